Context: an optimization exercise on an open-source flow, tuned for a short achievable clock period and few clock cycles. The choices shown serve that exercise and are no tape-out recipe.
Only simulation tests tie the RTL to the original design; equivalence was not proved.
The runs stand in the order in which they began. Some may have run side by side, so a run need not build on the results above it, and the first need not be the original design.
Not every run is shown, and edits may drop behaviour that the tests do not exercise.

[design/flow/run.sh]
#!/bin/bash
# synth_recipe.tcl (not shown) runs the flow's synth.tcl, then flattens the netlist and writes it again
# the make line also repeats each setting of config.mk as NAME=value (left out here)
make -C /OpenROAD-flow-scripts/flow DESIGN_CONFIG=/design/flow/config.mk WORK_HOME=/design/flow/orfs CLKGATE_MAP_FILE= SYNTH_SCRIPT=/design/flow/synth_recipe.tcl finish
[design/flow/config.mk]
export PLATFORM = sky130hd
export DESIGN_NAME = mano_cpu
export DESIGN_NICKNAME = mano_cpu
export VERILOG_FILES = /design/flow/design.v
export SDC_FILE = /design/flow/constraint.sdc
export NUM_CORES = 4
export LEC_CHECK = 0
export CAP_MARGIN = 20
export CELL_PAD_IN_SITES_DETAIL_PLACEMENT = 1
export CELL_PAD_IN_SITES_GLOBAL_PLACEMENT = 2
export CORE_MARGIN = 2
export CORE_UTILIZATION = 30
export SLEW_MARGIN = 20
export SYNTH_MEMORY_MAX_BITS = 8192
[design/flow/constraint.sdc]
create_clock -name core_clock -period 9.0 [get_ports {clk}]
set_input_delay 1.8000 -clock core_clock [delete_from_list [all_inputs] [get_ports {clk}]]
set_output_delay 1.8000 -clock core_clock [all_outputs]
set_load 0.01 [all_outputs]
[design/flow/design.v]
module mano_cpu #(
  parameter int ADDR_W = 12,
  parameter int MEM_AW = 8
) (
  input  logic                clk,
  input  logic                rst,
  input  logic                start,
  input  logic                mem_we,
  input  logic [MEM_AW-1:0]   mem_addr,
  input  logic [ADDR_W+3:0]   mem_wdata,
  output logic [ADDR_W+3:0]   mem_rdata,
  input  logic [7:0]          in_data,
  input  logic                in_valid,
  output logic                in_ready,
  output logic [7:0]          out_data,
  output logic                out_valid,
  input  logic                out_ready,
  output logic                running,
  output logic [ADDR_W-1:0]   pc,
  output logic [ADDR_W+3:0]   ac,
  output logic [ADDR_W+3:0]   ir,
  output logic                e,
  output logic [3:0]          sc
);
  localparam int DW = ADDR_W + 4;
  localparam int MW = 1 << MEM_AW;
  localparam logic [ADDR_W-1:0] A_ONE = {{(ADDR_W-1){1'b0}}, 1'b1};
  localparam logic [DW-1:0]     D_ONE = {{(DW-1){1'b0}}, 1'b1};
  typedef enum logic [3:0] {
    T0 = 4'd0, T1 = 4'd1, T2 = 4'd2, T3 = 4'd3, T4 = 4'd4, T5 = 4'd5, T6 = 4'd6
  } tstate_e;
  tstate_e           t;
  logic              s, r, ind, e_q, ien, fgi, fgo;
  logic [ADDR_W-1:0] pc_q, ar;
  logic [DW-1:0]     ir_q, tr, dr, ac_q;
  logic [7:0]        inpr, outr;
  logic [DW-1:0]     mem [MW];
  logic [DW-1:0]     mrd;
  logic [2:0]        op;
  logic [11:0]       b;
  logic              we;
  logic [MEM_AW-1:0] wa;
  logic [DW-1:0]     wd;
  assign mrd = mem[s ? ar[MEM_AW-1:0] : mem_addr];
  assign op  = ir_q[DW-2:DW-4];
  assign b   = ar[ADDR_W-1 -: 12];
  assign mem_rdata = mrd;
  assign in_ready  = ~fgi;
  assign out_data  = outr;
  assign out_valid = ~fgo;
  assign running = s;
  assign pc      = pc_q;
  assign ac      = ac_q;
  assign ir      = ir_q;
  assign e       = e_q;
  assign sc      = t;
  always_comb begin
    we = 1'b0;
    wa = ar[MEM_AW-1:0];
    wd = ac_q;
    if (!s) begin
      we = mem_we;
      wa = mem_addr;
      wd = mem_wdata;
    end else if (r && t == T1) begin
      we = 1'b1;
      wd = tr;
    end else if (op != 3'd7) begin
      if (t == T4 && op == 3'd3) begin
        we = 1'b1;
      end else if (t == T4 && op == 3'd5) begin
        we = 1'b1;
        wd = {4'b0, pc_q};
      end else if (t == T6 && op == 3'd6) begin
        we = 1'b1;
        wd = dr;
      end
    end
  end
  always_ff @(posedge clk) begin
    if (!rst && we) mem[wa] <= wd;
  end
  always_ff @(posedge clk) begin
    if (rst) begin
      s    <= 1'b0;
      t    <= T0;
      pc_q <= '0;
      ar   <= '0;
      ir_q <= '0;
      tr   <= '0;
      dr   <= '0;
      ac_q <= '0;
      ind  <= 1'b0;
      e_q  <= 1'b0;
      ien  <= 1'b0;
      r    <= 1'b0;
      fgi  <= 1'b0;
      fgo  <= 1'b1;
      inpr <= '0;
      outr <= '0;
    end else begin
      if (in_valid && !fgi) begin
        inpr <= in_data;
        fgi  <= 1'b1;
      end
      if (!fgo && out_ready) fgo <= 1'b1;
      if (!s) begin
        if (start) s <= 1'b1;
      end else begin
        t <= tstate_e'(t + 4'd1);
        case (t)
          T0: begin
            if (r) begin
              ar <= '0;
              tr <= {4'b0, pc_q};
            end else begin
              ar <= pc_q;
            end
          end
          T1: begin
            if (r) begin
              pc_q <= '0;
            end else begin
              ir_q <= mrd;
              pc_q <= pc_q + A_ONE;
            end
          end
          T2: begin
            if (r) begin
              pc_q <= A_ONE;
              ien  <= 1'b0;
              r    <= 1'b0;
              t    <= T0;
            end else begin
              ar  <= ir_q[ADDR_W-1:0];
              ind <= ir_q[DW-1];
            end
          end
          default: begin
            if (ien && (fgi || fgo)) r <= 1'b1;
            if (op == 3'd7) begin
              t <= T0;
              if (!ind) begin
                if (b[11])      ac_q <= '0;
                else if (b[10]) e_q <= 1'b0;
                else if (b[9])  ac_q <= ~ac_q;
                else if (b[8])  e_q <= ~e_q;
                else if (b[7])  {ac_q, e_q} <= {e_q, ac_q};
                else if (b[6])  {e_q, ac_q} <= {ac_q, e_q};
                else if (b[5])  ac_q <= ac_q + D_ONE;
                else if (b[4])  begin if (!ac_q[DW-1]) pc_q <= pc_q + A_ONE; end
                else if (b[3])  begin if (ac_q[DW-1]) pc_q <= pc_q + A_ONE; end
                else if (b[2])  begin if (ac_q == '0) pc_q <= pc_q + A_ONE; end
                else if (b[1])  begin if (!e_q) pc_q <= pc_q + A_ONE; end
                else if (b[0])  s <= 1'b0;
              end else begin
                if (b[11]) begin
                  ac_q[7:0] <= inpr;
                  fgi       <= 1'b0;
                end else if (b[10]) begin
                  outr <= ac_q[7:0];
                  fgo  <= 1'b0;
                end
                else if (b[9]) begin if (fgi) pc_q <= pc_q + A_ONE; end
                else if (b[8]) begin if (fgo) pc_q <= pc_q + A_ONE; end
                else if (b[7]) ien <= 1'b1;
                else if (b[6]) ien <= 1'b0;
              end
            end else begin
              case (t)
                T3: if (ind) ar <= mrd[ADDR_W-1:0];
                T4: begin
                  case (op)
                    3'd3: t <= T0;
                    3'd4: begin pc_q <= ar; t <= T0; end
                    3'd5: ar <= ar + A_ONE;
                    default: dr <= mrd;
                  endcase
                end
                T5: begin
                  t <= T0;
                  case (op)
                    3'd0: ac_q <= ac_q & dr;
                    3'd1: {e_q, ac_q} <= {1'b0, ac_q} + {1'b0, dr};
                    3'd2: ac_q <= dr;
                    3'd5: pc_q <= ar;
                    3'd6: begin dr <= dr + D_ONE; t <= T6; end
                    default: ;
                  endcase
                end
                default: begin
                  t <= T0;
                  if (op == 3'd6 && dr == '0) pc_q <= pc_q + A_ONE;
                end
              endcase
            end
          end
        endcase
      end
    end
  end
endmodule
==> impl_metrics.ini, run 1 <==
[sta]
setup_viol = 0
holdWs_ns = 0.462
worst_pin_slew_ns = 1.25
rsz0062_at_grt = no
skew_ns = 0.0801
fmax_mhz = 116
period_share_pct = 96.1
slew_headroom_pct = 16.2
period_needed_ns = 8.65
hold_viol = 0
slew_viol_final = 0
final.setup.worst_slack_ns = 0.347

[detailed_routing]
post_drt_wl_per_cell_um = 32.4
ant_nets = 0
drt_iter0_markers = 9648
drcViolationCount = 0
first_pass_iters = 5
via_count = 87563
routed_wl_mm = 533
via_per_inst = 5.33

[synth]
yosysMostFrequentCell = edfxtp_1
synth_edf_count = 4096
synthTopCellsByCount = edfxtp_1, mux4_2, nand2_1
synth.area.top_cells = edfxtp_1, mux4_2, a22oi_1
synth_flop_cell = edfxtp_1
netlist_area_mm2 = 0.164
async_flop_share_pct = 0
syn_avg_cell_area_um2 = 20.1
ys_seq_area_share_pct = 76.2
yosys_warnings = 1
synth_top_area_cell = edfxtp_1
synth_cell_types = 78
yosysTopAreaCellShare_pct = 74.9
synthCells = 8163
synth-seq-cells = 4207

[outcome]
outcome = finished clean

[layout]
fillers = 53573
syn_to_final_growth_pct = 17.4
final_util_pct = 35.4
nNetsFinal = 8902
drive_gt1_share_pct = 27.4
stdcell_count = 16438

[global_routing]
grt_pass1_wl_mm = 745
grtUsageTotal_pct = 18.9
gr-total-overflow = 0
grt_pass1_vias = 90735
grt_max_degree = 173
grt_antenna_before_repair = 27

[cts]
cts_sinks = 4207
clock_path_buffers = 4
cts_htree_levels = 5
cts_buffers = 445
clk_pin_slew_ns = 0.06
insertion_delay_ns = 1.04
hold_buffers = 0
clockRootBuffer = clkbuf_16
cts_tree = done

[critical_path]
crit_required_ns = 7.20
slowest_stage = nor4_2
crit_type = input port to primary output
end_kind = primary output
cp.arrival_ns = 6.85
start_kind = input port
worstPathCellList = clkdlybuf4s50_1, mux2_8, buf_12, buf_12, mux4_2, a22oi_1, a21oi_1, nor4_2, buf_4, nand4_1, buf_4, clkdlybuf4s50_1
reg2reg_setup_slack_ns = 2.94
critPathMaxStageDelay_ns = 0.69
cp_max_fo = 38

[place]
gp_congestion = 0.845
hpwl_mm = 333
port_buffers = 113
dpl_worst_slack_ns = -0.225
dp.cells = 15614

[floorplan]
dieHeight_um = 744
die_width_um = 744
core-area_mm2 = 0.545
initial_core_util_pct = 30.1
rows = 271
io_pins = 114
die-area_mm2 = 0.554

[run]
drv_cap = 0

[worst_hold_path]
worst_hold_path_type = register to register
==> kinds of logic after synthesis <==
kind of cell / Yosys count / share of synthesized area (%)
AOI/OAI and AO/OA: 1017 / 4.21
xor gates and xnor gates: 28 / 0.149
adders and majority gates: 28 / 0.218
buffers and inverters: 557 / 1.70
DFF: 4207 / 76.2
muxes: 1068 / 14.3
and+or+nand+nor: 1258 / 3.21
==> timing repair <==
action,in CTS,in global routing
gates cloned,1,0
setup buffers,4,0
gates resized for setup,4,1
endpoints found under the setup margin,4,5
==> metrics by stage <==
step,instance area [um2],setup TNS [ns]
floorplan,164000,-2364.40
global placement,178000,-2.10
detailed placement,179000,-0.368
CTS,193000,0
global route,193000,0
finish,193000,0
==> worst max-delay path, delay by kind of cell <==
kind                   cells  cell delay (ns)
AOI/OAI and AO/OA          2             0.81
buffers and inverters      6             2.05
muxes                      2             1.02
and+or+nand+nor            2             1.00
==> placed cells by master, fill, tap and decap left out, types with 111 or more instances in the layout <==
| cell type | Yosys | final |
|---|---|---|
| a21oi_1 | 298 | 276 |
| buf_4 | 22 | 535 |
| a22oi_1 | 313 | 312 |
| clkbuf_16 | 0 | 451 |
| clkdlybuf4s50_1 | 0 | 111 |
| edfxtp_1 | 4096 | 4096 |
| mux4_2 | 1024 | 1024 |
| nand2_1 | 575 | 565 |
| nor2_1 | 421 | 269 |
==> state kept, by name, summed over array words and instances (netlist names), 8 cells and up <==
signal / cells
tr: 12
pc_q: 12
ar: 12
inpr: 8
mem: 4096
ac_q: 16
dr: 16
ir_q: 16
outr: 8
==> path summary, 6_finish.rpt <==
kind | start | to | depth (start not counted)
worst min-delay path | tr[3] | tr[3] | 2
worst min register to register | tr[3] | tr[3] | 2
worst max register to register | ir_q[13] | mem[52][8] | 14
worst max-delay path | mem_addr[1] | mem_rdata[7] | 12
==> area by class of cell <==
class	count	area [um2]	share of cell area, %
diodes	9	22.5	0.0117
clock buffers	535	11600	6.02
clock inverters	271	2420	1.25
inverters	40	150	0.0778
multi-input cells	3400	37500	19.4
flip-flops and latches	4207	125000	64.9
well taps	7234	9050	4.69
repair buffers	742	6960	3.61
==> layer usage <==
layer	track usage (%)	part of all wire, %
met5	0	0.0077
met4	6.27	3.7
met3	3.24	6.8
met2	30.4	47
met1	26.2	43
Testbench counts, summed over its fixed seeds: cycles 56,623.
Power of run 1 is not shown: the default activity estimate is doubtful for this run.
==> run 2: changes to the inputs <==
==> design/flow/design.v (replaced) <==
module mano_cpu #(
  parameter int ADDR_W = 12,
  parameter int MEM_AW = 8
) (
  input  logic                clk,
  input  logic                rst,
  input  logic                start,
  input  logic                mem_we,
  input  logic [MEM_AW-1:0]   mem_addr,
  input  logic [ADDR_W+3:0]   mem_wdata,
  output logic [ADDR_W+3:0]   mem_rdata,
  input  logic [7:0]          in_data,
  input  logic                in_valid,
  output logic                in_ready,
  output logic [7:0]          out_data,
  output logic                out_valid,
  input  logic                out_ready,
  output logic                running,
  output logic [ADDR_W-1:0]   pc,
  output logic [ADDR_W+3:0]   ac,
  output logic [ADDR_W+3:0]   ir,
  output logic                e,
  output logic [3:0]          sc
);
  localparam logic [15:0] HLT = 16'h7001;
  logic [255:0][15:0] mem;
  function automatic logic [255:0] dec8(input logic [7:0] a);
    logic [15:0] lo, hi;
    for (int i = 0; i < 16; i++) begin
      lo[i] = a[3:0] == i[3:0];
      hi[i] = a[7:4] == i[3:0];
    end
    for (int i = 0; i < 256; i++) dec8[i] = hi[i / 16] & lo[i % 16];
  endfunction
  function automatic logic [255:0] rot1(input logic [255:0] x);
    rot1 = {x[254:0], x[255]};
  endfunction
  function automatic logic [16:0] add16(input logic [15:0] x, input logic [15:0] y);
    logic [15:0] g, p, gg, pp, g2, p2;
    g = x & y;
    p = x ^ y;
    gg = g;
    pp = p;
    for (int d = 1; d < 16; d = d * 2) begin
      g2 = gg;
      p2 = pp;
      for (int i = d; i < 16; i++) begin
        g2[i] = gg[i] | (pp[i] & gg[i-d]);
        p2[i] = pp[i] & pp[i-d];
      end
      gg = g2;
      pp = p2;
    end
    add16 = {gg[15], p ^ {gg[14:0], 1'b0}};
  endfunction
  function automatic logic [15:0] inc16(input logic [15:0] x);
    logic [15:0] c;
    c[0] = 1'b1;
    for (int i = 1; i < 16; i++) c[i] = c[i-1] & x[i-1];
    inc16 = x ^ c;
  endfunction
  logic        s, r, ien, fgi, fgo, e_q;
  logic [15:0] ac_q, ir_q;
  logic [7:0]  inpr, outr;
  logic [11:0] pc_f;                  
  logic [255:0] pc_oh;                
  logic        v_e;
  logic [15:0] ir_e;
  logic [11:0] pc_e, ea_e;
  logic        sk_e;                  
  logic        df_e;                  
  logic [255:0] ea_oh;                
  logic        wz_pend;               
  logic [11:0] wz_data;
  logic [255:0] w_oh, ptr_oh, h_oh, sel3;
  logic [15:0]  w_f, ptr_f, dr;
  assign w_oh   = dec8(w_f[7:0]);
  assign ptr_oh = dec8(ptr_f[7:0]);
  assign h_oh   = dec8(mem_addr);
  assign sel3   = s ? ea_oh : h_oh;
  always_comb begin
    w_f   = '0;
    ptr_f = '0;
    dr    = '0;
    for (int i = 0; i < 256; i++) begin
      w_f   = w_f   | (mem[i] & {16{pc_oh[i]}});
      ptr_f = ptr_f | (mem[i] & {16{w_oh[i]}});
      dr    = dr    | (mem[i] & {16{sel3[i]}});
    end
  end
  assign mem_rdata = dr;
  assign in_ready  = ~fgi;
  assign out_data  = outr;
  assign out_valid = ~fgo;
  assign running   = s;
  assign pc        = pc_f;
  assign ac        = ac_q;
  assign ir        = ir_q;
  assign e         = e_q;
  assign sc        = {3'b000, v_e};
  logic [2:0]   op_f;
  logic         ind_f, hlt_f;
  logic [11:0]  ea_f, pcn_f;
  logic [255:0] eaoh_f, pcnoh_f;
  assign op_f   = w_f[14:12];
  assign ind_f  = w_f[15] && op_f != 3'd7;
  assign ea_f   = ind_f ? ptr_f[11:0] : w_f[11:0];
  assign eaoh_f = ind_f ? ptr_oh : w_oh;
  assign hlt_f  = w_f == HLT;
  logic         sk_f;
  always_comb begin
    case (op_f)
      3'd4: begin
        pcn_f   = ea_f;
        pcnoh_f = eaoh_f;
      end
      3'd5: begin
        pcn_f   = ea_f + 12'd1;
        pcnoh_f = rot1(eaoh_f);
      end
      default: begin
        pcn_f   = sk_f ? pc_f + 12'd2 : pc_f + 12'd1;
        pcnoh_f = sk_f ? rot1(rot1(pc_oh)) : rot1(pc_oh);
      end
    endcase
  end
  logic [2:0]  op_e;
  logic [11:0] b;
  logic        mr_e, rr_e, io_e, irq_e, halt_e, skip_e, we_e;
  logic [15:0] wd_e, dr_inc;
  logic [16:0] sum_e;
  logic [11:0] pc_e1, next_pc_e;
  assign op_e   = ir_e[14:12];
  assign b      = ir_e[11:0];
  assign mr_e   = op_e != 3'd7;
  assign rr_e   = !mr_e && !ir_e[15];
  assign io_e   = !mr_e && ir_e[15];
  assign irq_e  = ien && (fgi || fgo);
  assign halt_e = rr_e && b == 12'h001;
  assign pc_e1  = pc_e + 12'd1;
  assign dr_inc = inc16(dr);
  assign sum_e  = add16(ac_q, dr);
  logic [15:0] ac_r;
  logic        e_r, ldac_e;
  assign ldac_e = v_e && mr_e && (op_e == 3'd0 || op_e == 3'd1 || op_e == 3'd2);
  always_comb begin
    ac_r = ac_q;
    e_r  = e_q;
    if (v_e) begin
      if (rr_e) begin
        if (b[11])      ac_r = '0;
        else if (b[10]) e_r = 1'b0;
        else if (b[9])  ac_r = ~ac_q;
        else if (b[8])  e_r = ~e_q;
        else if (b[7])  {ac_r, e_r} = {e_q, ac_q};
        else if (b[6])  {e_r, ac_r} = {ac_q, e_q};
        else if (b[5])  ac_r = inc16(ac_q);
      end else if (io_e && b[11]) ac_r[7:0] = inpr;
    end
  end
  logic [15:0] ac_x;
  logic        e_x;
  always_comb begin
    ac_x = ac_r;
    e_x  = e_r;
    if (ldac_e) begin
      case (op_e)
        3'd0:    ac_x = ac_q & dr;
        3'd1:    {e_x, ac_x} = sum_e;
        default: ac_x = dr;
      endcase
    end
  end
  function automatic logic skip_cond(input logic [15:0] w, input logic [15:0] a, input logic ev,
                                     input logic fi, input logic fo);
    skip_cond = 1'b0;
    if (w[14:12] == 3'd7 && !w[15]) begin
      if (w[11:5] != '0)  skip_cond = 1'b0;
      else if (w[4])      skip_cond = !a[15];
      else if (w[3])      skip_cond = a[15];
      else if (w[2])      skip_cond = a == '0;
      else if (w[1])      skip_cond = !ev;
    end else if (w[14:12] == 3'd7) begin
      if (w[11:10] != '0) skip_cond = 1'b0;
      else if (w[9])      skip_cond = fi;
      else if (w[8])      skip_cond = fo;
    end
  endfunction
  assign skip_e = (mr_e && op_e == 3'd6 && dr == 16'hFFFF)
               || (df_e && skip_cond(ir_e, ac_q, e_q, fgi, fgo));
  assign we_e = v_e && mr_e && (op_e == 3'd3 || op_e == 3'd5 || op_e == 3'd6);
  always_comb begin
    case (op_e)
      3'd3:    wd_e = ac_q;
      3'd5:    wd_e = {4'b0, pc_e1};
      default: wd_e = dr_inc;
    endcase
  end
  always_comb begin
    if (skip_e || sk_e)            next_pc_e = pc_e + 12'd2;
    else if (mr_e && op_e == 3'd4) next_pc_e = ea_e;
    else if (mr_e && op_e == 3'd5) next_pc_e = ea_e + 12'd1;
    else                           next_pc_e = pc_e1;
  end
  logic ien_x, fgi_x, fgo_x;
  always_comb begin
    ien_x = ien;
    fgi_x = fgi;
    fgo_x = fgo;
    if (v_e && io_e) begin
      if (b[11])      fgi_x = 1'b0;
      else if (b[10]) fgo_x = 1'b0;
      else if (b[9] || b[8]) ;
      else if (b[7])  ien_x = 1'b1;
      else if (b[6])  ien_x = 1'b0;
    end
  end
  logic skw_f, df_f;
  assign skw_f = op_f == 3'd7 && (w_f[15] ? (w_f[11:10] == '0 && w_f[9:8] != '0)
                                          : (w_f[11:5] == '0 && w_f[4:1] != '0));
  assign df_f  = skw_f && ldac_e;
  assign sk_f  = !ldac_e && skip_cond(w_f, ac_r, e_r, fgi_x, fgo_x);
  logic stale_f;
  assign stale_f = (we_e && (ea_e[7:0] == pc_f[7:0] || (ind_f && ea_e[7:0] == w_f[7:0])))
                || (wz_pend && (pc_f[7:0] == 8'd0 || (ind_f && w_f[7:0] == 8'd0)));
  logic [255:0] wsel;
  logic [15:0]  wd;
  always_comb begin
    if (!s) begin
      wsel = mem_we ? h_oh : '0;
      wd   = mem_wdata;
    end else if (wz_pend) begin
      wsel = 256'd1;
      wd   = {4'b0, wz_data};
    end else begin
      wsel = we_e ? ea_oh : '0;
      wd   = wd_e;
    end
  end
  for (genvar i = 0; i < 256; i++) begin : g_mem
    always_ff @(posedge clk) begin
      if (!rst && wsel[i]) mem[i] <= wd;
    end
  end
  always_ff @(posedge clk) begin
    if (rst) begin
      s       <= 1'b0;
      r       <= 1'b0;
      ien     <= 1'b0;
      fgi     <= 1'b0;
      fgo     <= 1'b1;
      e_q     <= 1'b0;
      ac_q    <= '0;
      ir_q    <= '0;
      inpr    <= '0;
      outr    <= '0;
      pc_f    <= '0;
      pc_oh   <= 256'd1;
      v_e     <= 1'b0;
      wz_pend <= 1'b0;
    end else begin
      if (in_valid && !fgi) begin
        inpr <= in_data;
        fgi  <= 1'b1;
      end
      if (!fgo && out_ready) fgo <= 1'b1;
      wz_pend <= 1'b0;
      if (!s) begin
        v_e <= 1'b0;
        if (start) begin
          s <= 1'b1;
          if (r) begin
            r       <= 1'b0;
            ien     <= 1'b0;
            pc_f    <= 12'd1;
            pc_oh   <= 256'd2;
            wz_pend <= 1'b1;
            wz_data <= pc_f;
          end else begin
            v_e   <= 1'b1;
            ir_e  <= w_f;
            pc_e  <= pc_f;
            ea_e  <= ea_f;
            ea_oh <= eaoh_f;
            sk_e  <= sk_f;
            df_e  <= df_f;
            pc_f  <= pcn_f;
            pc_oh <= pcnoh_f;
          end
        end
      end else begin
        if (v_e) begin
          ir_q <= ir_e;
          ac_q <= ac_x;
          e_q  <= e_x;
          if (io_e) begin
            if (b[11]) begin
              fgi       <= 1'b0;
            end else if (b[10]) begin
              outr <= ac_q[7:0];
              fgo  <= 1'b0;
            end
            else if (b[9] || b[8]) ;
            else if (b[7]) ien <= 1'b1;
            else if (b[6]) ien <= 1'b0;
          end
        end
        if (v_e && halt_e) begin
          s   <= 1'b0;
          v_e <= 1'b0;
          if (irq_e) r <= 1'b1;
        end else if (v_e && irq_e) begin
          v_e     <= 1'b0;
          ien     <= 1'b0;
          pc_f    <= 12'd1;
          pc_oh   <= 256'd2;
          wz_pend <= 1'b1;
          wz_data <= next_pc_e;
        end else if (v_e && skip_e) begin
          v_e   <= 1'b0;
          pc_f  <= pc_f + 12'd1;
          pc_oh <= rot1(pc_oh);
        end else if (stale_f) begin
          v_e <= 1'b0;
        end else if (hlt_f) begin
          s     <= 1'b0;
          v_e   <= 1'b0;
          pc_f  <= pc_f + 12'd1;
          pc_oh <= rot1(pc_oh);
          ir_q  <= HLT;
          if (ien_x && (fgi_x || fgo_x)) r <= 1'b1;
        end else begin
          v_e   <= 1'b1;
          ir_e  <= w_f;
          pc_e  <= pc_f;
          ea_e  <= ea_f;
          ea_oh <= eaoh_f;
          sk_e  <= sk_f;
          df_e  <= df_f;
          pc_f  <= pcn_f;
          pc_oh <= pcnoh_f;
        end
      end
    end
  end
endmodule
--- a/design/flow/config.mk
+++ b/design/flow/config.mk
@@ -6,9 +6,12 @@
 export NUM_CORES = 4
 export LEC_CHECK = 0
+export ABC_CLOCK_PERIOD_IN_PS = 1500
 export CAP_MARGIN = 20
 export CELL_PAD_IN_SITES_DETAIL_PLACEMENT = 1
 export CELL_PAD_IN_SITES_GLOBAL_PLACEMENT = 2
 export CORE_MARGIN = 2
-export CORE_UTILIZATION = 30
+export CORE_UTILIZATION = 25
+export SETUP_SLACK_MARGIN = 2.5
 export SLEW_MARGIN = 20
 export SYNTH_MEMORY_MAX_BITS = 8192
+export TNS_END_PERCENT = 10
==> run 2 against run 1 <==
  * The run now fails in global routing
  * Synthesized area is 44% higher
  * Synthesized cell count is 140% higher
==> impl_metrics.ini, run 2 <==
[outcome]
outcome = aborted with a tool error
lastStage = global routing
stop_error = [ERROR GRT-0116] Global routing finished with congestion. Check the congestion regions in the DRC Viewer.

[floorplan]
dieHeight_um = 978
rows = 357
die_width_um = 978
initial_core_util_pct = 25.1
io_pins = 114

[cts]
cts_buffers = 624
hold_buffers = 0
clockRootBuffer = clkbuf_16
cts_htree_levels = 6
cts_sinks = 4730
clock_path_buffers = 5

[synth]
synthCells = 19738
ys_seq_area_share_pct = 58.5
synth_compound_area_share_pct = 25.5
synthAdderAreaFrac_pct = 0.283
synth.area.top_cells = edfxtp_1, a221oi_1, a22o_1
synth_flop_cell = edfxtp_1
async_flop_share_pct = 0
synth_edf_count = 4406
netlist_area_mm2 = 0.237
syn_avg_cell_area_um2 = 12.0
synth_cell_types = 102
yosysTopAreaCellShare_pct = 55.8
synth_comb_area_leader = compound AO/OA/AOI/OAI gates
yosys_warnings = 1
yosysMostFrequentCell = edfxtp_1
synth_top_area_cell = edfxtp_1
synth-seq-cells = 4730
yosys.area_share.simple_pct = 10.6
synth-xor-area-share_pct = 0.266
yosys-mux-area-fraction_pct = 0.959
synthTopCellsByCount = edfxtp_1, a221oi_1, a22o_1

[global_routing]
gr-total-overflow = 125373
grt_max_degree = 158
grt_pass1_vias = 424736
grt_pass1_wl_mm = 7000
grtUsageTotal_pct = 113

[place]
gp_congestion = 1.80
dp.cells = 37239
hpwl_mm = 4090
dpl_worst_slack_ns = -2.81
port_buffers = 110
==> run 2: cell count changes after synthesis, moves of 310 or more <==
cell      delta
a21oi_1    +503
a221oi_1  +2054
a22o_1    +2056
a22oi_1    +575
clkbuf_1  +1157
edfxtp_1   +310
mux4_2    -1024
nand2_1    +491
nand3_1    +637
nand4_1    +911
nor3_1     +361
==> run 2: worst min-delay path by stage <==
stage / start / end / cells past startpoint
after floorplan: inpr[4] / inpr[4] / 2
after global placement: ir_q[1] / ir_q[1] / 2
after detailed placement: ir_q[2] / ir_q[2] / 2
after CTS: ir_q[2] / ir_q[2] / 2
==> run 2: per-stage QoR <==
stage                     instance area, um2  hold slack, ns
after CTS                             349000           0.457
after detailed placement              323000           0.450
after global placement                321000           0.449
after floorplan                       239000           0.455
==> run 2: cell families after synthesis <==
| kind of cell | count (synthesis) |
|---|---|
| muxes | 223 |
| and+or+nand+nor | 4775 |
| other | 1 |
| DFF | 4730 |
| AOI/OAI and AO/OA | 7625 |
| adders and majority gates | 53 |
| buffers and inverters | 2259 |
| xor gates and xnor gates | 72 |
==> run 2: routing by layer <==
| metal | GRT overflow | track usage (%) |
|---|---|---|
| met1 | 25178 | 107 |
| met2 | 65357 | 131 |
| met3 | 18007 | 105 |
| met4 | 15021 | 109 |
| met5 | 1810 | 96.6 |
==> run 2: repair_timing <==
item	in CTS
pin swaps	119
endpoints found under the setup margin	4994
resized for setup	785
setup buffers	236
gates cloned	9
Testbench counts for the RTL of run 2, summed over its fixed seeds: cycles 10,257.
==> run 3: changes to the inputs <==
--- a/design/flow/design.v
+++ b/design/flow/design.v
@@ -56,8 +56,12 @@
   function automatic logic [15:0] inc16(input logic [15:0] x);
     logic [15:0] c;
-    c[0] = 1'b1;
-    for (int i = 1; i < 16; i++) c[i] = c[i-1] & x[i-1];
+    for (int i = 0; i < 16; i++) c[i] = &(x | ~((16'd1 << i) - 16'd1));
     inc16 = x ^ c;
   endfunction
+  function automatic logic [11:0] inc12(input logic [11:0] x);
+    logic [11:0] c;
+    for (int i = 0; i < 12; i++) c[i] = &(x | ~((12'd1 << i) - 12'd1));
+    inc12 = x ^ c;
+  endfunction
   logic        s, r, ien, fgi, fgo, e_q;
   logic [15:0] ac_q, ir_q;
@@ -116,9 +120,9 @@
       end
       3'd5: begin
-        pcn_f   = ea_f + 12'd1;
+        pcn_f   = inc12(ea_f);
         pcnoh_f = rot1(eaoh_f);
       end
       default: begin
-        pcn_f   = sk_f ? pc_f + 12'd2 : pc_f + 12'd1;
+        pcn_f   = sk_f ? pc_f + 12'd2 : inc12(pc_f);
         pcnoh_f = sk_f ? rot1(rot1(pc_oh)) : rot1(pc_oh);
       end
@@ -138,5 +142,5 @@
   assign irq_e  = ien && (fgi || fgo);
   assign halt_e = rr_e && b == 12'h001;
-  assign pc_e1  = pc_e + 12'd1;
+  assign pc_e1  = inc12(pc_e);
   assign dr_inc = inc16(dr);
   assign sum_e  = add16(ac_q, dr);
@@ -200,5 +204,5 @@
     if (skip_e || sk_e)            next_pc_e = pc_e + 12'd2;
     else if (mr_e && op_e == 3'd4) next_pc_e = ea_e;
-    else if (mr_e && op_e == 3'd5) next_pc_e = ea_e + 12'd1;
+    else if (mr_e && op_e == 3'd5) next_pc_e = inc12(ea_e);
     else                           next_pc_e = pc_e1;
   end
@@ -244,4 +248,12 @@
   end
   always_ff @(posedge clk) begin
+    ir_e  <= w_f;
+    pc_e  <= pc_f;
+    ea_e  <= ea_f;
+    ea_oh <= eaoh_f;
+    sk_e  <= sk_f;
+    df_e  <= df_f;
+  end
+  always_ff @(posedge clk) begin
     if (rst) begin
       s       <= 1'b0;
@@ -279,10 +291,4 @@
           end else begin
             v_e   <= 1'b1;
-            ir_e  <= w_f;
-            pc_e  <= pc_f;
-            ea_e  <= ea_f;
-            ea_oh <= eaoh_f;
-            sk_e  <= sk_f;
-            df_e  <= df_f;
             pc_f  <= pcn_f;
             pc_oh <= pcnoh_f;
@@ -319,5 +325,5 @@
         end else if (v_e && skip_e) begin
           v_e   <= 1'b0;
-          pc_f  <= pc_f + 12'd1;
+          pc_f  <= inc12(pc_f);
           pc_oh <= rot1(pc_oh);
         end else if (stale_f) begin
@@ -326,5 +332,5 @@
           s     <= 1'b0;
           v_e   <= 1'b0;
-          pc_f  <= pc_f + 12'd1;
+          pc_f  <= inc12(pc_f);
           pc_oh <= rot1(pc_oh);
           ir_q  <= HLT;
@@ -332,10 +338,4 @@
         end else begin
           v_e   <= 1'b1;
-          ir_e  <= w_f;
-          pc_e  <= pc_f;
-          ea_e  <= ea_f;
-          ea_oh <= eaoh_f;
-          sk_e  <= sk_f;
-          df_e  <= df_f;
           pc_f  <= pcn_f;
           pc_oh <= pcnoh_f;
--- a/design/flow/config.mk
+++ b/design/flow/config.mk
@@ -12,4 +12,5 @@
 export CORE_MARGIN = 2
 export CORE_UTILIZATION = 25
+export PLACE_DENSITY = 0.4
 export SETUP_SLACK_MARGIN = 2.5
 export SLEW_MARGIN = 20
==> run 3 against run 2 <==
  * The run again fails in global routing
  * Synthesized area is 1.6% lower
  * Synthesized cell count fell by 3.2%
==> impl_metrics.ini, run 3 <==
[place]
hpwl_mm = 4150
port_buffers = 110
gp_congestion = 1.78
dp.cells = 36871

[cts]
hold_buffers = 0
cts_sinks = 4730
clock_path_buffers = 5
clockRootBuffer = clkbuf_16
cts_buffers = 634
cts_htree_levels = 6

[synth]
ys_seq_area_share_pct = 58.2
synthTopCellsByCount = edfxtp_1, a221oi_1, a22o_1
async_flop_share_pct = 0
synth_flop_cell = edfxtp_1
synth.area.top_cells = edfxtp_1, a221oi_1, a22o_1
yosysMostFrequentCell = edfxtp_1
synth_cell_types = 106
synthCells = 19108
synth_edf_count = 4108
synth_top_area_cell = edfxtp_1
yosysTopAreaCellShare_pct = 52.9
syn_avg_cell_area_um2 = 12.2
yosys_warnings = 1
netlist_area_mm2 = 0.233
synth-seq-cells = 4730

[outcome]
stop_error = [ERROR GRT-0116] Global routing finished with congestion. Check the congestion regions in the DRC Viewer.
lastStage = global routing
outcome = aborted with a tool error

[floorplan]
rows = 354
dieHeight_um = 970
die_width_um = 970
io_pins = 114
initial_core_util_pct = 25.1

[global_routing]
grt_max_degree = 101
grt_pass1_wl_mm = 7000
grtUsageTotal_pct = 116
gr-total-overflow = 138129
grt_pass1_vias = 421696
run 3: cell count changes after synthesis, moves of 150 or more:
cell,before,now
mux2i_1,189,344
nand3_1,707,557
a21oi_1,801,312
edfxtp_1,4406,4108
a31oi_1,288,69
a22oi_1,888,1066
nor3_1,403,152
dfxtp_1,324,622
nand2_1,1066,884
run 3: kinds of logic after synthesis:
| group | synth area share, % |
|---|---|
| other | 0.00161 |
| adders and majority gates | 0.245 |
| and+or+nand+nor | 9.29 |
| DFF | 58.2 |
| AOI/OAI and AO/OA | 26.7 |
| buffers and inverters | 3.44 |
| muxes | 1.86 |
| xor gates and xnor gates | 0.285 |
run 3: worst min-delay path by stage:
| stage | startpoint | to | cells past startpoint |
|---|---|---|---|
| after CTS | ir_q[10] | ir_q[10] | 1 |
| after detailed placement | ir_q[10] | ir_q[10] | 1 |
| after global placement | ir_q[10] | ir_q[10] | 1 |
| after floorplan | pc_f[10] | pc_e[10] | 0 |
run 3: routing by layer:
layer / overflow / global-route usage (%)
met5: 1483 / 95.8
met3: 20029 / 108
met1: 29543 / 110
met2: 70970 / 134
met4: 16104 / 110
run 3: stage by stage:
stage | cell area, um2 | util, % | worst slack, ns
floorplan | 236000 | - | 0.874
global placement | 324000 | 34.9 | -4.60
detailed placement | 327000 | 35.2 | -3.08
CTS | 354000 | 38.0 | 0.0440
run 3: what timing repair did:
action / in CTS
setup buffers: 266
endpoints found under the setup margin: 4696
gates resized for setup: 787
cloned: 6
pin swaps: 110
Testbench counts for the RTL of run 3, summed over its fixed seeds: cycles 10,257.
==> run 4: changes to the inputs <==
--- a/design/flow/design.v
+++ b/design/flow/design.v
@@ -24,34 +24,5 @@
 );
   localparam logic [15:0] HLT = 16'h7001;
-  logic [255:0][15:0] mem;
-  function automatic logic [255:0] dec8(input logic [7:0] a);
-    logic [15:0] lo, hi;
-    for (int i = 0; i < 16; i++) begin
-      lo[i] = a[3:0] == i[3:0];
-      hi[i] = a[7:4] == i[3:0];
-    end
-    for (int i = 0; i < 256; i++) dec8[i] = hi[i / 16] & lo[i % 16];
-  endfunction
-  function automatic logic [255:0] rot1(input logic [255:0] x);
-    rot1 = {x[254:0], x[255]};
-  endfunction
-  function automatic logic [16:0] add16(input logic [15:0] x, input logic [15:0] y);
-    logic [15:0] g, p, gg, pp, g2, p2;
-    g = x & y;
-    p = x ^ y;
-    gg = g;
-    pp = p;
-    for (int d = 1; d < 16; d = d * 2) begin
-      g2 = gg;
-      p2 = pp;
-      for (int i = d; i < 16; i++) begin
-        g2[i] = gg[i] | (pp[i] & gg[i-d]);
-        p2[i] = pp[i] & pp[i-d];
-      end
-      gg = g2;
-      pp = p2;
-    end
-    add16 = {gg[15], p ^ {gg[14:0], 1'b0}};
-  endfunction
+  logic [4095:0] mem;                 
   function automatic logic [15:0] inc16(input logic [15:0] x);
     logic [15:0] c;
@@ -68,5 +39,4 @@
   logic [7:0]  inpr, outr;
   logic [11:0] pc_f;                  
-  logic [255:0] pc_oh;                
   logic        v_e;
   logic [15:0] ir_e;
@@ -74,23 +44,12 @@
   logic        sk_e;                  
   logic        df_e;                  
-  logic [255:0] ea_oh;                
   logic        wz_pend;               
   logic [11:0] wz_data;
-  logic [255:0] w_oh, ptr_oh, h_oh, sel3;
+  logic [7:0]   a3;
   logic [15:0]  w_f, ptr_f, dr;
-  assign w_oh   = dec8(w_f[7:0]);
-  assign ptr_oh = dec8(ptr_f[7:0]);
-  assign h_oh   = dec8(mem_addr);
-  assign sel3   = s ? ea_oh : h_oh;
-  always_comb begin
-    w_f   = '0;
-    ptr_f = '0;
-    dr    = '0;
-    for (int i = 0; i < 256; i++) begin
-      w_f   = w_f   | (mem[i] & {16{pc_oh[i]}});
-      ptr_f = ptr_f | (mem[i] & {16{w_oh[i]}});
-      dr    = dr    | (mem[i] & {16{sel3[i]}});
-    end
-  end
+  assign a3 = s ? ea_e[7:0] : mem_addr;
+  mano_cpu_rd u_rd_f (.m(mem), .a(pc_f[7:0]), .q(w_f));
+  mano_cpu_rd u_rd_p (.m(mem), .a(w_f[7:0]),  .q(ptr_f));
+  mano_cpu_rd u_rd_e (.m(mem), .a(a3),        .q(dr));
   assign mem_rdata = dr;
   assign in_ready  = ~fgi;
@@ -106,9 +65,7 @@
   logic         ind_f, hlt_f;
   logic [11:0]  ea_f, pcn_f;
-  logic [255:0] eaoh_f, pcnoh_f;
   assign op_f   = w_f[14:12];
   assign ind_f  = w_f[15] && op_f != 3'd7;
   assign ea_f   = ind_f ? ptr_f[11:0] : w_f[11:0];
-  assign eaoh_f = ind_f ? ptr_oh : w_oh;
   assign hlt_f  = w_f == HLT;
   logic         sk_f;
@@ -117,13 +74,10 @@
       3'd4: begin
         pcn_f   = ea_f;
-        pcnoh_f = eaoh_f;
       end
       3'd5: begin
         pcn_f   = inc12(ea_f);
-        pcnoh_f = rot1(eaoh_f);
       end
       default: begin
         pcn_f   = sk_f ? pc_f + 12'd2 : inc12(pc_f);
-        pcnoh_f = sk_f ? rot1(rot1(pc_oh)) : rot1(pc_oh);
       end
     endcase
@@ -143,6 +97,6 @@
   assign halt_e = rr_e && b == 12'h001;
   assign pc_e1  = inc12(pc_e);
-  assign dr_inc = inc16(dr);
-  assign sum_e  = add16(ac_q, dr);
+  mano_cpu_inc16 u_inc_d (.x(dr), .y(dr_inc));
+  mano_cpu_add16 u_add (.x(ac_q), .y(dr), .s(sum_e));
   logic [15:0] ac_r;
   logic        e_r, ldac_e;
@@ -228,15 +182,19 @@
   assign stale_f = (we_e && (ea_e[7:0] == pc_f[7:0] || (ind_f && ea_e[7:0] == w_f[7:0])))
                 || (wz_pend && (pc_f[7:0] == 8'd0 || (ind_f && w_f[7:0] == 8'd0)));
-  logic [255:0] wsel;
+  logic         we;
+  logic [7:0]   wa;
   logic [15:0]  wd;
   always_comb begin
     if (!s) begin
-      wsel = mem_we ? h_oh : '0;
+      we   = mem_we;
+      wa   = mem_addr;
       wd   = mem_wdata;
     end else if (wz_pend) begin
-      wsel = 256'd1;
+      we   = 1'b1;
+      wa   = 8'd0;
       wd   = {4'b0, wz_data};
     end else begin
-      wsel = we_e ? ea_oh : '0;
+      we   = we_e;
+      wa   = ea_e[7:0];
       wd   = wd_e;
     end
@@ -244,5 +202,5 @@
   for (genvar i = 0; i < 256; i++) begin : g_mem
     always_ff @(posedge clk) begin
-      if (!rst && wsel[i]) mem[i] <= wd;
+      if (!rst && we && wa == i[7:0]) mem[16*i +: 16] <= wd;
     end
   end
@@ -251,5 +209,4 @@
     pc_e  <= pc_f;
     ea_e  <= ea_f;
-    ea_oh <= eaoh_f;
     sk_e  <= sk_f;
     df_e  <= df_f;
@@ -268,5 +225,4 @@
       outr    <= '0;
       pc_f    <= '0;
-      pc_oh   <= 256'd1;
       v_e     <= 1'b0;
       wz_pend <= 1'b0;
@@ -286,5 +242,4 @@
             ien     <= 1'b0;
             pc_f    <= 12'd1;
-            pc_oh   <= 256'd2;
             wz_pend <= 1'b1;
             wz_data <= pc_f;
@@ -292,5 +247,4 @@
             v_e   <= 1'b1;
             pc_f  <= pcn_f;
-            pc_oh <= pcnoh_f;
           end
         end
@@ -320,5 +274,4 @@
           ien     <= 1'b0;
           pc_f    <= 12'd1;
-          pc_oh   <= 256'd2;
           wz_pend <= 1'b1;
           wz_data <= next_pc_e;
@@ -326,5 +279,4 @@
           v_e   <= 1'b0;
           pc_f  <= inc12(pc_f);
-          pc_oh <= rot1(pc_oh);
         end else if (stale_f) begin
           v_e <= 1'b0;
@@ -333,5 +285,4 @@
           v_e   <= 1'b0;
           pc_f  <= inc12(pc_f);
-          pc_oh <= rot1(pc_oh);
           ir_q  <= HLT;
           if (ien_x && (fgi_x || fgo_x)) r <= 1'b1;
@@ -339,5 +290,4 @@
           v_e   <= 1'b1;
           pc_f  <= pcn_f;
-          pc_oh <= pcnoh_f;
         end
       end
@@ -345,2 +295,53 @@
   end
 endmodule
+module mano_cpu_rd (
+  input  logic [4095:0] m,
+  input  logic [7:0]    a,
+  output logic [15:0]   q
+);
+  logic [63:0][15:0] l1;
+  logic [15:0][15:0] l2;
+  logic [3:0][15:0]  l3;
+  always_comb begin
+    for (int i = 0; i < 64; i++) l1[i] = m[16*(4*i + a[1:0]) +: 16];
+    for (int i = 0; i < 16; i++) l2[i] = l1[4*i + a[3:2]];
+    for (int i = 0; i < 4; i++)  l3[i] = l2[4*i + a[5:4]];
+    q = l3[a[7:6]];
+  end
+endmodule
+module mano_cpu_add16 (
+  input  logic [15:0] x,
+  input  logic [15:0] y,
+  output logic [16:0] s
+);
+  logic [15:0] g, p, gg, pp, g2, p2;
+  always_comb begin
+    g  = x & y;
+    p  = x ^ y;
+    gg = g;
+    pp = p;
+    for (int l = 0; l < 4; l++) begin
+      g2 = gg;
+      p2 = pp;
+      for (int i = 0; i < 16; i++) begin
+        if (i >= (1 << l)) begin
+          g2[i] = gg[i] | (pp[i] & gg[i-(1<<l)]);
+          p2[i] = pp[i] & pp[i-(1<<l)];
+        end
+      end
+      gg = g2;
+      pp = p2;
+    end
+    s = {gg[15], p ^ {gg[14:0], 1'b0}};
+  end
+endmodule
+module mano_cpu_inc16 (
+  input  logic [15:0] x,
+  output logic [15:0] y
+);
+  logic [15:0] c;
+  always_comb begin
+    for (int i = 0; i < 16; i++) c[i] = &(x | ~((16'd1 << i) - 16'd1));
+    y = x ^ c;
+  end
+endmodule
--- a/design/flow/config.mk
+++ b/design/flow/config.mk
@@ -11,8 +11,8 @@
 export CELL_PAD_IN_SITES_GLOBAL_PLACEMENT = 2
 export CORE_MARGIN = 2
-export CORE_UTILIZATION = 25
-export PLACE_DENSITY = 0.4
+export CORE_UTILIZATION = 30
 export SETUP_SLACK_MARGIN = 2.5
 export SLEW_MARGIN = 20
+export SYNTH_HIERARCHICAL = 1
 export SYNTH_MEMORY_MAX_BITS = 8192
 export TNS_END_PERCENT = 10
==> run 4 against run 3 <==
  * The run now finishes clean
  * Synthesized area shrank 2.6%
  * Synthesized cell count decreased by 29%
==> impl_metrics.ini, run 4 <==
[outcome]
outcome = finished clean

[detailed_routing]
via_per_inst = 6.31
highest_layer = met5
drcViolationCount = 0
met1Wirelength_mm = 417
via_count = 161823
ant_nets = 0
routed_wl_mm = 1120
first_pass_iters = 5
wl_met3_mm = 110
post_drt_wl_per_cell_um = 43.7
met2WireLength_mm = 508
drt_iter0_markers = 21824

[cts]
cts_buffers = 474
cts_sinks = 4218
cts_tree = done
insertion_delay_ns = 1.17
clk_pin_slew_ns = 0.06
cts_htree_levels = 5
clock_path_buffers = 4
clockRootBuffer = clkbuf_16
hold_buffers = 0

[sta]
hold_viol = 0
fmax_mhz = 124
rsz0062_at_grt = yes
slew_headroom_pct = 11.4
skew_ns = 0.128
worst_pin_slew_ns = 1.32
period_share_pct = 89.5
slew_viol_final = 0
setup_viol = 0
holdWs_ns = 0.463
period_needed_ns = 8.05

[critical_path]
start_kind = register
end_kind = register
slowest_stage = nor4b_4
r2r-start = pc_f[1]
worst_path_most_repeated_cell = buf_4
crit_type = register to register
critPathMaxStageDelay_ns = 0.56
reg2reg_setup_slack_ns = 0.95
cp_max_fo = 20
cp.arrival_ns = 9.14
rr_worst_depth = 32
crit_required_ns = 10.08
r2r-end = pc_f[11]

[floorplan]
dieHeight_um = 874
initial_core_util_pct = 30.1
rows = 319
die-area_mm2 = 0.764
core-area_mm2 = 0.755
die_width_um = 874
io_pins = 114

[layout]
nNetsFinal = 15178
final_cell_area_mm2 = 0.282
stdcell_count = 25652
drive_gt1_share_pct = 41.3
final_util_pct = 37.4
largest_reg_flops = 4096
layout_commonest_cell = edfxtp_1
regMostFlops = mem
mostFrequentLayoutCells = edfxtp_1, mux4_2, buf_4, mux2i_1, clkbuf_16
syn_to_final_growth_pct = 24.3
fillers = 74765

[global_routing]
gr-total-overflow = 0
grt_pass1_wl_mm = 1450
grt_pass1_vias = 159242
grt_antenna_before_repair = 62
grtUsageTotal_pct = 27.6
grt_max_degree = 113

[synth]
yosys_warnings = 10
syn_avg_cell_area_um2 = 16.8
synthCells = 13533
netlist_area_mm2 = 0.227

[place]
port_buffers = 110
gp_congestion = 0.951
dp.cells = 24084
hpwl_mm = 735
placed_cell_area_mm2 = 0.252

[worst_hold_path]
hp-start = ir_q[8]
worst_hold_path_type = register to register
hold_path_end = ir_q[8]
holdPathStages = 2

[run]
drv_cap = 0
==> run 4: worst max-delay path: cells and delay by family, from the launching register on <==
kind | cells | cell delay [ns]
AO/OA/AOI/OAI | 6 | 1.40
XOR/XNOR | 1 | 0.26
buffers and inverters | 12 | 2.77
flip-flops | 1 | 0.54
AND/OR/NAND/NOR | 13 | 2.81
==> run 4: repair_timing <==
item                                    4_1_cts  5_1_grt
gates cloned                                 55       72
pin swaps                                    99      188
resized for setup                           651      736
endpoints found under the setup margin     4150     3531
setup buffers                               185      332
==> run 4: per-layer routing <==
metal,global-route usage [%],up-vias
met1,35.0,88045
met5,0,-
met4,16.7,24
li1,-,61990
met2,43.3,9463
met3,6.18,2301
==> run 4: layout make-up <==
type                    count  area, um2  area share (%)
diodes                     38       95.1          0.0337
clock buffers             575      12300            4.37
clock inverters           309       2910            1.03
inverters                  63        324           0.115
multi-input cells        7890      99800            35.4
flip-flops and latches   4218     126000            44.5
well taps               10111      12700            4.48
repair buffers           2448      28600            10.1
==> run 4: how the worst max path moves through the flow <==
stage                           start  depth (start not counted)  slack (ns)            end
after global routing          pc_f[0]                         34        0.99       pc_f[11]
after CTS                     pc_f[0]                         35        1.10       pc_f[11]
after floorplan           mem_addr[0]                         23        0.71      mem[1003]
after detailed placement  mem_addr[2]                         26       -0.84        pc_f[6]
final                         pc_f[1]                         32        0.95       pc_f[11]
after global placement    mem_addr[2]                         15       -1.13  mem_rdata[13]
==> run 4: stage by stage <==
stage                     TNS [ns]  setup WS (ns)
after global routing             0          0.987
after floorplan                  0          0.707
after CTS                        0           1.10
final                            0          0.946
after detailed placement   -941.44         -0.835
after global placement     -828.47          -1.13
Testbench counts for the RTL of run 4, summed over its fixed seeds: cycles 10,257.
Power of run 4 is not shown: the default activity estimate is doubtful for this run.
==> run 5: changes to the inputs <==
--- a/design/flow/design.v
+++ b/design/flow/design.v
@@ -44,4 +44,5 @@
   logic        sk_e;                  
   logic        df_e;                  
+  logic        bump;                  
   logic        wz_pend;               
   logic [11:0] wz_data;
@@ -69,5 +70,6 @@
   assign ea_f   = ind_f ? ptr_f[11:0] : w_f[11:0];
   assign hlt_f  = w_f == HLT;
-  logic         sk_f;
+  logic         sk_f, bsai_f;
+  assign bsai_f = ind_f && op_f == 3'd5;
   always_comb begin
     case (op_f)
@@ -76,5 +78,5 @@
       end
       3'd5: begin
-        pcn_f   = inc12(ea_f);
+        pcn_f   = ind_f ? ea_f : inc12(w_f[11:0]);
       end
       default: begin
@@ -227,4 +229,5 @@
       v_e     <= 1'b0;
       wz_pend <= 1'b0;
+      bump    <= 1'b0;
     end else begin
       if (in_valid && !fgi) begin
@@ -234,4 +237,5 @@
       if (!fgo && out_ready) fgo <= 1'b1;
       wz_pend <= 1'b0;
+      bump    <= 1'b0;
       if (!s) begin
         v_e <= 1'b0;
@@ -247,4 +251,5 @@
             v_e   <= 1'b1;
             pc_f  <= pcn_f;
+            bump  <= bsai_f;
           end
         end
@@ -276,4 +281,7 @@
           wz_pend <= 1'b1;
           wz_data <= next_pc_e;
+        end else if (bump) begin
+          v_e  <= 1'b0;
+          pc_f <= inc12(pc_f);
         end else if (v_e && skip_e) begin
           v_e   <= 1'b0;
@@ -290,4 +298,5 @@
           v_e   <= 1'b1;
           pc_f  <= pcn_f;
+          bump  <= bsai_f;
         end
       end
==> design/flow/flow/run.sh (new file) <==
#!/bin/bash
# The standard layout (standard.sh, whole), except that the port
# buffers are inserted as sky130_fd_sc_hd__buf_8 cells rather than the
# resizer's default pick, a delay-buffer cell that the footprint-matched
# repair cannot resize away. All of make's output goes to layout.log here;
# each ORFS step also keeps its own log under orfs/logs.
set -euo pipefail
bash standard.sh "BUFFER_PORTS_ARGS=-buffer_cell sky130_fd_sc_hd__buf_8" finish > layout.log 2>&1
==> design/flow/standard.sh (new file) <==
#!/bin/bash
# synth_recipe.tcl (not shown) runs the flow's synth.tcl, then flattens the netlist and writes it again
# the make line also repeats each setting of config.mk as NAME=value (left out here)
make -C /OpenROAD-flow-scripts/flow DESIGN_CONFIG=/design/flow/config.mk WORK_HOME=/design/flow/orfs CLKGATE_MAP_FILE= SYNTH_SCRIPT=/design/flow/synth_recipe.tcl "${@:-finish}"
--- a/design/flow/config.mk
+++ b/design/flow/config.mk
@@ -11,5 +11,5 @@
 export CELL_PAD_IN_SITES_GLOBAL_PLACEMENT = 2
 export CORE_MARGIN = 2
-export CORE_UTILIZATION = 30
+export CORE_UTILIZATION = 35
 export SETUP_SLACK_MARGIN = 2.5
 export SLEW_MARGIN = 20
removed: design/flow/run.sh
==> run 5 against run 4 <==
  * Critical endpoint unchanged
  * Still clean on timing, DRC and antenna
  * Non-clock buffer count down 255
  * Sequential share of layout area is 0.47 points higher
  * Die area shrank 14%
  * Synthesized area about the same
  * Synthesized cell count about the same
==> impl_metrics.ini, run 5 <==
[outcome]
outcome = finished clean

[global_routing]
grt_pass1_vias = 164391
gr-total-overflow = 0
grt_antenna_before_repair = 69
grt_max_degree = 129
grtUsageTotal_pct = 33.5
grt_pass1_wl_mm = 1510

[sta]
hold_viol = 0
setup_viol = 0
rsz0062_at_grt = yes
period_needed_ns = 7.33
worst_pin_slew_ns = 1.29
slew_headroom_pct = 14.1
fmax_mhz = 136
slew_viol_final = 0
skew_ns = 0.123
period_share_pct = 81.4

[floorplan]
die-area_mm2 = 0.656
io_pins = 114
die_width_um = 810
dieHeight_um = 810
rows = 295
initial_core_util_pct = 35.2
core-area_mm2 = 0.646

[critical_path]
start_kind = register
cp_max_fo = 13
cp.arrival_ns = 8.35
end_kind = register
crit_required_ns = 10.02
crit_type = register to register

[layout]
drive_gt1_share_pct = 41.1
fillers = 61709
regMostFlops = mem
syn_to_final_growth_pct = 23.0
layout_commonest_cell = edfxtp_1
final_cell_area_mm2 = 0.279
mostFrequentLayoutCells = edfxtp_1, mux4_2, buf_4, mux2i_1, clkbuf_16
nNetsFinal = 14967
largest_reg_flops = 4096

[synth]
syn_avg_cell_area_um2 = 16.8
yosys_warnings = 10
netlist_area_mm2 = 0.227
synthCells = 13527

[place]
placed_cell_area_mm2 = 0.249
port_buffers = 110
hpwl_mm = 741
gp_congestion = 0.966

[cts]
cts_tree = done
insertion_delay_ns = 1.18
clockRootBuffer = clkbuf_16
hold_buffers = 0
clk_pin_slew_ns = 0.06
cts_htree_levels = 6
cts_buffers = 518
cts_sinks = 4219
clock_path_buffers = 4

[worst_hold_path]
worst_hold_path_type = register to register

[detailed_routing]
via_per_inst = 6.84
first_pass_iters = 6
drcViolationCount = 0
post_drt_wl_per_cell_um = 47.9
routed_wl_mm = 1140
ant_nets = 0
via_count = 163674
drt_iter0_markers = 22528

[run]
drv_cap = 0
[run 5: final timing paths]
| path | cells after the start | to | slack (ns) | start |
|---|---|---|---|---|
| worst max-delay path | 26 | pc_f[11] | 1.67 | pc_f[1] |
| worst min-delay path | 2 | ir_q[5] | 0.49 | ir_q[5] |
| worst max register to register | 26 | pc_f[11] | 1.67 | pc_f[1] |
| worst min register to register | 2 | ir_q[5] | 0.49 | ir_q[5] |
[run 5: critical path, stage by stage, from the launching register on]
cell and delay (ns):
dfxtp_4 0.40, buf_12 0.16, buf_4 0.18, or2_2 0.67, o221ai_1 0.43, a21oi_1 0.13, buf_4 0.22, nor3_1 0.74
nand4_1 0.18, buf_4 0.29, nor4b_4 0.35, buf_12 0.20, buf_4 0.20, and3b_1 0.21, and2_1 0.33, buf_4 0.25
o21ai_1 0.13, buf_4 0.22, nand4_1 0.28, buf_6 0.26, nor4b_4 0.31, buf_12 0.21, nor2_2 0.07, a2111oi_2 0.37
buf_4 0.17, a41oi_1 0.04, a31oi_1 0.19
[run 5: layout make-up]
type                            count  area [um2]  share of cell area, %
Inverter                           66         283                  0.101
Timing Repair Buffer             2193       26100                   9.33
Multi-Input combinational cell   7884      100000                   35.8
Sequential cell                  4219      126000                   45.0
Clock inverter                    265        2750                  0.983
Tap cell                         8613       10800                   3.86
Antenna cell                       28        70.1                 0.0251
Clock buffer                      656       13700                   4.89
[run 5: through the flow]
| step | setup slack, ns | setup TNS [ns] | util (%) | cells | hold WS [ns] |
|---|---|---|---|---|---|
| after CTS | 1.90 | 0 | 42.2 | 23576 | 0.495 |
| after global placement | -0.656 | -16.43 | 38.4 | 22389 | 0.484 |
| final | 1.67 | 0 | 43.3 | 23924 | 0.489 |
| after floorplan | 0.817 | 0 | - | 13529 | 0.417 |
| after global routing | 1.75 | 0 | 43.2 | 23901 | 0.510 |
| after detailed placement | -0.360 | -4.81 | 38.5 | 22410 | 0.484 |
[run 5: repair_timing]
action,4_1_cts,5_1_grt
resized for setup,756,603
pin swaps,123,184
setup endpoints to repair,4125,858
setup buffers,185,272
gates cloned,60,47
[run 5: routing by layer]
metal	vias to the layer above	track usage (%)	share of wire (%)	wire, um
met5	-	0	0.018	207
met4	34	21.9	8.3	94700
met3	2736	9.00	11	122000
met2	10685	51.4	45	511000
met1	88685	42.0	36	417000
li1	61534	-	-	-
Testbench counts for the RTL of run 5, summed over its fixed seeds: cycles 10,300.
Power of run 5 is not shown: the default activity estimate is doubtful for this run.
==> run 6: changes to the inputs <==
--- a/design/flow/design.v
+++ b/design/flow/design.v
@@ -72,15 +72,11 @@
   logic         sk_f, bsai_f;
   assign bsai_f = ind_f && op_f == 3'd5;
+  logic ptr_case;
+  assign ptr_case = ind_f && (op_f == 3'd4 || op_f == 3'd5);
   always_comb begin
     case (op_f)
-      3'd4: begin
-        pcn_f   = ea_f;
-      end
-      3'd5: begin
-        pcn_f   = ind_f ? ea_f : inc12(w_f[11:0]);
-      end
-      default: begin
-        pcn_f   = sk_f ? pc_f + 12'd2 : inc12(pc_f);
-      end
+      3'd4:    pcn_f = w_f[11:0];
+      3'd5:    pcn_f = inc12(w_f[11:0]);
+      default: pcn_f = sk_f ? pc_f + 12'd2 : inc12(pc_f);
     endcase
   end
@@ -207,4 +203,29 @@
     end
   end
+  logic [11:0] pcn_o, pc_f_d;
+  logic        use_ptr;
+  always_comb begin
+    use_ptr = 1'b0;
+    pcn_o   = pc_f;
+    if (!s) begin
+      if (start) begin
+        if (r) pcn_o = 12'd1;
+        else begin
+          pcn_o   = pcn_f;
+          use_ptr = ptr_case;
+        end
+      end
+    end else if (v_e && halt_e) pcn_o = pc_f;
+    else if (v_e && irq_e)      pcn_o = 12'd1;
+    else if (bump)              pcn_o = inc12(pc_f);
+    else if (v_e && skip_e)     pcn_o = inc12(pc_f);
+    else if (stale_f)           pcn_o = pc_f;
+    else if (hlt_f)             pcn_o = inc12(pc_f);
+    else begin
+      pcn_o   = pcn_f;
+      use_ptr = ptr_case;
+    end
+  end
+  mano_cpu_mux12 u_pc_mux (.s(use_ptr), .a(ptr_f[11:0]), .b(pcn_o), .y(pc_f_d));
   always_ff @(posedge clk) begin
     ir_e  <= w_f;
@@ -238,4 +259,5 @@
       wz_pend <= 1'b0;
       bump    <= 1'b0;
+      pc_f    <= pc_f_d;
       if (!s) begin
         v_e <= 1'b0;
@@ -245,10 +267,8 @@
             r       <= 1'b0;
             ien     <= 1'b0;
-            pc_f    <= 12'd1;
             wz_pend <= 1'b1;
             wz_data <= pc_f;
           end else begin
             v_e   <= 1'b1;
-            pc_f  <= pcn_f;
             bump  <= bsai_f;
           end
@@ -278,13 +298,10 @@
           v_e     <= 1'b0;
           ien     <= 1'b0;
-          pc_f    <= 12'd1;
           wz_pend <= 1'b1;
           wz_data <= next_pc_e;
         end else if (bump) begin
           v_e  <= 1'b0;
-          pc_f <= inc12(pc_f);
         end else if (v_e && skip_e) begin
           v_e   <= 1'b0;
-          pc_f  <= inc12(pc_f);
         end else if (stale_f) begin
           v_e <= 1'b0;
@@ -292,10 +309,8 @@
           s     <= 1'b0;
           v_e   <= 1'b0;
-          pc_f  <= inc12(pc_f);
           ir_q  <= HLT;
           if (ien_x && (fgi_x || fgo_x)) r <= 1'b1;
         end else begin
           v_e   <= 1'b1;
-          pc_f  <= pcn_f;
           bump  <= bsai_f;
         end
@@ -355,2 +370,10 @@
   end
 endmodule
+module mano_cpu_mux12 (
+  input  logic        s,
+  input  logic [11:0] a,
+  input  logic [11:0] b,
+  output logic [11:0] y
+);
+  assign y = s ? a : b;
+endmodule
==> run 6 against run 5 <==
  * Worst setup slack lost 0.056 ns
  * Sequential cell count is the same
  * First-iteration DRC count shrank 6.6%
  * Clock-buffer cell count shrank 71
  * Hold slack gained 0.0027 ns
  * Critical path type is now input port to primary output
==> impl_metrics.ini, run 6 <==
[cts]
cts_sinks = 4219
clockRootBuffer = clkbuf_16
insertion_delay_ns = 1.15
clock_path_buffers = 4
cts_buffers = 485
cts_htree_levels = 5
clk_pin_slew_ns = 0.06
cts_tree = done

[floorplan]
core-area_mm2 = 0.649
io_pins = 114
die-area_mm2 = 0.657
die_width_um = 811
initial_core_util_pct = 35.1
dieHeight_um = 811
rows = 296

[synth]
syn_avg_cell_area_um2 = 16.8
synthCells = 13555
yosys_warnings = 10
netlist_area_mm2 = 0.228

[global_routing]
grt_pass1_vias = 164302
grtUsageTotal_pct = 33.1
grt_antenna_before_repair = 63
gr-total-overflow = 0
grt_max_degree = 97
grt_pass1_wl_mm = 1490

[detailed_routing]
drcViolationCount = 0
drt_iter0_markers = 21039
post_drt_wl_per_cell_um = 47.0
routed_wl_mm = 1120
via_per_inst = 6.77
ant_nets = 0
first_pass_iters = 6
via_count = 161016

[layout]
layout_commonest_cell = edfxtp_1
regMostFlops = mem
nNetsFinal = 14800
syn_to_final_growth_pct = 21.4
drive_gt1_share_pct = 39.7
mostFrequentLayoutCells = edfxtp_1, mux4_2, mux2i_1, buf_4, clkbuf_16
largest_reg_flops = 4096

[critical_path]
start_kind = input port
cp.arrival_ns = 5.58
worst_path_most_repeated_cell = buf_12
cp_max_fo = 35
cp_num_buf_inv = 10
crit_type = input port to primary output
critPathMaxStageDelay_ns = 0.44
crit_required_ns = 7.20
worstPathCellList = buf_8, inv_1, o21ai_4, buf_12, or2_4, buf_12, buf_6, o22ai_1, a211oi_1, buf_4, a211oi_4, nand4_1, buf_12, nor4b_4, buf_4, buf_12, buf_8
end_kind = primary output
crit_family = buffers and inverters
slowest_stage = nand4_1

[outcome]
outcome = finished clean

[sta]
hold_viol = 0
worst_pin_slew_ns = 1.30
slew_viol_final = 0
skew_ns = 0.120
rsz0062_at_grt = yes
setup_viol = 0
period_needed_ns = 7.38
tns_ns = 0
slew_headroom_pct = 13.1
fmax_mhz = 135
period_share_pct = 82.0

[worst_hold_path]
worst_hold_path_type = register to register

[place]
hpwl_mm = 722
port_buffers = 110
gp_congestion = 0.981

[run]
drv_cap = 0
run 6: cell types whose count changed in the layout (fill, tap and decap cells not counted), sizes merged, moves of 25 or more:
cell	before	now
clkinv	189	225
nand2	295	259
buf	2114	1974
clkbuf	704	595
bufbuf	31	56
mux2	32	60
run 6: path summary, 6_finish.rpt:
check                                 start      endpoint  slack [ns]  cells past startpoint
worst max-delay path            mem_addr[2]  mem_rdata[8]        1.62                     17
worst min-delay path                ir_q[8]       ir_q[8]        0.49                      2
worst max register to register      pc_f[3]       pc_f[5]        1.91                     24
worst min register to register      ir_q[8]       ir_q[8]        0.49                      2
run 6: final cells by class:
type	instances	area, um2
fill	62101	372000
sequential	4219	126000
multi-input combinational	7909	99000
timing repair buffer	2040	25100
clock buffer	585	12700
tap	8642	10800
clock inverter	300	2850
inverter	60	272
antenna	34	85.1
run 6: routing by layer:
layer / global-route usage, % / wire (um) / up-vias
met5: 0.0950 / 338 / -
met3: 8.64 / 113000 / 2710
met4: 22.5 / 97000 / 40
met2: 51.1 / 501000 / 10046
met1: 41.0 / 406000 / 87002
li1: - / - / 61218
run 6: through the flow:
stage          hold WS [ns]  worst slack, ns  util, %  area, um2  std cells
6_report              0.492             1.62     42.6     276000      23789
5_1_grt               0.515             1.67     42.6     276000      23757
4_1_cts               0.496             1.74     42.4     275000      23679
3_5_place_dp          0.483           -0.151     38.2     248000      22385
3_3_place_gp          0.477           -0.451     38.2     248000      22380
2_1_floorplan         0.392            0.667        -     228000      13557
run 6: worst register-to-register path, stage by stage (launching register included):
cell       delay [ns]
dfxtp_4          0.62
buf_6            0.33
nand4bb_2        0.33
or2_4            0.35
buf_4            0.30
a21oi_1          0.18
nor3_1           0.39
nand4_1          0.15
buf_4            0.21
nor4b_4          0.45
buf_6            0.35
buf_4            0.32
buf_4            0.29
or2_2            0.29
buf_4            0.19
buf_4            0.18
a21oi_1          0.09
buf_4            0.17
nor3_1           0.36
nand4_1          0.37
buf_4            0.26
nor4b_2          0.23
buf_4            0.28
mux2_4           0.20
nor2b_1          0.12
run 6: repair_timing:
| item | in CTS | in global routing |
|---|---|---|
| pin swaps | 158 | 82 |
| setup buffers | 289 | 66 |
| endpoints found under the setup margin | 3640 | 3000 |
| hold buffers | 0 | 0 |
| gates cloned | 120 | 10 |
| gates resized for setup | 977 | 137 |
Testbench counts for the RTL of run 6, summed over its fixed seeds: cycles 10,300.
Power of run 6 is not shown: the default activity estimate is doubtful for this run.
==> run 7: changes to the inputs <==
--- a/design/flow/design.v
+++ b/design/flow/design.v
@@ -47,11 +47,10 @@
   logic        wz_pend;               
   logic [11:0] wz_data;
-  logic [7:0]   a3;
-  logic [15:0]  w_f, ptr_f, dr;
-  assign a3 = s ? ea_e[7:0] : mem_addr;
+  logic [15:0]  w_f, ptr_f, dr, hr;
   mano_cpu_rd u_rd_f (.m(mem), .a(pc_f[7:0]), .q(w_f));
   mano_cpu_rd u_rd_p (.m(mem), .a(w_f[7:0]),  .q(ptr_f));
-  mano_cpu_rd u_rd_e (.m(mem), .a(a3),        .q(dr));
-  assign mem_rdata = dr;
+  mano_cpu_rd u_rd_e (.m(mem), .a(ea_e[7:0]), .q(dr));
+  mano_cpu_rd u_rd_h (.m(mem), .a(mem_addr),  .q(hr));
+  assign mem_rdata = hr;
   assign in_ready  = ~fgi;
   assign out_data  = outr;
==> run 7 against run 6 <==
  * Highest routed layer unchanged
  * Global-route usage is 3.2 points higher
  * Final cell count is 16% higher
  * Die area is 15% higher
  * Sequential share of layout area is 5.1 points lower
  * Clock skew is 0.028 ns lower
  * Via count is 23% higher
  * Synthesized area is 15% higher
  * Design area is 13% higher
  * Fmax is 3.0% lower
  * Clock-buffer cell count is 61 higher
  * Critical path depth is 5 lower
  * First-iteration DRC count is 44% higher
  * Largest cell class is now multi-input gates
==> impl_metrics.ini, run 7 <==
[detailed_routing]
via_count = 198659
routed_wl_mm = 1420
first_pass_iters = 8
drcViolationCount = 0
post_drt_wl_per_cell_um = 51.6
drt_iter0_markers = 30230
via_per_inst = 7.21
ant_nets = 0

[floorplan]
initial_core_util_pct = 35.1
core-area_mm2 = 0.744
dieHeight_um = 868
die-area_mm2 = 0.753
rows = 317
io_pins = 114
die_width_um = 868

[global_routing]
grt_pass1_vias = 192477
grt_max_degree = 129
grt_pass1_wl_mm = 1850
grt_antenna_before_repair = 92
gr-total-overflow = 0
grtUsageTotal_pct = 36.3

[sta]
skew_ns = 0.0920
slew_viol_final = 0
setup_viol = 0
period_share_pct = 84.6
final.setup.worst_slack_ns = 1.39
rsz0062_at_grt = yes
slew_headroom_pct = 9.79
period_needed_ns = 7.61
hold_viol = 0
worst_pin_slew_ns = 1.35
fmax_mhz = 131

[critical_path]
rr_worst_depth = 21
start_kind = input port
crit_type = input port to primary output
end_kind = primary output
cp.arrival_ns = 5.81
cp_max_fo = 6
crit_required_ns = 7.20
worst_path_most_repeated_cell = buf_16
slowest_stage = nor4b_4
worstPathCellList = buf_16, buf_16, buf_16, buf_16, buf_12, mux4_2, o22ai_2, a22oi_2, nand4_1, nor4b_4, buf_4, buf_8
critPathMaxStageDelay_ns = 1.14

[layout]
stdcell_count = 27571
mostFrequentLayoutCells = edfxtp_1, mux4_2, mux2i_1, buf_4, o221ai_1
layout_commonest_cell = edfxtp_1
drive_gt1_share_pct = 40.3
regMostFlops = mem
largest_reg_flops = 4096
syn_to_final_growth_pct = 19.4
nNetsFinal = 17290

[place]
dp.cells = 26002
hpwl_mm = 925
gp_congestion = 0.994
port_buffers = 110
dpl_worst_slack_ns = -0.583

[synth]
syn_avg_cell_area_um2 = 16.0
yosys_warnings = 10
synthCells = 16324
netlist_area_mm2 = 0.261

[worst_hold_path]
holdPathStages = 2
worst_hold_path_type = register to register

[cts]
clk_pin_slew_ns = 0.05
clockRootBuffer = clkbuf_16
hold_buffers = 0
clock_path_buffers = 4
cts_sinks = 4219
cts_tree = done
insertion_delay_ns = 1.17
cts_htree_levels = 6
cts_buffers = 526

[outcome]
outcome = finished clean

[run]
drv_cap = 0
run 7: cell types whose count changed in the layout (fill, tap and decap cells not counted), moves of 56 or more:
cell       change
buf_4         +56
o221ai_1     +166
a21oi_1      +179
clkbuf_16     +86
mux4_2       +809
a22oi_1      +160
mux2i_1      +474
o22ai_1      +127
run 7: final timing paths:
path,from,endpoint,slack [ns]
max,mem_addr[0],mem_rdata[0],1.39
min,ir_q[5],ir_q[5],0.48
max reg2reg,pc_f[2],pc_f[5],1.50
min reg2reg,ir_q[5],ir_q[5],0.48
run 7: final cells by class:
cell class / count / area (um2)
fill: 72340 / 432000
multi-input combinational: 10263 / 130000
sequential: 4219 / 126000
antenna: 65 / 163
timing repair buffer: 2128 / 26000
tap: 9889 / 12400
inverter: 67 / 307
clock inverter: 294 / 2920
clock buffer: 646 / 14000
run 7: metal layers:
| layer | vias up | share of wire (%) | track usage [%] |
|---|---|---|---|
| met2 | 14271 | 43 | 53.9 |
| met1 | 107075 | 36 | 45.0 |
| li1 | 73526 | - | - |
| met4 | 66 | 9.5 | 26.9 |
| met3 | 3721 | 12 | 10.9 |
| met5 | - | 0.030 | 0 |
run 7: worst max-delay path, delay by kind of cell:
kind | cells | cell delay (ns)
compound gates | 2 | 0.56
mux | 1 | 0.35
buf+inv | 7 | 1.13
simple gates | 2 | 1.87
run 7: repair_timing:
action                                   CTS  global route
setup buffers                            323           117
gates resized for setup                  725           466
endpoints found under the setup margin  3628          2075
cloned                                    75            46
pin swaps                                170           177
run 7: through the flow:
step	TNS, ns	instance area, um2	utilization, %	hold slack (ns)
floorplan	0	261000	-	0.392
global route	0	312000	41.9	0.510
global placement	-2.37	280000	37.6	0.477
CTS	0	307000	41.2	0.487
finish	0	312000	41.9	0.484
detailed placement	-1.43	281000	37.7	0.480
Testbench counts for the RTL of run 7, summed over its fixed seeds: cycles 10,300.
Power of run 7 is not shown: the default activity estimate is doubtful for this run.
==> run 8: changes to the inputs <==
--- a/design/flow/config.mk
+++ b/design/flow/config.mk
@@ -12,7 +12,7 @@
 export CORE_MARGIN = 2
 export CORE_UTILIZATION = 35
-export SETUP_SLACK_MARGIN = 2.5
+export SETUP_SLACK_MARGIN = 3
 export SLEW_MARGIN = 20
 export SYNTH_HIERARCHICAL = 1
 export SYNTH_MEMORY_MAX_BITS = 8192
-export TNS_END_PERCENT = 10
+export TNS_END_PERCENT = 0
==> run 8 against run 7 <==
  * Wire length fell by 1.4%
  * Design area shrank 2.0%
  * Register-to-register slack got worse by 0.21 ns
  * Hold slack better by 0.00057 ns
  * Sequential share of layout area up 0.82 points
  * Global-route usage is 0.23 points lower
  * First-iteration DRC count decreased by 7.9%
  * Critical path type is now register to register
  * Fmax down 1.2%
  * Worst setup slack lost 0.096 ns
  * Highest routed layer unchanged
  * Core utilization is 0.84 points lower
  * Critical endpoint is now pc_f[8]
==> impl_metrics.ini, run 8 <==
[outcome]
outcome = finished clean

[layout]
stdcell_count = 27380
nNetsFinal = 17089
mostFrequentLayoutCells = edfxtp_1, mux4_2, mux2i_1, buf_4, o221ai_1
regMostFlops = mem
largest_reg_flops = 4096
final_cell_area_mm2 = 0.305
syn_to_final_growth_pct = 17.0
fillers = 72753
drive_gt1_share_pct = 38.1
layout_commonest_cell = edfxtp_1
final_util_pct = 41.0

[critical_path]
worst_path_most_repeated_cell = buf_4
slowest_stage = nor4b_4
worstPathCellList = buf_6, inv_12, buf_16, mux2i_1, o211ai_1, or4_4, o311ai_4, nor3_4, buf_8, inv_6, buf_12, buf_4, o221ai_2, o22ai_1, a211oi_1, nand4_1, buf_4, nor4b_4, buf_4, mux2_4, nor2b_1
cp_num_buf_inv = 9
cp.arrival_ns = 8.78
cp_max_fo = 32
crit_type = register to register
crit_family = simple AND/OR/NAND/NOR gates
crit_required_ns = 10.07
start_kind = register
critPathMaxStageDelay_ns = 0.72
end_kind = register

[global_routing]
gr-total-overflow = 0
grt_max_degree = 145
grt_antenna_before_repair = 82
grt_pass1_vias = 192084
grtUsageTotal_pct = 36.1
grt_pass1_wl_mm = 1840

[detailed_routing]
via_per_inst = 7.16
ant_nets = 0
post_drt_wl_per_cell_um = 51.2
met2WireLength_mm = 610
highest_layer = met5
wl_met3_mm = 157
first_pass_iters = 8
met1Wirelength_mm = 500
drt_iter0_markers = 27849
drcViolationCount = 0
routed_wl_mm = 1400
via_count = 196132

[floorplan]
io_pins = 114
core-area_mm2 = 0.744
dieHeight_um = 868
die_width_um = 868
die-area_mm2 = 0.753
rows = 317
initial_core_util_pct = 35.1

[cts]
cts_buffers = 533
insertion_delay_ns = 1.17
hold_buffers = 0
clk_pin_slew_ns = 0.06
clock_path_buffers = 4
cts_sinks = 4219
cts_tree = done
cts_htree_levels = 6
clockRootBuffer = clkbuf_16

[synth]
netlist_area_mm2 = 0.261
synthCells = 16324
yosys_warnings = 10
syn_avg_cell_area_um2 = 16.0

[run]
drv_cap = 0

[place]
dp.cells = 26098
hpwl_mm = 932
placed_cell_area_mm2 = 0.281
gp_congestion = 1.01
port_buffers = 110

[sta]
slew_viol_final = 0
hold_viol = 0
period_needed_ns = 7.71
setup_viol = 0
skew_ns = 0.0772
fmax_mhz = 130
period_share_pct = 85.7
rsz0062_at_grt = yes
tns_ns = 0
slew_headroom_pct = 4.38
worst_pin_slew_ns = 1.41

[worst_hold_path]
worst_hold_path_type = register to register
-- run 8: worst min-delay path, stage by stage (launching register included) --
cell     delay (ns)
dfxtp_1        0.33
nand2_1        0.06
a21oi_1        0.05
-- run 8: layout make-up --
| class | instances | area, um2 | area share (%) |
|---|---|---|---|
| clock buffer | 656 | 14100 | 4.62 |
| clock inverter | 299 | 2680 | 0.877 |
| tap | 9889 | 12400 | 4.05 |
| multi-input combinational | 10260 | 128000 | 42.0 |
| inverter | 67 | 304 | 0.0996 |
| antenna | 67 | 168 | 0.0549 |
| sequential | 4219 | 126000 | 41.1 |
| timing repair buffer | 1923 | 21800 | 7.12 |
-- run 8: repair_timing --
| item | 4_1_cts | 5_1_grt |
|---|---|---|
| setup endpoints to repair | 4819 | 4930 |
| endpoints found under the hold margin | 0 | 0 |
| cloned | 42 | 12 |
| setup buffers | 147 | 54 |
| pin swaps | 72 | 51 |
| resized for setup | 459 | 141 |
-- run 8: per-stage QoR --
stage	hold slack [ns]	setup WS (ns)
2_1_floorplan	0.392	1.85
3_3_place_gp	0.475	-1.02
3_5_place_dp	0.478	-0.877
4_1_cts	0.485	1.81
5_1_grt	0.508	1.69
6_report	0.484	1.29
-- run 8: worst paths after layout --
kind           start  endpoint  slack [ns]  cells after the start
max reg2reg  pc_f[3]   pc_f[8]        1.29                     21
min reg2reg  ir_q[3]   ir_q[3]        0.48                      2
max          pc_f[3]   pc_f[8]        1.29                     21
min          ir_q[3]   ir_q[3]        0.48                      2
-- run 8: layer usage --
| metal | up-vias | global-route usage (%) |
|---|---|---|
| met5 | - | 0 |
| met4 | 32 | 27.9 |
| met3 | 3643 | 10.5 |
| met2 | 13793 | 53.7 |
| met1 | 105561 | 44.4 |
| li1 | 73103 | - |
Power of run 8 is not shown: the default activity estimate is doubtful for this run.
==> run 9: changes to the inputs <==
--- a/design/flow/design.v
+++ b/design/flow/design.v
@@ -47,10 +47,11 @@
   logic        wz_pend;               
   logic [11:0] wz_data;
-  logic [15:0]  w_f, ptr_f, dr, hr;
+  logic [7:0]   a3;
+  logic [15:0]  w_f, ptr_f, dr;
+  assign a3 = s ? ea_e[7:0] : mem_addr;
   mano_cpu_rd u_rd_f (.m(mem), .a(pc_f[7:0]), .q(w_f));
   mano_cpu_rd u_rd_p (.m(mem), .a(w_f[7:0]),  .q(ptr_f));
-  mano_cpu_rd u_rd_e (.m(mem), .a(ea_e[7:0]), .q(dr));
-  mano_cpu_rd u_rd_h (.m(mem), .a(mem_addr),  .q(hr));
-  assign mem_rdata = hr;
+  mano_cpu_rd u_rd_e (.m(mem), .a(a3),        .q(dr));
+  assign mem_rdata = dr;
   assign in_ready  = ~fgi;
   assign out_data  = outr;
==> run 9 against run 8 <==
  * Critical path type unchanged
  * Design area shrank 11%
  * Critical endpoint is now pc_f[7]
  * Critical path depth increased by 4
  * Sequential share of layout area is 5.0 points higher
  * Synthesized cell count fell by 17%
==> impl_metrics.ini, run 9 <==
[cts]
hold_buffers = 0
cts_sinks = 4219
clock_path_buffers = 4
clockRootBuffer = clkbuf_16
cts_tree = done
cts_htree_levels = 6
cts_buffers = 521
insertion_delay_ns = 1.15
clk_pin_slew_ns = 0.06

[global_routing]
grt_pass1_vias = 162445
gr-total-overflow = 0
grt_antenna_before_repair = 69
grt_pass1_wl_mm = 1470
grt_max_degree = 176
grtUsageTotal_pct = 32.5

[sta]
slew_headroom_pct = 13.5
fmax_mhz = 133
hold_viol = 0
skew_ns = 0.0781
period_share_pct = 83.6
period_needed_ns = 7.52
rsz0062_at_grt = yes
slew_viol_final = 0
setup_viol = 0
holdWs_ns = 0.496
worst_pin_slew_ns = 1.29
tns_ns = 0

[floorplan]
dieHeight_um = 811
io_pins = 114
die_width_um = 811
rows = 296
core-area_mm2 = 0.649
die-area_mm2 = 0.657
initial_core_util_pct = 35.1

[detailed_routing]
via_per_inst = 6.77
ant_nets = 0
met2WireLength_mm = 495
via_count = 160146
highest_layer = met5
drt_iter0_markers = 20930
drcViolationCount = 0
first_pass_iters = 6
post_drt_wl_per_cell_um = 46.4
routed_wl_mm = 1100
met1Wirelength_mm = 407
wl_met3_mm = 109

[synth]
netlist_area_mm2 = 0.228
syn_avg_cell_area_um2 = 16.8
yosys_warnings = 10
synthCells = 13555

[layout]
syn_to_final_growth_pct = 19.5
stdcell_count = 23644
fillers = 62611
nNetsFinal = 14654
multi_input_area_mm2 = 0.0976
seq_area_mm2 = 0.126
largest_reg_flops = 4096
final_cell_area_mm2 = 0.272
mostFrequentLayoutCells = edfxtp_1, mux4_2, mux2i_1, buf_4, clkbuf_16
layout_commonest_cell = edfxtp_1
regMostFlops = mem
drive_gt1_share_pct = 37.8

[place]
port_buffers = 110
placed_cell_area_mm2 = 0.249
dp.cells = 22493
hpwl_mm = 726
gp_congestion = 0.941

[worst_hold_path]
worst_hold_path_type = register to register
hp-start = ir_q[8]

[critical_path]
crit_type = register to register
cp-startpoint = pc_f[2]
cp_max_fo = 16
crit_required_ns = 9.98
end_kind = register
r2r-start = pc_f[2]
cp.arrival_ns = 8.51
start_kind = register

[run]
drv_cap = 0

[outcome]
outcome = finished clean
-- run 9: through the flow --
step | setup WS, ns | util (%)
finish | 1.48 | 41.9
global route | 1.67 | 41.9
CTS | 1.68 | 41.7
detailed placement | -0.377 | 38.4
global placement | -1.05 | 38.4
floorplan | 0.632 | -
-- run 9: metal layers --
layer  vias to the layer above  track usage [%]
met2                     10177             50.1
met5                         -           0.0584
met4                        36             20.8
met1                     86610             40.9
li1                      60854                -
met3                      2469             8.15
-- run 9: repair_timing --
item,4_1_cts,5_1_grt
cloned,28,7
resized for setup,433,188
setup endpoints to repair,4186,3923
pin swaps,75,71
setup buffers,132,25
-- run 9: final timing paths --
kind / to / slack [ns] / depth (start not counted)
worst max-delay path: pc_f[7] / 1.48 / 25
worst min register to register: ir_q[8] / 0.50 / 2
worst min-delay path: ir_q[8] / 0.50 / 2
worst max register to register: pc_f[7] / 1.48 / 25
-- run 9: cell type report --
class | instances | area share [%]
tap | 8642 | 3.97
clock buffer | 648 | 5.06
antenna | 22 | 0.0202
clock inverter | 286 | 1.10
timing repair buffer | 1858 | 7.74
sequential | 4219 | 46.2
inverter | 60 | 0.0920
multi-input combinational | 7909 | 35.9
-- run 9: worst max-delay path: stages (launching register included) --
cell      delay [ns]
dfxtp_4         0.55
buf_4           0.19
buf_4           0.16
buf_4           0.16
nand2b_2        0.74
a21oi_1         0.32
nor3_1          0.36
nand4_1         0.62
nor4b_4         0.40
buf_4           0.19
buf_12          0.20
buf_4           0.26
nand2b_4        0.37
buf_4           0.37
buf_4           0.22
o221ai_1        0.22
a21oi_1         0.40
buf_4           0.25
nor3_1          0.07
buf_4           0.19
nand4_1         0.11
buf_4           0.21
nor4b_2         0.07
buf_4           0.20
mux2_4          0.27
nor2b_1         0.12
Testbench counts for the RTL of run 9, summed over its fixed seeds: cycles 10,300.
Power of run 9 is not shown: the default activity estimate is doubtful for this run.

==> separate check: timing with driven ports <==
The flow's constraints put no driver on any port. The routed layouts listed below were extracted and timed again, unchanged, in two steps.
Step 1 assumes that a clkbuf_16 drives the clock port and a buf_2 every other input.
Step 2, shift: input delay + t, output delay - t, t = (earliest + latest rising clock arrival at the registers) / 2. This alone moves slack from input paths to output paths.
Slacks: no drivers / after step 1 / after step 2; pairs: no drivers / after step 1.
| run | shift t [ns] | setup WS [ns] | hold slack, ns | slew at the worst register clock pin (ns) | cell pins on the clock port's net |
|---|---|---|---|---|---|
| run 1 | 1.125 | 0.347 / 0.206 / 0.206 | 0.462 / 0.462 / 0.462 | 0.07 / 0.07 | 1 |
| run 4 | 1.252 | 0.946 / 0.946 / 0.683 | 0.463 / 0.463 / 0.463 | 0.08 / 0.08 | 1 |
| run 5 | 1.256 | 1.674 / 1.674 / 0.835 | 0.489 / 0.489 / 0.489 | 0.07 / 0.07 | 1 |
| run 6 | 1.216 | 1.617 / 1.569 / 0.743 | 0.492 / 0.492 / 0.492 | 0.07 / 0.07 | 1 |
| run 7 | 1.263 | 1.386 / 0.867 / 0.867 | 0.484 / 0.484 / 0.484 | 0.07 / 0.07 | 1 |
| run 8 | 1.286 | 1.290 / 0.866 / 0.866 | 0.484 / 0.484 / 0.484 | 0.07 / 0.07 | 1 |
| run 9 | 1.246 | 1.478 / 1.478 / 0.569 | 0.496 / 0.496 / 0.496 | 0.07 / 0.07 | 1 |
After both steps setup and hold are still met in every run listed. For run 9, which loses most, drivers alone change the setup slack by 0.000 ns; drivers and shift together by -0.909 ns.
